What follows belongs to an exercise in optimizing a design on an open flow for small area; a production flow would make more cautious choices. Only simulation tests tie the RTL to the original design; equivalence was not proved. Runs are listed by start time; runs that overlapped did not see each other's results, and the first one shown may already differ from the original design. Some runs may be left out. An edit can pass the tests and still lose a function that they never use. The flow treats the clock pin as an ideal source, which a real chip does not have. Power is estimated from default activity; no workload was simulated.

## flow/design.v

```verilog
package apb3_pkg;
    typedef enum logic [1:0] {
        IDLE = 2'd0,
        WAIT = 2'd1,
        DONE = 2'd2
    } apb3_state_e;
    localparam int unsigned CNT_W = 4;
    function automatic integer lanes_of(input integer width);
        lanes_of = width / 8;
    endfunction
    function automatic integer idx_shift_of(input integer width);
        idx_shift_of = $clog2(width / 8);
    endfunction
endpackage
import apb3_pkg::*;
module apb3_wait_ctr
(
    input  logic             clk_i,
    input  logic             rst_i,
    input  logic             load_i,
    input  logic [CNT_W-1:0] load_val_i,
    input  logic             dec_i,
    output logic [CNT_W-1:0] value_o,
    output logic             done_o
);
    logic [CNT_W-1:0] cnt_d;
    logic [CNT_W-1:0] cnt_q;
    always_comb begin
        cnt_d = cnt_q;
        if (load_i) begin
            cnt_d = load_val_i;
        end else if (dec_i && (cnt_q != '0)) begin
            cnt_d = cnt_q - 1'b1;
        end
    end
    always_ff @(posedge clk_i) begin
        if (rst_i) begin
            cnt_q <= '0;
        end else begin
            cnt_q <= cnt_d;
        end
    end
    assign value_o = cnt_q;
    assign done_o  = (cnt_q == CNT_W'(1));
endmodule
import apb3_pkg::*;
module apb3_slave_mem
#(
    parameter int unsigned ADDR_WIDTH  = 8,
    parameter int unsigned WIDTH       = 32,
    parameter int unsigned DEPTH       = 48,
    parameter int unsigned WAIT_STATES = 2
) (
    input  logic                  pclk_i,
    input  logic                  preset_i,
    input  logic                  psel_i,
    input  logic                  penable_i,
    input  logic                  pwrite_i,
    input  logic [ADDR_WIDTH-1:0] paddr_i,
    input  logic [WIDTH-1:0]      pwdata_i,
    input  logic [WIDTH/8-1:0]    pstrb_i,
    output logic [WIDTH-1:0]      prdata_o,
    output logic                  pready_o,
    output logic                  pslverr_o,
    output logic [1:0]            dbg_state_o
);
    localparam int unsigned LANES  = WIDTH / 8;
    localparam int unsigned SHIFT  = $clog2(WIDTH / 8);
    localparam int unsigned IDX_W  = ADDR_WIDTH - SHIFT;
    localparam int unsigned MIDX_W = (DEPTH > 1) ? $clog2(DEPTH) : 1;
    localparam logic [ADDR_WIDTH-1:0] ALIGN_MASK = ADDR_WIDTH'((1 << SHIFT) - 1);
    localparam logic [IDX_W:0]        DEPTH_L    = (IDX_W + 1)'(DEPTH);
    localparam logic [CNT_W-1:0]      WS_L       = CNT_W'(WAIT_STATES);
    typedef struct packed {
        logic [MIDX_W-1:0] widx;
        logic              write;
        logic [WIDTH-1:0]  wdata;
        logic              err;
        logic [LANES-1:0]  strb;
    } req_t;
    logic [1:0]       state_d, state_q;
    req_t             req_d, req_q;
    logic             pready_d, pready_q;
    logic             pslverr_d, pslverr_q;
    logic [WIDTH-1:0] prdata_d, prdata_q;
    logic [WIDTH-1:0] mem_d [DEPTH];
    logic [WIDTH-1:0] mem_q [DEPTH];
    logic [IDX_W-1:0] full_idx;
    logic             misaligned;
    logic             oob;
    logic [LANES-1:0] strb_in;
    logic             cnt_load;
    logic             cnt_dec;
    logic             cnt_done;
    logic [CNT_W-1:0] cnt_value;
    logic             enter_done;
    logic             wr_commit;
    always_comb begin
        full_idx   = paddr_i[ADDR_WIDTH-1:SHIFT];
        misaligned = ((paddr_i & ALIGN_MASK) != '0);
        oob        = ({1'b0, full_idx} >= DEPTH_L);
        strb_in    = pstrb_i;
    end
    apb3_wait_ctr u_wait_ctr (
        .clk_i      (pclk_i),
        .rst_i      (preset_i),
        .load_i     (cnt_load),
        .load_val_i (WS_L),
        .dec_i      (cnt_dec),
        .value_o    (cnt_value),
        .done_o     (cnt_done)
    );
    always_comb begin
        state_d    = state_q;
        req_d      = req_q;
        pready_d   = pready_q;
        pslverr_d  = pslverr_q;
        prdata_d   = prdata_q;
        cnt_load   = 1'b0;
        cnt_dec    = 1'b0;
        enter_done = 1'b0;
        wr_commit  = 1'b0;
        case (state_q)
            IDLE: begin
                if (psel_i && !penable_i) begin
                    req_d.widx  = full_idx[MIDX_W-1:0];
                    req_d.write = pwrite_i;
                    req_d.wdata = pwdata_i;
                    req_d.err   = misaligned | oob;
                    req_d.strb  = strb_in;
                    cnt_load    = 1'b1;
                    if (WS_L == '0) begin
                        state_d    = DONE;
                        enter_done = 1'b1;
                    end else begin
                        state_d = WAIT;
                    end
                end
            end
            WAIT: begin
                if (!psel_i) begin
                    state_d = IDLE;
                end else begin
                    cnt_dec = 1'b1;
                    if (cnt_done) begin
                        state_d    = DONE;
                        enter_done = 1'b1;
                    end
                end
            end
            DONE: begin
                if (!psel_i) begin
                    state_d   = IDLE;
                    pready_d  = 1'b0;
                    pslverr_d = 1'b0;
                    prdata_d  = '0;
                end else if (penable_i) begin
                    wr_commit = req_q.write & ~req_q.err;
                    state_d   = IDLE;
                    pready_d  = 1'b0;
                    pslverr_d = 1'b0;
                    prdata_d  = '0;
                end
            end
            default: begin
                state_d   = IDLE;
                pready_d  = 1'b0;
                pslverr_d = 1'b0;
                prdata_d  = '0;
            end
        endcase
        if (enter_done) begin
            pready_d  = 1'b1;
            pslverr_d = req_d.err;
            prdata_d  = (req_d.write || req_d.err) ? '0 : mem_q[req_d.widx];
        end
    end
    always_comb begin
        for (int i = 0; i < int'(DEPTH); i++) begin
            mem_d[i] = mem_q[i];
        end
        if (wr_commit) begin
            for (int b = 0; b < int'(LANES); b++) begin
                if (req_q.strb[b]) begin
                    mem_d[req_q.widx][8*b +: 8] = req_q.wdata[8*b +: 8];
                end
            end
        end
    end
    always_ff @(posedge pclk_i) begin
        if (preset_i) begin
            state_q   <= IDLE;
            req_q     <= '0;
            pready_q  <= 1'b0;
            pslverr_q <= 1'b0;
            prdata_q  <= '0;
        end else begin
            state_q   <= state_d;
            req_q     <= req_d;
            pready_q  <= pready_d;
            pslverr_q <= pslverr_d;
            prdata_q  <= prdata_d;
        end
    end
    always_ff @(posedge pclk_i) begin
        if (preset_i) begin
            for (int i = 0; i < int'(DEPTH); i++) begin
                mem_q[i] <= '0;
            end
        end else begin
            for (int i = 0; i < int'(DEPTH); i++) begin
                mem_q[i] <= mem_d[i];
            end
        end
    end
    assign prdata_o    = prdata_q;
    assign pready_o    = pready_q;
    assign pslverr_o   = pslverr_q;
    assign dbg_state_o = state_q;
endmodule
```

## flow/run.sh

```bash
#!/bin/bash
# synth_recipe.tcl (not shown) runs the flow's synth.tcl, then flattens the netlist and writes it again
# the make line also repeats each setting of config.mk as NAME=value (left out here)
make -C /OpenROAD-flow-scripts/flow DESIGN_CONFIG=/design/flow/config.mk WORK_HOME=/design/flow/orfs CLKGATE_MAP_FILE= SYNTH_SCRIPT=/design/flow/synth_recipe.tcl finish
```

## flow/config.mk

```make
export PLATFORM = sky130hd
export DESIGN_NAME = apb3_slave_mem
export DESIGN_NICKNAME = apb3_slave_mem
export VERILOG_FILES = /design/flow/design.v
export SDC_FILE = /design/flow/constraint.sdc
export NUM_CORES = 4
export LEC_CHECK = 0
export CAP_MARGIN = 20
export CORE_MARGIN = 2
export CORE_UTILIZATION = 40
export SLEW_MARGIN = 20
```

## flow/constraint.sdc

```tcl
create_clock -name core_clock -period 10.0 [get_ports {pclk_i}]
set_input_delay 2.0000 -clock core_clock [delete_from_list [all_inputs] [get_ports {pclk_i}]]
set_output_delay 2.0000 -clock core_clock [all_outputs]
set_load 0.01 [all_outputs]
```

==> impl_metrics.py, run 1 <==
metrics = {
    "clock_tree": {
        "h-tree-depth": 4,
        "cts.sinks": 1620,
        "clock-root-buffer": "clkbuf_16",
        "clk_pin_slew_ps": 60,
        "ctsHoldBuffers": 0,
        "cts_setup_buffers": 0,
        "cts_buffers": 175,
        "cts_resized": 0,
        "clk_latency_ps": 880,
        "cts_buffer_depth": 3,
        "cts_tree": "built",
    },
    "timing": {
        "rsz0062_at_grt": "false",
        "setup-tns-final_ps": 0,
        "slew_viol_final": 0,
        "worstMarginPinSlew_ps": 1420,
        "max_freq_mhz": 172,
        "hold_viol": 0,
        "fin_crit_sh_pct": 58.2,
        "setup_viol": 0,
        "skew_ps": 39.1,
        "relSlewSlack_pct": 4.93,
        "final.min_clock_period_ps": 5820,
    },
    "synth": {
        "synthTopCellsByArea": "dfxtp_1 47%, nand2_1 12%, a21oi_1 12%",
        "synth_flop_cell": "dfxtp_1",
        "async_flop_share_pct": 0,
        "yosys_register_bits": 1620,
        "synth-edff-count": 0,
        "yosysTopAreaCellShare_pct": 47.0,
        "synthMostInstantiatedCell": "nand2_1",
        "synthesis.area_um2": 69000,
        "syn_inst": 9092,
        "synth_common_cells": "2252 x nand2_1, 1625 x a21oi_1, 1620 x dfxtp_1",
        "ys_warn_count": 4,
        "synth_top_area_cell": "dfxtp_1",
        "synth_cell_types": 77,
        "ys_seq_area_share_pct": 47.0,
        "synthesis.nets": 9144,
        "avgSynthCellArea_um2": 7.59,
    },
    "routing": {
        "via_per_inst": 6.70,
        "route.detailed.drc": 0,
        "wl_per_cell_um": 34.6,
        "postRouteAntennaNets": 0,
        "first_iter_violations": 13900,
        "first_pass_iters": 7,
        "routed_wl_mm": 388,
        "num_vias": 75100,
    },
    "placed_design": {
        "dp_hpwl_mm": 250,
        "io_buffers": 84,
        "place.gp.congestion": 1.11,
    },
    "global_route": {
        "grt_overflow": 0,
        "grt_usage_pct": 42.6,
        "grt_max_degree": 237,
        "grt_pass1_vias": 68100,
        "antenna_found_initial": 29,
        "grt_pass1_wl_mm": 532,
    },
    "critical_path": {
        "crit_arrival_ps": 6540,
        "start_kind": "input port",
        "rr_worst_depth": 9,
        "worstSetupPathType": "input port to register",
        "reg2reg_slack_ps": 5360,
        "cp-endpoint": "prdata_q[15]$_SDFFE_PP0P_",
        "r2r_start": "req_q[39]$_SDFF_PP0_",
        "r2r-end": "prdata_q[24]$_SDFFE_PP0P_",
        "cp-end-kind": "register",
        "crit_fanout": 53,
        "crit_start": "penable_i",
        "cp.required_ps": 10720,
    },
    "power": {
        "ir_worst_vdd_uv": 159,
        "finalPower_w": 0.0139,
        "p_leak_nw": 23.4,
        "power-per-cell-area_nw_per_um2": 178,
    },
    "worst_hold_path": {
        "hold_class": "register to register",
    },
    "floorplanning": {
        "fp-row-count": 152,
        "die_w_um": 419,
        "ioPinCount": 85,
        "core_area_um2": 172000,
        "die-area_um2": 176000,
        "die_h_um": 419,
        "initial_core_util_pct": 40.2,
    },
    "finish": {
        "fillers": 17200,
        "final_util_pct": 45.4,
        "nNetsFinal": 8819,
        "drive_above_1_share_pct": 7.69,
        "syn_to_final_growth_pct": 12.8,
    },
    "outcome": {
        "status": "finished clean",
    },
    "job": {
        "maxCapViolations": 0,
    },
}
==> metrics by stage <==
stage / setup slack [ps] / cell area [µm²] / cells / hold slack (ps)
after floorplan: 5600 / 69000 / 9092 / 433
after global placement: 3600 / 71900 / 10900 / 440
after detailed placement: 3550 / 71900 / 10900 / 443
after CTS: 4450 / 77800 / 11200 / 452
after global routing: 4190 / 77800 / 11200 / 461
final: 4180 / 77900 / 11200 / 449
==> placed cells by master (no fill, tap or decap), types with 20 or more instances in the layout <==
cell and count:
clkbuf_1 39, a221oi_1 51, clkbuf_16 176, nand3_1 83, clkbuf_8 48, a22o_1 67, nand2_2 29, nor3_1 77
or2_2 31, a21oi_1 1625, a32oi_1 20, nor4_1 36, clkdlybuf4s50_1 83, dfxtp_1 1588, a222oi_1 62, a22oi_1 487
nand4_1 90, buf_4 229, dfxtp_2 29, a31oi_1 20, nor2_1 223, nand2_1 2220, o21ai_0 1217
==> layout make-up <==
cell class              count  area (µm²)  share of cell area (%)
multi-input cells        6631       33700                    43.3
flip-flops and latches   1620       32500                    41.7
clock buffers             262        5200                    6.67
well taps                2310        2890                    3.71
repair buffers            328        2840                    3.65
clock inverters            40         623                   0.800
diodes                     19        47.5                  0.0611
inverters                  11        41.3                  0.0530
==> registers in the layout (all words and copies together), names as in the netlist <==
register / cells
u_wait_ctr.cnt_q: 4
prdata_q: 32
state_q: 2
mem_q: 1536
pslverr_q: 1
pready_q: 1
req_q: 44
==> report_power, final <==
part	total [W]	internal [W]	leakage, nW	switching, W
Combinational	0.000652	0.000111	7.46	0.000541
Clock	0.00672	0.00383	2.86	0.00289
Sequential	0.00649	0.00646	13.1	0.0000241
Total	0.0139	0.0104	23.4	0.00346
==> kinds of logic (layout without fill, tap and decap cells) <==
family / after synthesis / after routing / synth area share [%]
AOI/OAI and AO/OA: 3639 / 3639 / 29.8
and+or+nand+nor: 2970 / 2970 / 18.1
DFF: 1620 / 1620 / 47.0
buffers and inverters: 841 / 641 / 4.77
muxes: 16 / 16 / 0.281
adders and majority gates: 3 / 3 / 0.0544
xor gates and xnor gates: 3 / 3 / 0.0381
other: 0 / 19 / 0
==> worst max-delay path, cell delays in order <==
cell	delay, ps
clkdlybuf4s50_1	600
or4b_4	670
buf_4	570
nor3_1	140
or2_2	620
buf_4	380
a22oi_1	700
nand2_1	220
nor4_1	400
a22oi_1	140
==> routing by layer <==
metal / vias to the layer above / global-route usage [%] / share of wire, %
met5: - / 0 / 0.047
met4: 26 / 34.9 / 9.5
met3: 1542 / 13.0 / 14
met2: 6031 / 59.1 / 40
met1: 36000 / 54.1 / 37
li1: 31500 / - / -
==> worst min path at each step <==
stage | startpoint | to | slack (ps) | cells past startpoint
CTS | req_q[14]$_SDFFE_PP0P_ | req_q[14]$_SDFFE_PP0P_ | 450 | 2
finish | req_q[14]$_SDFFE_PP0P_ | req_q[14]$_SDFFE_PP0P_ | 450 | 2
detailed placement | req_q[14]$_SDFFE_PP0P_ | req_q[14]$_SDFFE_PP0P_ | 440 | 2
global route | req_q[14]$_SDFFE_PP0P_ | req_q[14]$_SDFFE_PP0P_ | 460 | 2
floorplan | mem_q[13][10]$_SDFFE_PP0P_ | mem_q[13][10]$_SDFFE_PP0P_ | 430 | 2
global placement | mem_q[47][30]$_SDFFE_PP0P_ | mem_q[47][30]$_SDFFE_PP0P_ | 440 | 2
==> run 2, diff against run 1 <==
==> flow/design.v (replaced) <==
package apb3_pkg;
    typedef enum logic [1:0] {
        IDLE = 2'd0,
        WAIT = 2'd1,
        DONE = 2'd2
    } apb3_state_e;
    localparam int unsigned CNT_W = 4;
    function automatic integer lanes_of(input integer width);
        lanes_of = width / 8;
    endfunction
    function automatic integer idx_shift_of(input integer width);
        idx_shift_of = $clog2(width / 8);
    endfunction
endpackage
import apb3_pkg::*;
module apb3_wait_ctr
(
    input  logic             clk_i,
    input  logic             rst_i,
    input  logic             load_i,
    input  logic [CNT_W-1:0] load_val_i,
    input  logic             dec_i,
    output logic [CNT_W-1:0] value_o,
    output logic             done_o
);
    logic [CNT_W-1:0] cnt_d;
    logic [CNT_W-1:0] cnt_q;
    always_comb begin
        cnt_d = cnt_q;
        if (load_i) begin
            cnt_d = load_val_i;
        end else if (dec_i && (cnt_q != '0)) begin
            cnt_d = cnt_q - 1'b1;
        end
    end
    always_ff @(posedge clk_i) begin
        if (rst_i) begin
            cnt_q <= '0;
        end else begin
            cnt_q <= cnt_d;
        end
    end
    assign value_o = cnt_q;
    assign done_o  = (cnt_q == CNT_W'(1));
endmodule
import apb3_pkg::*;
module apb3_slave_mem
#(
    parameter int unsigned ADDR_WIDTH  = 8,
    parameter int unsigned WIDTH       = 32,
    parameter int unsigned DEPTH       = 48,
    parameter int unsigned WAIT_STATES = 2
) (
    input  logic                  pclk_i,
    input  logic                  preset_i,
    input  logic                  psel_i,
    input  logic                  penable_i,
    input  logic                  pwrite_i,
    input  logic [ADDR_WIDTH-1:0] paddr_i,
    input  logic [WIDTH-1:0]      pwdata_i,
    input  logic [WIDTH/8-1:0]    pstrb_i,
    output logic [WIDTH-1:0]      prdata_o,
    output logic                  pready_o,
    output logic                  pslverr_o,
    output logic [1:0]            dbg_state_o
);
    localparam int unsigned LANES  = WIDTH / 8;
    localparam int unsigned SHIFT  = $clog2(WIDTH / 8);
    localparam int unsigned IDX_W  = ADDR_WIDTH - SHIFT;
    logic [1:0]       st_q;
    logic [WIDTH-1:0] mem_q [DEPTH];
    logic [IDX_W-1:0] idx;
    logic             err;
    logic [LANES-1:0] strb_in;
    logic             commit;
    logic [DEPTH-1:0] row_en;
    logic [LANES-1:0] lane_en;
    logic [WIDTH-1:0] wdata;
    logic [WIDTH-1:0] rdata;
    always_comb begin
        idx = paddr_i[ADDR_WIDTH-1:SHIFT];
        err = (paddr_i[SHIFT-1:0] != '0) || ({1'b0, idx} >= (IDX_W + 1)'(DEPTH));
        strb_in = pstrb_i;
    end
    assign pready_o    = st_q[1] & ~st_q[0];
    assign dbg_state_o = {st_q[1] & ~st_q[0], st_q[0]};
    assign pslverr_o   = err;
    assign commit = pready_o & psel_i & penable_i & pwrite_i & ~err;
    always_comb begin
        for (int i = 0; i < int'(DEPTH); i++) begin
            row_en[i] = preset_i | (commit & (idx == IDX_W'(i)));
        end
        for (int b = 0; b < int'(LANES); b++) begin
            lane_en[b] = preset_i | strb_in[b];
        end
        wdata = preset_i ? '0 : pwdata_i;
    end
    always_ff @(posedge pclk_i) begin
        if (preset_i) begin
            st_q <= 2'b00;
        end else begin
            st_q[0] <= psel_i & ~st_q[1] & (st_q[0] | ~penable_i);
            st_q[1] <= psel_i & st_q[0];
        end
    end
    always_ff @(posedge pclk_i) begin
        for (int i = 0; i < int'(DEPTH); i++) begin
            for (int b = 0; b < int'(LANES); b++) begin
                if (row_en[i] && lane_en[b]) begin
                    mem_q[i][8*b +: 8] <= wdata[8*b +: 8];
                end
            end
        end
    end
    always_comb begin
        rdata = '0;
        for (int i = 0; i < int'(DEPTH); i++) begin
            if (idx == IDX_W'(i)) begin
                rdata = rdata | mem_q[i];
            end
        end
    end
    assign prdata_o = rdata;
endmodule
==> run 2 against run 1 <==
Effect of this change:
- area after synthesis fell by 13%
- worst hold slack improved by 5.9 ps
- sequential cell count fell by 82
- sequential power rose by about 20%
- wire length fell by 36%
- cell count fell by 45%
- synthesized cell count fell by 58%
- clock-buffer cell count fell by 67
- utilization rose by 1.7 points
- cell area fell by 9.4%
- critical path depth fell by 1
- register-to-register slack improved by 1800 ps
==> impl_metrics.py, run 2 <==
metrics = {
    "floorplanning": {
        "core_area_um2": 150000,
        "die-area_um2": 154000,
        "die_w_um": 392,
        "initial_core_util_pct": 40.3,
        "ioPinCount": 85,
        "die_h_um": 392,
        "fp-row-count": 142,
    },
    "synth": {
        "synthesis.area_um2": 60300,
        "synth_common_cells": "1536 x edfxtp_1, 659 x nand3_1, 228 x nand4_1",
        "synth_top_area_cell": "edfxtp_1",
        "async_flop_share_pct": 0,
        "synth_flop_cell": "edfxtp_1",
        "synthesis.nets": 3907,
        "yosysTopAreaCellShare_pct": 76.5,
        "avgSynthCellArea_um2": 15.6,
        "synthTopCellsByArea": "edfxtp_1 76%, nand3_1 5.5%, a22oi_1 2.4%",
        "ys_seq_area_share_pct": 76.5,
        "synth_cell_types": 59,
        "synth-edff-count": 1536,
        "synthMostInstantiatedCell": "edfxtp_1",
        "yosys_register_bits": 1538,
        "ys_warn_count": 2,
        "syn_inst": 3858,
    },
    "finish": {
        "top_regs": "mem_q: 1536 flops, st_q: 2 flops",
        "largest_register": "mem_q",
        "drive_above_1_share_pct": 15.9,
        "largest_reg_flops": 1536,
        "final_common_cell": "edfxtp_1",
        "nNetsFinal": 4059,
        "final_util_pct": 47.1,
        "syn_to_final_growth_pct": 16.9,
        "fillers": 12800,
        "final_cell_mix": "1536 x edfxtp_1, 659 x nand3_1, 228 x nand4_1",
    },
    "power": {
        "pwr-share-seq_pct": 53.5,
        "p_int_w": 0.0111,
        "p_clk_share_pct": 39.4,
        "combPwrFrac_pct": 7.1,
        "ir_worst_vdd_uv": 195,
        "p_sw_share_pct": 23.7,
        "power-per-cell-area_nw_per_um2": 207,
        "p_leak_nw": 23.8,
        "switchingPower_w": 0.00346,
    },
    "critical_path": {
        "critPathMostFrequentCell": "buf_4",
        "cp.required_ps": 8000,
        "cp-end-kind": "primary output",
        "rr_worst_depth": 6,
        "start_kind": "input port",
        "crit_arrival_ps": 6440,
        "crit_fanout": 35,
        "worst_path_largest_cell_delay_ps": 930,
        "reg2reg_slack_ps": 7170,
        "cp_cell_sequence": "buf_4 -> buf_4 -> nor4b_4 -> buf_4 -> and2_1 -> a2111oi_0 -> nand4_1 -> or4_1 -> clkdlybuf4s50_1",
        "r2r_start": "st_q[0]$_SDFF_PP0_",
        "cp_slowest_cell": "a2111oi_0",
        "crit_start": "paddr_i[2]",
        "worstSetupPathType": "input port to primary output",
        "r2r-end": "mem_q[25][9]$_DFFE_PP_",
    },
    "placed_design": {
        "place.gp.congestion": 1.04,
        "io_buffers": 84,
        "dp_hpwl_mm": 152,
    },
    "routing": {
        "postRouteAntennaNets": 0,
        "wl_per_cell_um": 40.3,
        "via_per_inst": 6.77,
        "route.detailed.drc": 0,
        "first_pass_iters": 6,
        "num_vias": 41700,
        "first_iter_violations": 8497,
        "routed_wl_mm": 248,
    },
    "worst_hold_path": {
        "hold_start": "st_q[1]$_SDFF_PP0_",
        "hold_depth": 1,
        "hold_end": "st_q[0]$_SDFF_PP0_",
        "hold_class": "register to register",
    },
    "timing": {
        "hold_viol": 0,
        "fin_crit_sh_pct": 84.4,
        "slew_viol_final": 0,
        "worstMarginPinSlew_ps": 1300,
        "setup-tns-final_ps": 0,
        "max_freq_mhz": 119,
        "final.min_clock_period_ps": 8440,
        "skew_ps": 25.4,
        "rsz0062_at_grt": "false",
        "relSlewSlack_pct": 13.4,
        "setup_viol": 0,
    },
    "global_route": {
        "grt_pass1_wl_mm": 332,
        "grt_pass1_vias": 38200,
        "grt_usage_pct": 31.9,
        "grt_overflow": 0,
        "grt_max_degree": 113,
        "antenna_found_initial": 19,
    },
    "clock_tree": {
        "clock-root-buffer": "clkbuf_16",
        "h-tree-depth": 4,
        "cts_resized": 0,
        "clk_latency_ps": 840,
        "cts.sinks": 1538,
        "ctsHoldBuffers": 0,
        "cts_buffers": 157,
        "cts_buffer_depth": 3,
        "cts_tree": "built",
        "cts_setup_buffers": 0,
        "clk_pin_slew_ps": 50,
    },
    "job": {
        "maxCapViolations": 0,
    },
    "outcome": {
        "status": "finished clean",
    },
}
[run 2: per-stage QoR]
stage / area [µm²] / hold WS (ps) / power [W] / instances / worst slack, ps
detailed placement: 65100 / 443 / 0.00890 / 5843 / 1840
floorplan: 60300 / 417 / 0.00828 / 3858 / 3920
finish: 70500 / 455 / 0.0146 / 6160 / 1560
CTS: 70000 / 464 / 0.0145 / 6123 / 1830
global placement: 64900 / 444 / 0.00887 / 5838 / 1780
global route: 70500 / 486 / 0.0148 / 6148 / 1670
[run 2: worst max-delay path by stage]
stage                     slack [ps]           end  depth (start not counted)
after global placement          1780  prdata_o[29]                          9
after floorplan                 3920   prdata_o[4]                          8
after CTS                       1830  prdata_o[19]                          9
after global routing            1670   prdata_o[0]                         10
final                           1560  prdata_o[19]                          9
after detailed placement        1840  prdata_o[19]                          9
[run 2: cells by family (layout without fill, tap and decap cells)]
logic type	Yosys count	count (layout)	synth area share, %
flip-flops	1538	1538	76.5
AO/OA/AOI/OAI	549	549	7.06
multiplexers	68	68	1.20
AND/OR/NAND/NOR	1380	1380	13.0
buffers and inverters	323	596	2.22
other	0	13	0
[run 2: critical path: cells and delay by family]
family / cells / cell delay, ps
buffers and inverters: 4 / 1890
AOI/OAI and AO/OA: 1 / 930
and+or+nand+nor: 4 / 1510
[run 2: cell type report]
type	instances	area [µm²]	share of cell area, %
sequential	1538	46200	65.4
multi-input combinational	1997	13800	19.6
clock buffer	195	4160	5.89
timing repair buffer	316	3130	4.44
antenna	13	32.5	0.0461
tap	2016	2520	3.58
clock inverter	85	738	1.05
[run 2: power by group through the flow]
stage | clock (W) | sequential (W) | combinational (W)
2_1_floorplan | 0 | 0.00788 | 0.000402
3_5_place_dp | 0 | 0.00793 | 0.000970
5_1_grt | 0.00596 | 0.00784 | 0.00104
4_1_cts | 0.00572 | 0.00780 | 0.000973
6_report | 0.00575 | 0.00779 | 0.00103
3_3_place_gp | 0 | 0.00791 | 0.000961
[run 2: routing by layer]
layer  wire length (µm)  vias to the layer above  part of all wire [%]  track usage (%)
met5                 86                        -                 0.035                0
met4              14900                       12                   6.0             16.5
met3              37600                      759                    15             11.1
met2             106000                     3897                    43             46.2
met1              89400                    21000                    36             42.3
li1                   -                    16000                     -                -
==> run 3, diff against run 2 <==
--- a/flow/design.v
+++ b/flow/design.v
@@ -69,2 +69,6 @@
     localparam int unsigned IDX_W  = ADDR_WIDTH - SHIFT;
+    localparam int unsigned LO_W   = 3;
+    localparam int unsigned NLO    = 1 << LO_W;
+    localparam int unsigned NHI    = (DEPTH + NLO - 1) / NLO;
+    localparam int unsigned NTRI   = (DEPTH + 2) / 3;
     logic [1:0]       st_q;
@@ -75,6 +79,9 @@
     logic             commit;
-    logic [DEPTH-1:0] row_en;
-    logic [LANES-1:0] lane_en;
+    logic [NHI-1:0]   hi_dec;
+    logic [NHI-1:0]   hi_wr;
+    logic [NLO-1:0]   lo_dec;
+    logic [DEPTH-1:0] row_en_n;
+    logic [LANES-1:0] lane_en_n;
+    logic [DEPTH-1:0] rd_sel;
     logic [WIDTH-1:0] wdata;
-    logic [WIDTH-1:0] rdata;
     always_comb begin
@@ -88,11 +95,2 @@
     assign commit = pready_o & psel_i & penable_i & pwrite_i & ~err;
-    always_comb begin
-        for (int i = 0; i < int'(DEPTH); i++) begin
-            row_en[i] = preset_i | (commit & (idx == IDX_W'(i)));
-        end
-        for (int b = 0; b < int'(LANES); b++) begin
-            lane_en[b] = preset_i | strb_in[b];
-        end
-        wdata = preset_i ? '0 : pwdata_i;
-    end
     always_ff @(posedge pclk_i) begin
@@ -105,6 +103,34 @@
     end
-    always_ff @(posedge pclk_i) begin
+    always_comb begin
+        for (int h = 0; h < int'(NHI); h++) begin
+            hi_dec[h] = (idx[IDX_W-1:LO_W] == (IDX_W - LO_W)'(h));
+            hi_wr[h]  = commit & hi_dec[h];
+        end
+        for (int l = 0; l < int'(NLO); l++) begin
+            lo_dec[l] = (idx[LO_W-1:0] == LO_W'(l));
+        end
+        for (int b = 0; b < int'(LANES); b++) begin
+            lane_en_n[b] = ~(preset_i | strb_in[b]);
+        end
         for (int i = 0; i < int'(DEPTH); i++) begin
-            for (int b = 0; b < int'(LANES); b++) begin
-                if (row_en[i] && lane_en[b]) begin
+            rd_sel[i] = hi_dec[i / NLO] & lo_dec[i % NLO];
+        end
+        wdata = preset_i ? '0 : pwdata_i;
+    end
+    for (genvar i = 0; i < int'(DEPTH); i++) begin : g_row
+        apb3_row_en u_row (
+            .a_i   (hi_wr[i / NLO]),
+            .b_i   (lo_dec[i % NLO]),
+            .c_i   (preset_i),
+            .y_n_o (row_en_n[i])
+        );
+        for (genvar b = 0; b < int'(LANES); b++) begin : g_lane
+            logic en;
+            apb3_nor2 u_en (
+                .a_i (row_en_n[i]),
+                .b_i (lane_en_n[b]),
+                .y_o (en)
+            );
+            always_ff @(posedge pclk_i) begin
+                if (en) begin
                     mem_q[i][8*b +: 8] <= wdata[8*b +: 8];
@@ -114,11 +140,47 @@
     end
-    always_comb begin
-        rdata = '0;
-        for (int i = 0; i < int'(DEPTH); i++) begin
-            if (idx == IDX_W'(i)) begin
-                rdata = rdata | mem_q[i];
-            end
+    for (genvar k = 0; k < int'(WIDTH); k++) begin : g_rd
+        logic [NTRI-1:0] part_n;
+        for (genvar t = 0; t < int'(NTRI); t++) begin : g_tri
+            apb3_aoi222 u_aoi (
+                .s_i ({rd_sel[3*t+2], rd_sel[3*t+1], rd_sel[3*t]}),
+                .d_i ({mem_q[3*t+2][k], mem_q[3*t+1][k], mem_q[3*t][k]}),
+                .y_n_o (part_n[t])
+            );
         end
+        apb3_nand_n #(.N(NTRI)) u_or (
+            .a_i (part_n),
+            .y_o (prdata_o[k])
+        );
     end
-    assign prdata_o = rdata;
 endmodule
+module apb3_row_en (
+    input  logic a_i,
+    input  logic b_i,
+    input  logic c_i,
+    output logic y_n_o
+);
+    assign y_n_o = ~((a_i & b_i) | c_i);
+endmodule
+module apb3_nor2 (
+    input  logic a_i,
+    input  logic b_i,
+    output logic y_o
+);
+    assign y_o = ~(a_i | b_i);
+endmodule
+module apb3_aoi222 (
+    input  logic [2:0] s_i,
+    input  logic [2:0] d_i,
+    output logic       y_n_o
+);
+    assign y_n_o = ~|(s_i & d_i);
+endmodule
+module apb3_nand_n
+#(
+    parameter int unsigned N = 16
+) (
+    input  logic [N-1:0] a_i,
+    output logic         y_o
+);
+    assign y_o = ~&a_i;
+endmodule
--- a/flow/config.mk
+++ b/flow/config.mk
@@ -9,3 +9,5 @@
 export CORE_MARGIN = 2
-export CORE_UTILIZATION = 40
+export CORE_UTILIZATION = 60
 export SLEW_MARGIN = 20
+export SYNTH_HIERARCHICAL = 1
+export SYNTH_MINIMUM_KEEP_SIZE = 0
==> run 3 against run 2 <==
Effect of this change:
- sequential share of layout area is 8.1 points higher
- maximum frequency up 5.5%
- largest power group unchanged
- largest cell class unchanged
- utilization is 23 points higher
- non-clock buffer count down 144
- worst hold slack better by 7.2 ps
- wire length fell by 36%
- via count down 25%
- die area shrank 40%
- clock power shrank 8.0%
- sequential power grew 1%
- sequential cell count unchanged
==> impl_metrics.py, run 3 <==
metrics = {
    "outcome": {
        "status": "finished clean",
    },
    "synth": {
        "syn_inst": 2583,
        "synthesis.area_um2": 54200,
        "yosysTopAreaCellShare_pct": 85.1,
        "async_flop_share_pct": 0,
        "synthAdderAreaFrac_pct": 0,
        "synth_comb_area_leader": "compound AO/OA/AOI/OAI gates",
        "synth_flop_cell": "edfxtp_1",
        "synthMostInstantiatedCell": "edfxtp_1",
        "yosys.area_share.simple_pct": 4.37,
        "ys_seq_area_share_pct": 85.2,
        "synthesis.nets": 2632,
        "synth_top_area_cell": "edfxtp_1",
        "ys_warn_count": 8,
        "synth-edff-count": 1536,
        "synth_cell_types": 23,
        "avgSynthCellArea_um2": 21.0,
        "yosys_register_bits": 1538,
        "synth_common_cells": "1536 x edfxtp_1, 512 x a222oi_1, 244 x nor2_1",
        "synth_mux_area_share_pct": 0,
        "synth-xor-area-share_pct": 0,
        "synthTopCellsByArea": "edfxtp_1 85%, a222oi_1 9.5%, nor2_1 1.7%",
        "synth-compound-area-share_pct": 10.3,
    },
    "critical_path": {
        "start_kind": "input port",
        "cpLargestDelayFamily": "simple AND/OR/NAND/NOR gates",
        "reg2reg_slack_ps": 6460,
        "cp.required_ps": 8000,
        "crit_buf_inv": 3,
        "critPathMostFrequentCell": "clkdlybuf4s50_1",
        "crit_fanout": 24,
        "worst_path_largest_cell_delay_ps": 660,
        "cp_cell_sequence": "clkdlybuf4s50_1 -> or3b_1 -> nor2_2 -> buf_4 -> a222oi_1 -> nand4_1 -> or4_1 -> clkdlybuf4s50_1",
        "worstSetupPathType": "input port to primary output",
        "cp-end-kind": "primary output",
        "cp_slowest_cell": "a222oi_1",
        "crit_arrival_ps": 5990,
    },
    "floorplanning": {
        "initial_core_util_pct": 60.4,
        "fp-row-count": 110,
        "die_h_um": 305,
        "die-area_um2": 92700,
        "ioPinCount": 85,
        "core_area_um2": 89700,
        "die_w_um": 305,
    },
    "routing": {
        "num_vias": 31100,
        "route.detailed.drc": 0,
        "via_per_inst": 7.44,
        "first_pass_iters": 9,
        "first_iter_violations": 6945,
        "postRouteAntennaNets": 0,
        "routed_wl_mm": 159,
        "wl_per_cell_um": 38.0,
    },
    "clock_tree": {
        "cts_buffers": 152,
        "cts_buffer_depth": 3,
        "cts.sinks": 1538,
        "h-tree-depth": 4,
        "cts_setup_buffers": 0,
        "ctsHoldBuffers": 0,
        "cts_resized": 0,
        "clock-root-buffer": "clkbuf_16",
        "clk_pin_slew_ps": 60,
        "clk_latency_ps": 750,
        "cts_tree": "built",
    },
    "job": {
        "maxCapViolations": 0,
    },
    "timing": {
        "worstMarginPinSlew_ps": 1160,
        "rsz0062_at_grt": "false",
        "relSlewSlack_pct": 22.7,
        "setup_viol": 0,
        "fin_crit_sh_pct": 79.9,
        "setup-tns-final_ps": 0,
        "hold_viol": 0,
        "final.min_clock_period_ps": 7990,
        "slew_viol_final": 0,
        "layout_setup_ws_ps": 2010,
        "max_freq_mhz": 125,
        "skew_ps": 24.9,
    },
    "finish": {
        "fillers": 5567,
        "nNetsFinal": 2944,
        "largest_register": "mem_q",
        "regArea_um2": 46200,
        "syn_to_final_growth_pct": 15.9,
        "final_cell_mix": "1536 x edfxtp_1, 512 x a222oi_1, 192 x nor2_1",
        "top_regs": "mem_q: 1536 flops, st_q: 2 flops",
        "final_common_cell": "edfxtp_1",
        "multi_input_area_um2": 8410,
        "largest_reg_flops": 1536,
        "drive_above_1_share_pct": 14.0,
    },
    "global_route": {
        "grt_overflow": 0,
        "antenna_found_initial": 4,
        "grt_max_degree": 64,
        "grt_pass1_vias": 29700,
        "grt_pass1_wl_mm": 221,
        "grt_usage_pct": 34.2,
    },
    "placed_design": {
        "preCtsSetupSlack_ps": 2100,
        "io_buffers": 84,
        "place.gp.congestion": 0.883,
        "dp_hpwl_mm": 95.7,
    },
    "power": {
        "ir_worst_vdd_uv": 196,
        "power-per-cell-area_nw_per_um2": 221,
        "p_leak_nw": 19.8,
    },
    "worst_hold_path": {
        "hold_class": "register to register",
    },
}
## run 3: cell types whose count changed after synthesis, moves of 48 or more
| cell | change |
|---|---|
| nand3_1 | -658 |
| a222oi_1 | +503 |
| nor2_1 | +228 |
| clkbuf_1 | -199 |
| a22oi_1 | -194 |
| o21bai_1 | -192 |
| and3_1 | -159 |
| nand4_1 | -100 |
| nand2_1 | -60 |
| buf_2 | -58 |
| a2111oi_0 | -53 |
| mux2i_1 | -50 |
| a21oi_2 | +48 |
## run 3: path summary, 6_finish.rpt
check / end / start / cells past startpoint
worst min register to register: st_q[0]$_SDFF_PP0_ / st_q[1]$_SDFF_PP0_ / 1
worst min-delay path: st_q[0]$_SDFF_PP0_ / st_q[1]$_SDFF_PP0_ / 1
worst max-delay path: prdata_o[7] / paddr_i[7] / 8
worst max register to register: mem_q[44][2]$_DFFE_PP_ / st_q[0]$_SDFF_PP0_ / 4
## run 3: cell type report
cell class / count / share of cell area, %
clock inverter: 64 / 0.755
multi-input combinational: 1022 / 13.4
inverter: 9 / 0.0538
antenna: 2 / 0.00797
tap: 1176 / 2.34
clock buffer: 197 / 6.50
sequential: 1538 / 73.5
timing repair buffer: 172 / 3.42
## run 3: where the power goes
group / internal [W] / switching (W)
clock network: 0.00303 / 0.00225
registers: 0.00773 / 0.000154
logic: 0.000188 / 0.000531
## run 3: cell families (layout without fill, tap and decap cells)
family                 after synthesis  count (layout)
flip-flops                        1538            1538
other                                0               2
AO/OA/AOI/OAI                      561             561
buffers and inverters               23             442
AND/OR/NAND/NOR                    461             461
## run 3: metal layers
| layer | GRT usage (%) | wire length [µm] |
|---|---|---|
| met1 | 48.5 | 58500 |
| met3 | 8.91 | 20500 |
| met4 | 13.2 | 6160 |
| met2 | 51.7 | 73600 |
| met5 | 0.413 | 28 |
## run 3: worst register-to-register path, delay by kind of cell, from the launching register on
family          cells  cell delay (ps)
compound gates      1              490
simple gates        3             2350
flops               1              330
## run 3: Yosys stat by module, one instance, submodules excluded, excerpt
module | copies in the design | area [µm²] | cells inside | flops+latches
apb3_nor2 | 192 | 3.75 | 1 | 0
apb3_row_en | 48 | 8.76 | 1 | 0
apb3_aoi222 | 512 | 10.0 | 1 | 0
apb3_slave_mem | 1 | 46900 | 1671 | 1538
## run 3: through the flow
step / std cells / power, W / area [µm²] / hold WS (ps) / utilization, %
after detailed placement: 3882 / 0.00869 / 57300 / 448 / 63.9
after floorplan: 2583 / 0.00827 / 54200 / 416 / -
final: 4180 / 0.0139 / 62800 / 463 / 70.0
after global placement: 3880 / 0.00864 / 57300 / 426 / 63.8
after global routing: 4178 / 0.0143 / 62800 / 488 / 70.0
after CTS: 4143 / 0.0139 / 61900 / 461 / 69.0
==> run 4, diff against run 3 <==
--- a/flow/config.mk
+++ b/flow/config.mk
@@ -7,6 +7,9 @@
 export LEC_CHECK = 0
-export CAP_MARGIN = 20
+export CAP_MARGIN = 15
 export CORE_MARGIN = 2
-export CORE_UTILIZATION = 60
-export SLEW_MARGIN = 20
+export CORE_UTILIZATION = 75
+export CTS_BUF_LIST = sky130_fd_sc_hd__clkbuf_16
+export CTS_CLUSTER_DIAMETER = 80
+export CTS_CLUSTER_SIZE = 25
+export SLEW_MARGIN = 15
 export SYNTH_HIERARCHICAL = 1
==> run 4 against run 3 <==
Effect of this change:
- total power fell by 15%
- setup slack got worse by 330 ps
- wire length down 6.0%
- first-iteration DRC count increased by 16%
- cell count fell by 9.9%
- largest power group unchanged
- still clean
==> impl_metrics.py, run 4 <==
metrics = {
    "outcome": {
        "status": "finished clean",
    },
    "floorplanning": {
        "die_h_um": 273,
        "die-area_um2": 74400,
        "die_w_um": 273,
        "fp-row-count": 98,
        "initial_core_util_pct": 75.8,
        "ioPinCount": 85,
        "core_area_um2": 71500,
    },
    "routing": {
        "first_pass_iters": 10,
        "via_per_inst": 8.31,
        "wl_per_cell_um": 39.7,
        "postRouteAntennaNets": 0,
        "route.detailed.drc": 0,
        "num_vias": 31300,
        "routed_wl_mm": 149,
        "first_iter_violations": 8036,
    },
    "synth": {
        "synthTopCellsByArea": "edfxtp_1 85%, a222oi_1 9.5%, nor2_1 1.7%",
        "synthesis.area_um2": 54200,
        "synth-edff-count": 1536,
        "synth_top_area_cell": "edfxtp_1",
        "synth_cell_types": 23,
        "yosys_register_bits": 1538,
        "ys_warn_count": 8,
        "synth_common_cells": "1536 x edfxtp_1, 512 x a222oi_1, 244 x nor2_1",
        "synth_flop_cell": "edfxtp_1",
        "syn_inst": 2583,
        "async_flop_share_pct": 0,
        "avgSynthCellArea_um2": 21.0,
        "yosysTopAreaCellShare_pct": 85.1,
        "ys_seq_area_share_pct": 85.2,
        "synthesis.nets": 2632,
        "synthMostInstantiatedCell": "edfxtp_1",
    },
    "worst_hold_path": {
        "hold_class": "register to register",
        "hold_depth": 1,
        "hold_end": "st_q[0]$_SDFF_PP0_",
        "hold_start": "st_q[1]$_SDFF_PP0_",
    },
    "critical_path": {
        "critPathMostFrequentCell": "clkdlybuf4s50_1",
        "crit_fanout": 17,
        "worst_path_largest_cell_delay_ps": 730,
        "rr_worst_depth": 4,
        "cp_cell_sequence": "clkdlybuf4s50_1 -> or3b_1 -> nor2_2 -> buf_4 -> a222oi_1 -> nand4_1 -> or4_1 -> clkdlybuf4s50_1",
        "cpLargestDelayFamily": "simple AND/OR/NAND/NOR gates",
        "reg2reg_slack_ps": 6010,
        "cp_slowest_cell": "clkdlybuf4s50_1",
        "cp.depth": 8,
        "crit_arrival_ps": 6330,
        "crit_buf_inv": 3,
        "r2r_start": "st_q[0]$_SDFF_PP0_",
        "cp-end-kind": "primary output",
        "start_kind": "input port",
        "cp.required_ps": 8000,
        "worstSetupPathType": "input port to primary output",
        "r2r-end": "mem_q[9][27]$_DFFE_PP_",
    },
    "clock_tree": {
        "cts_buffer_depth": 3,
        "clock-root-buffer": "clkbuf_16",
        "ctsHoldBuffers": 0,
        "cts.sinks": 1538,
        "clk_pin_slew_ps": 90,
        "h-tree-depth": 3,
        "cts_resized": 0,
        "clk_latency_ps": 650,
        "cts_setup_buffers": 0,
        "cts_tree": "built",
        "cts_buffers": 71,
    },
    "timing": {
        "setup_viol": 0,
        "hold_viol": 0,
        "relSlewSlack_pct": 8.89,
        "rsz0062_at_grt": "false",
        "final.min_clock_period_ps": 8330,
        "max_freq_mhz": 120,
        "worstMarginPinSlew_ps": 1370,
        "slew_viol_final": 0,
        "setup-tns-final_ps": 0,
        "skew_ps": 14.8,
        "layout_setup_ws_ps": 1670,
        "fin_crit_sh_pct": 83.3,
    },
    "placed_design": {
        "dp_hpwl_mm": 93.8,
        "place_inst": 3657,
        "preCtsSetupSlack_ps": 2030,
        "io_buffers": 84,
        "place.gp.congestion": 0.955,
    },
    "finish": {
        "largest_reg_flops": 1536,
        "final_common_cell": "edfxtp_1",
        "final_util_pct": 82.9,
        "nNetsFinal": 2844,
        "drive_above_1_share_pct": 10.4,
        "syn_to_final_growth_pct": 9.43,
        "largest_register": "mem_q",
        "final_cell_count_no_fill": 3765,
        "top_regs": "mem_q: 1536 flops, st_q: 2 flops",
        "final_cell_mix": "1536 x edfxtp_1, 512 x a222oi_1, 192 x nor2_1",
    },
    "power": {
        "switchingPower_w": 0.00250,
        "ir_worst_vdd_uv": 160,
        "p_clk_share_pct": 27.1,
        "p_int_w": 0.00927,
        "finalPower_w": 0.0118,
        "power-per-cell-area_nw_per_um2": 198,
        "p_sw_share_pct": 21.2,
        "pwr-share-seq_pct": 67.1,
        "combPwrFrac_pct": 5.8,
        "p_leak_nw": 18.3,
    },
    "global_route": {
        "grt_max_degree": 53,
        "grt_overflow": 0,
        "grt_usage_pct": 40.4,
        "grt_pass1_wl_mm": 208,
        "grt_pass1_vias": 29400,
        "antenna_found_initial": 7,
    },
    "job": {
        "maxCapViolations": 0,
    },
}
[run 4: per-stage QoR]
stage          hold WS (ps)  area (µm²)
2_1_floorplan           416       54200
3_3_place_gp            426       57000
3_5_place_dp            455       57000
4_1_cts                 470       58900
5_1_grt                 484       59300
6_report                467       59300
[run 4: worst max-delay path by stage]
| stage | start | to | slack (ps) |
|---|---|---|---|
| 2_1_floorplan | paddr_i[2] | prdata_o[0] | 3910 |
| 3_3_place_gp | paddr_i[7] | prdata_o[5] | 2190 |
| 3_5_place_dp | paddr_i[7] | prdata_o[24] | 2030 |
| 5_1_grt | paddr_i[7] | prdata_o[24] | 1800 |
| 4_1_cts | paddr_i[7] | prdata_o[24] | 2030 |
| 6_report | paddr_i[7] | prdata_o[24] | 1670 |
[run 4: Yosys stat by module (local to each module, per instance), excerpt]
module / times used / area (µm²) / cells
apb3_row_en: 48 / 8.76 / 1
apb3_nor2: 192 / 3.75 / 1
apb3_slave_mem: 1 / 46900 / 1671
apb3_aoi222: 512 / 10.0 / 1
[run 4: cells by family after synthesis]
group | share of synthesized area, %
flip-flops | 85.2
AO/OA/AOI/OAI | 10.3
AND/OR/NAND/NOR | 4.37
buffers and inverters | 0.182
[run 4: worst reg2reg max path: stages (launching register included)]
cell and delay, ps:
dfxtp_1 350, nand4b_1 670, nor4_2 1200, a21oi_2 570, nor2_1 840
[run 4: power groups by stage]
stage	clock, W	combinational, W	sequential (W)
6_report	0.00319	0.000683	0.00789
3_5_place_dp	0	0.000646	0.00803
4_1_cts	0.00319	0.000648	0.00788
3_3_place_gp	0	0.000624	0.00798
5_1_grt	0.00339	0.000702	0.00793
2_1_floorplan	0	0.000309	0.00796
[run 4: final cells by class]
class | count | area [µm²]
antenna | 7 | 17.5
clock buffer | 75 | 1880
clock inverter | 11 | 87.6
fill | 3223 | 12200
inverter | 9 | 33.8
multi-input combinational | 1022 | 8350
sequential | 1538 | 46200
tap | 950 | 1190
timing repair buffer | 153 | 1570
[run 4: layer usage]
metal | global-route usage [%] | part of all wire, % | vias up
li1 | - | - | 12200
met1 | 53.7 | 31 | 15500
met2 | 62.5 | 47 | 3149
met3 | 11.0 | 16 | 428
met4 | 21.8 | 6.0 | 4
met5 | 0 | 0.023 | -
==> run 5, diff against run 4 <==
==> flow/flow/run.sh (new file) <==
#!/bin/bash
# Own layout flow: the standard ORFS flow (standard.sh, which also runs
# the standard synthesis unchanged) with two changes:
#  - clock tree: no dummy loads (clock_tree_synthesis -dont_use_dummy_load),
#    clkbuf_16 clusters of at most 30 sinks within 100 um;
#  - port buffers: every input and output port still gets a buffer, but the
#    smallest buffer cell (buf_1) rather than the resizer's default pick.
# The tools' full output goes to standard_flow.log here; ORFS's per-step
# logs stay under orfs/logs/.
set -euo pipefail
export CTS_ARGS="-sink_clustering_enable -repair_clock_nets -dont_use_dummy_load -buf_list sky130_fd_sc_hd__clkbuf_16 -sink_clustering_size 30 -sink_clustering_max_diameter 100"
export BUFFER_PORTS_ARGS="-buffer_cell sky130_fd_sc_hd__buf_1"
bash standard.sh > standard_flow.log 2>&1
==> flow/standard.sh (new file) <==
#!/bin/bash
# synth_recipe.tcl (not shown) runs the flow's synth.tcl, then flattens the netlist and writes it again
# the make line also repeats each setting of config.mk as NAME=value (left out here)
make -C /OpenROAD-flow-scripts/flow DESIGN_CONFIG=/design/flow/config.mk WORK_HOME=/design/flow/orfs CLKGATE_MAP_FILE= SYNTH_SCRIPT=/design/flow/synth_recipe.tcl "${@:-finish}"
--- a/flow/config.mk
+++ b/flow/config.mk
@@ -11,4 +11,4 @@
 export CTS_BUF_LIST = sky130_fd_sc_hd__clkbuf_16
-export CTS_CLUSTER_DIAMETER = 80
-export CTS_CLUSTER_SIZE = 25
+export CTS_CLUSTER_DIAMETER = 100
+export CTS_CLUSTER_SIZE = 30
 export SLEW_MARGIN = 15
removed: flow/run.sh
==> run 5 against run 4 <==
Effect of this change:
- wire length shrank 2.4%
- combinational power is 8.8% lower
- still clean
- sequential cell count is the same
- synthesized cell count is the same
- highest routed layer unchanged
- largest cell class unchanged
==> impl_metrics.py, run 5 <==
metrics = {
    "outcome": {
        "status": "finished clean",
    },
    "worst_hold_path": {
        "hold_depth": 1,
        "hold_class": "register to register",
    },
    "placed_design": {
        "io_buffers": 84,
        "dp_hpwl_mm": 92.0,
        "place_area_um2": 56400,
        "place.gp.congestion": 0.915,
    },
    "critical_path": {
        "critPathMostFrequentCell": "buf_1",
        "cp_slowest_cell": "or4_1",
        "worst_path_largest_cell_delay_ps": 630,
        "start_kind": "input port",
        "crit_start": "paddr_i[7]",
        "rr_worst_depth": 4,
        "r2r_start": "st_q[0]$_SDFF_PP0_",
        "worstSetupPathType": "input port to primary output",
        "crit_fanout": 17,
        "r2r-end": "mem_q[17][30]$_DFFE_PP_",
        "reg2reg_slack_ps": 5990,
        "cp_cell_sequence": "buf_1 -> nand3b_1 -> nor2_2 -> buf_4 -> a222oi_1 -> nand4_1 -> or4_1 -> buf_1",
        "crit_arrival_ps": 5350,
        "cp-end-kind": "primary output",
        "cp-endpoint": "prdata_o[6]",
        "cp.required_ps": 8000,
    },
    "routing": {
        "num_vias": 30800,
        "via_per_inst": 8.27,
        "first_pass_iters": 13,
        "postRouteAntennaNets": 0,
        "route.detailed.drc": 0,
        "first_iter_violations": 8049,
        "routed_wl_mm": 146,
        "wl_per_cell_um": 39.1,
    },
    "floorplanning": {
        "die_h_um": 273,
        "core_area_um2": 71500,
        "die-area_um2": 74400,
        "fp-row-count": 98,
        "ioPinCount": 85,
        "die_w_um": 273,
        "initial_core_util_pct": 75.8,
    },
    "clock_tree": {
        "cts.sinks": 1538,
        "clk_pin_slew_ps": 100,
        "cts_tree": "built",
        "cts_setup_buffers": 0,
        "clk_latency_ps": 690,
        "cts_resized": 0,
        "cts_buffers": 57,
        "ctsHoldBuffers": 0,
    },
    "finish": {
        "stdcell_area_um2": 58100,
        "largest_reg_flops": 1536,
        "nNetsFinal": 2822,
        "final_cell_mix": "1536 x edfxtp_1, 512 x a222oi_1, 192 x nor2_1",
        "largest_register": "mem_q",
        "regArea_um2": 46200,
        "top_regs": "mem_q: 1536 flops, st_q: 2 flops",
        "final_common_cell": "edfxtp_1",
        "syn_to_final_growth_pct": 7.25,
        "multi_input_area_um2": 8340,
        "drive_above_1_share_pct": 9.42,
        "fillers": 3383,
    },
    "synth": {
        "synthTopCellsByArea": "edfxtp_1 85%, a222oi_1 9.5%, nor2_1 1.7%",
        "synthesis.area_um2": 54200,
        "ys_seq_area_share_pct": 85.2,
        "synthMostInstantiatedCell": "edfxtp_1",
        "synth_common_cells": "1536 x edfxtp_1, 512 x a222oi_1, 244 x nor2_1",
        "ys_warn_count": 8,
        "synthesis.nets": 2632,
        "yosysTopAreaCellShare_pct": 85.1,
        "avgSynthCellArea_um2": 21.0,
        "yosys_register_bits": 1538,
        "synth_cell_types": 23,
        "syn_inst": 2583,
        "synth-edff-count": 1536,
        "async_flop_share_pct": 0,
        "synth_top_area_cell": "edfxtp_1",
        "synth_flop_cell": "edfxtp_1",
    },
    "global_route": {
        "grt_max_degree": 49,
        "grt_pass1_vias": 29000,
        "grt_pass1_wl_mm": 206,
        "antenna_found_initial": 10,
        "grt_overflow": 0,
        "grt_usage_pct": 39.5,
    },
    "timing": {
        "setup-tns-final_ps": 0,
        "worstMarginPinSlew_ps": 1300,
        "relSlewSlack_pct": 13.2,
        "slew_viol_final": 0,
        "setup_viol": 0,
        "hold_viol": 0,
        "rsz0062_at_grt": "false",
        "final.min_clock_period_ps": 7350,
        "fin_crit_sh_pct": 73.5,
        "max_freq_mhz": 136,
        "skew_ps": 34.7,
    },
    "power": {
        "power-per-cell-area_nw_per_um2": 194,
        "p_leak_nw": 17.8,
        "finalPower_w": 0.0112,
        "ir_worst_vdd_uv": 176,
    },
    "job": {
        "maxCapViolations": 0,
    },
}
[run 5: cell counts after synthesis]
Identical to the previous run, type by type.
[run 5: final cells by class]
cell class,instances,area share (%)
diodes,6,0.0258
clock buffers,57,2.45
inverters,9,0.0581
multi-input cells,1022,14.4
flip-flops and latches,1538,79.4
well taps,950,2.05
repair buffers,145,1.62
[run 5: worst min path at each step]
stage / slack [ps] / endpoint / start
CTS: 460 / st_q[0]$_SDFF_PP0_ / st_q[1]$_SDFF_PP0_
detailed placement: 450 / st_q[0]$_SDFF_PP0_ / st_q[1]$_SDFF_PP0_
floorplan: 420 / st_q[0]$_SDFF_PP0_ / st_q[1]$_SDFF_PP0_
global placement: 430 / st_q[0]$_SDFF_PP0_ / st_q[1]$_SDFF_PP0_
finish: 470 / st_q[0]$_SDFF_PP0_ / st_q[1]$_SDFF_PP0_
global route: 490 / st_q[0]$_SDFF_PP0_ / st_q[1]$_SDFF_PP0_
[run 5: cells by family after synthesis]
family / after synthesis / synth area share (%)
AND/OR/NAND/NOR: 461 / 4.37
flip-flops: 1538 / 85.2
AO/OA/AOI/OAI: 561 / 10.3
buffers and inverters: 23 / 0.182
[run 5: modules after synthesis, one instance, submodules excluded, a selection]
module	area (µm²)	cells inside	flops+latches	times used
apb3_slave_mem	46900	1671	1538	1
apb3_aoi222	10.0	1	0	512
apb3_row_en	8.76	1	0	48
apb3_nor2	3.75	1	0	192
[run 5: routing by layer]
layer	GRT usage, %	vias up	wire length [µm]
li1	-	12200	-
met1	55.5	15300	46700
met2	60.7	2949	67800
met3	9.93	397	23200
met4	17.1	6	8090
met5	0.963	-	42
[run 5: where the power goes]
group          total (W)  internal (W)  switching (W)
Clock            0.00274       0.00102        0.00172
Sequential       0.00789       0.00772       0.000166
Combinational   0.000623      0.000118       0.000505
Total             0.0112       0.00886        0.00239
[run 5: metrics by stage]
step	util, %	worst slack [ps]	std cells	hold slack [ps]
after detailed placement	78.9	2880	3655	448
after global routing	81.3	2620	3723	492
after CTS	80.9	2880	3712	463
final	81.3	2650	3727	471
after floorplan	-	3910	2583	416
after global placement	78.9	2900	3654	427
[run 5: critical path, delay by kind of cell]
kind,cells,cell delay [ps]
and+or+nand+nor,4,1860
AOI/OAI and AO/OA,1,590
buffers and inverters,3,910
==> run 6, diff against run 5 <==
--- a/flow/design.v
+++ b/flow/design.v
@@ -82,2 +82,3 @@
     logic [NLO-1:0]   lo_dec;
+    logic [NLO-1:0]   lo_wr;
     logic [DEPTH-1:0] row_en_n;
@@ -106,3 +107,3 @@
             hi_dec[h] = (idx[IDX_W-1:LO_W] == (IDX_W - LO_W)'(h));
-            hi_wr[h]  = commit & hi_dec[h];
+            hi_wr[h]  = preset_i | (commit & hi_dec[h]);
         end
@@ -110,2 +111,3 @@
             lo_dec[l] = (idx[LO_W-1:0] == LO_W'(l));
+            lo_wr[l]  = preset_i | lo_dec[l];
         end
@@ -120,6 +122,5 @@
     for (genvar i = 0; i < int'(DEPTH); i++) begin : g_row
-        apb3_row_en u_row (
+        apb3_nand2 u_row (
             .a_i   (hi_wr[i / NLO]),
-            .b_i   (lo_dec[i % NLO]),
-            .c_i   (preset_i),
+            .b_i   (lo_wr[i % NLO]),
             .y_n_o (row_en_n[i])
@@ -155,9 +156,8 @@
 endmodule
-module apb3_row_en (
+module apb3_nand2 (
     input  logic a_i,
     input  logic b_i,
-    input  logic c_i,
     output logic y_n_o
 );
-    assign y_n_o = ~((a_i & b_i) | c_i);
+    assign y_n_o = ~(a_i & b_i);
 endmodule
==> run 6 against run 5 <==
Effect of this change:
- wire length rose by 2.5%
- die area fell by 0.44%
- cell area fell by 0.14%
- largest cell class unchanged
- utilization barely moved
- critical endpoint is now prdata_o[25]
- largest power group unchanged
- still clean on timing, DRC and antenna
==> impl_metrics.py, run 6 <==
metrics = {
    "outcome": {
        "status": "finished clean",
    },
    "critical_path": {
        "critPathMostFrequentCell": "buf_1",
        "worstSetupPathType": "input port to primary output",
        "crit_fanout": 17,
        "start_kind": "input port",
        "cp_slowest_cell": "or4_1",
        "rr_worst_depth": 4,
        "r2r_start": "st_q[0]$_SDFF_PP0_",
        "crit_buf_inv": 3,
        "cp-end-kind": "primary output",
        "worst_path_largest_cell_delay_ps": 660,
        "cp.required_ps": 8000,
        "crit_arrival_ps": 5230,
        "cpLargestDelayFamily": "simple AND/OR/NAND/NOR gates",
        "r2r-end": "mem_q[42][17]$_DFFE_PP_",
        "cp_cell_sequence": "buf_1 -> nand3b_1 -> nor2_2 -> buf_4 -> a222oi_1 -> nand4_1 -> or4_1 -> buf_1",
        "reg2reg_slack_ps": 6170,
    },
    "synth": {
        "syn_inst": 2585,
        "synth-edff-count": 1536,
        "yosysTopAreaCellShare_pct": 85.5,
        "ys_seq_area_share_pct": 85.6,
        "synth_cell_types": 24,
        "yosys_register_bits": 1538,
        "synthTopCellsByArea": "edfxtp_1 86%, a222oi_1 9.5%, nor2_1 1.7%",
        "synth_common_cells": "1536 x edfxtp_1, 512 x a222oi_1, 244 x nor2_1",
        "synthesis.area_um2": 53900,
        "async_flop_share_pct": 0,
        "ys_warn_count": 8,
        "avgSynthCellArea_um2": 20.9,
        "synth_top_area_cell": "edfxtp_1",
        "synth_flop_cell": "edfxtp_1",
        "synthesis.nets": 2634,
        "synthMostInstantiatedCell": "edfxtp_1",
    },
    "floorplanning": {
        "initial_core_util_pct": 75.6,
        "die_h_um": 272,
        "fp-row-count": 98,
        "die-area_um2": 74100,
        "ioPinCount": 85,
        "die_w_um": 272,
        "core_area_um2": 71400,
    },
    "routing": {
        "first_pass_iters": 12,
        "routed_wl_mm": 149,
        "first_iter_violations": 7836,
        "postRouteAntennaNets": 0,
        "route.detailed.drc": 0,
        "via_per_inst": 8.30,
        "num_vias": 31000,
        "wl_per_cell_um": 40.0,
    },
    "timing": {
        "slew_viol_final": 0,
        "final.min_clock_period_ps": 7230,
        "worstMarginPinSlew_ps": 1280,
        "setup_viol": 0,
        "hold_viol": 0,
        "max_freq_mhz": 138,
        "setup-tns-final_ps": 0,
        "rsz0062_at_grt": "false",
        "skew_ps": 48.8,
        "relSlewSlack_pct": 14.7,
        "fin_crit_sh_pct": 72.3,
    },
    "clock_tree": {
        "clk_pin_slew_ps": 110,
        "cts_setup_buffers": 0,
        "cts_resized": 0,
        "ctsHoldBuffers": 0,
        "clk_latency_ps": 700,
        "cts.sinks": 1538,
        "cts_tree": "built",
        "cts_buffers": 57,
    },
    "finish": {
        "drive_above_1_share_pct": 7.84,
        "nNetsFinal": 2832,
        "top_regs": "mem_q: 1536 flops, st_q: 2 flops",
        "largest_reg_flops": 1536,
        "final_cell_mix": "1536 x edfxtp_1, 512 x a222oi_1, 192 x nor2_1",
        "stdcell_area_um2": 58000,
        "syn_to_final_growth_pct": 7.58,
        "final_util_pct": 81.3,
        "fillers": 3496,
        "final_common_cell": "edfxtp_1",
        "largest_register": "mem_q",
    },
    "worst_hold_path": {
        "hold_depth": 1,
        "hold_start": "st_q[1]$_SDFF_PP0_",
        "hold_end": "st_q[0]$_SDFF_PP0_",
        "hold_class": "register to register",
    },
    "global_route": {
        "grt_pass1_wl_mm": 207,
        "grt_usage_pct": 40.3,
        "grt_overflow": 0,
        "antenna_found_initial": 9,
        "grt_pass1_vias": 29200,
        "grt_max_degree": 49,
    },
    "power": {
        "p_leak_nw": 17.1,
        "power-per-cell-area_nw_per_um2": 193,
        "ir_worst_vdd_uv": 225,
    },
    "placed_design": {
        "io_buffers": 84,
        "place_area_um2": 56200,
        "dp_hpwl_mm": 90.0,
        "place.gp.congestion": 0.993,
    },
    "job": {
        "maxCapViolations": 0,
    },
}
## run 6: cell families after synthesis
logic type / Yosys count / share of synthesized area, %
flip-flops: 1538 / 85.6
AO/OA/AOI/OAI: 520 / 9.64
AND/OR/NAND/NOR: 509 / 4.63
buffers and inverters: 18 / 0.146
## run 6: per-stage QoR
stage | total power, W | hold WS (ps) | worst slack (ps) | std cells
global placement | 0.00846 | 433 | 3030 | 3658
floorplan | 0.00816 | 414 | 3810 | 2585
CTS | 0.0111 | 478 | 2930 | 3716
finish | 0.0112 | 479 | 2770 | 3741
detailed placement | 0.00852 | 463 | 2970 | 3659
global route | 0.0114 | 538 | 2770 | 3733
## run 6: routing by layer
layer  global-route usage, %  vias to the layer above  part of all wire, %
met5                    1.48                        -                 0.19
met4                    17.8                       27                  5.4
met3                    13.4                      423                   17
met2                    60.2                     3143                   46
met1                    55.7                    15300                   32
li1                        -                    12100                    -
## run 6: per-module statistics from Yosys (local to each module, per instance), excerpt
module          flops+latches  cells inside  copies in the design
apb3_nor2                   0             1                   192
apb3_nand2                  0             1                    48
apb3_slave_mem           1538          1673                     1
apb3_aoi222                 0             1                   512
## run 6: layout make-up
| cell class | instances | area (µm²) | share of cell area [%] |
|---|---|---|---|
| Multi-Input combinational cell | 1029 | 8100 | 14.0 |
| Tap cell | 950 | 1190 | 2.05 |
| Timing Repair Buffer | 154 | 1110 | 1.92 |
| Inverter | 3 | 11.3 | 0.0194 |
| Clock buffer | 57 | 1430 | 2.46 |
| Sequential cell | 1538 | 46200 | 79.6 |
| Antenna cell | 10 | 25.0 | 0.0431 |
## run 6: how the worst max path moves through the flow
stage                     startpoint           end  slack [ps]  cells after the start
after CTS                 paddr_i[7]  prdata_o[25]        2930                      8
final                     paddr_i[7]  prdata_o[25]        2770                      8
after global placement    paddr_i[7]  prdata_o[25]        3030                      8
after detailed placement  paddr_i[7]  prdata_o[25]        2970                      8
after global routing      paddr_i[7]  prdata_o[25]        2770                      8
after floorplan           paddr_i[4]   prdata_o[0]        3810                      6
## run 6: power by group
group	total, W	internal [W]	switching (W)	leakage (nW)
clock	0.00275	0.00102	0.00173	0.702
combinational	0.000650	0.000124	0.000526	3.18
sequential	0.00777	0.00763	0.000142	13.2
total	0.0112	0.00878	0.00239	17.1
==> run 7, diff against run 6 <==
--- a/flow/flow/run.sh
+++ b/flow/flow/run.sh
@@ -4,3 +4,3 @@
 #  - clock tree: no dummy loads (clock_tree_synthesis -dont_use_dummy_load),
-#    clkbuf_16 clusters of at most 30 sinks within 100 um;
+#    clkbuf_16 clusters of at most 33 sinks within 110 um;
 #  - port buffers: every input and output port still gets a buffer, but the
@@ -10,3 +10,3 @@
 set -euo pipefail
-export CTS_ARGS="-sink_clustering_enable -repair_clock_nets -dont_use_dummy_load -buf_list sky130_fd_sc_hd__clkbuf_16 -sink_clustering_size 30 -sink_clustering_max_diameter 100"
+export CTS_ARGS="-sink_clustering_enable -repair_clock_nets -dont_use_dummy_load -buf_list sky130_fd_sc_hd__clkbuf_16 -sink_clustering_size 33 -sink_clustering_max_diameter 110"
 export BUFFER_PORTS_ARGS="-buffer_cell sky130_fd_sc_hd__buf_1"
--- a/flow/config.mk
+++ b/flow/config.mk
@@ -11,4 +11,4 @@
 export CTS_BUF_LIST = sky130_fd_sc_hd__clkbuf_16
-export CTS_CLUSTER_DIAMETER = 100
-export CTS_CLUSTER_SIZE = 30
+export CTS_CLUSTER_DIAMETER = 110
+export CTS_CLUSTER_SIZE = 33
 export SLEW_MARGIN = 15
==> run 7 against run 6 <==
Effect of this change:
- maximum frequency increased by 0.45%
- worst hold slack improved by 7.5 ps
- still clean on timing, DRC and antenna
- cell count decreased by 0.11%
- total power decreased by 0.88%
- clock skew decreased by 20 ps
==> impl_metrics.py, run 7 <==
metrics = {
    "synth": {
        "synth-edff-count": 1536,
        "synth_top_area_cell": "edfxtp_1",
        "synthesis.area_um2": 53900,
        "avgSynthCellArea_um2": 20.9,
        "ys_warn_count": 8,
        "ys_seq_area_share_pct": 85.6,
        "synthMostInstantiatedCell": "edfxtp_1",
        "yosysTopAreaCellShare_pct": 85.5,
        "synthesis.nets": 2634,
        "synth_flop_cell": "edfxtp_1",
        "async_flop_share_pct": 0,
        "synth_common_cells": "1536 x edfxtp_1, 512 x a222oi_1, 244 x nor2_1",
        "yosys_register_bits": 1538,
        "synthTopCellsByArea": "edfxtp_1 86%, a222oi_1 9.5%, nor2_1 1.7%",
        "syn_inst": 2585,
        "synth_cell_types": 24,
    },
    "timing": {
        "skew_ps": 29.1,
        "slew_viol_final": 0,
        "hold_viol": 0,
        "max_freq_mhz": 139,
        "setup_viol": 0,
        "relSlewSlack_pct": 14.0,
        "final.min_clock_period_ps": 7200,
        "worstMarginPinSlew_ps": 1290,
        "fin_crit_sh_pct": 72.0,
        "setup-tns-final_ps": 0,
        "rsz0062_at_grt": "false",
    },
    "global_route": {
        "grt_max_degree": 49,
        "grt_overflow": 0,
        "grt_pass1_vias": 29300,
        "grt_usage_pct": 40.2,
        "antenna_found_initial": 5,
        "grt_pass1_wl_mm": 207,
    },
    "power": {
        "power-per-cell-area_nw_per_um2": 191,
        "combPwrFrac_pct": 5.9,
        "p_int_w": 0.00870,
        "p_clk_share_pct": 24.0,
        "finalPower_w": 0.0111,
        "switchingPower_w": 0.00238,
        "p_sw_share_pct": 21.5,
        "ir_worst_vdd_uv": 172,
        "pwr-share-seq_pct": 70.2,
        "p_leak_nw": 17.0,
    },
    "routing": {
        "wl_per_cell_um": 39.8,
        "first_iter_violations": 8161,
        "routed_wl_mm": 149,
        "postRouteAntennaNets": 0,
        "num_vias": 30900,
        "first_pass_iters": 12,
        "via_per_inst": 8.28,
        "route.detailed.drc": 0,
    },
    "finish": {
        "largest_reg_flops": 1536,
        "drive_above_1_share_pct": 7.67,
        "nNetsFinal": 2827,
        "fillers": 3494,
        "top_regs": "mem_q: 1536 flops, st_q: 2 flops",
        "largest_register": "mem_q",
        "syn_to_final_growth_pct": 7.33,
        "final_cell_mix": "1536 x edfxtp_1, 512 x a222oi_1, 192 x nor2_1",
        "final_common_cell": "edfxtp_1",
    },
    "job": {
        "maxCapViolations": 0,
    },
    "clock_tree": {
        "cts_resized": 0,
        "ctsHoldBuffers": 0,
        "clk_pin_slew_ps": 110,
        "cts_setup_buffers": 0,
        "cts_buffers": 52,
        "cts.sinks": 1538,
        "clk_latency_ps": 690,
        "cts_tree": "built",
    },
    "placed_design": {
        "io_buffers": 84,
        "place.gp.congestion": 0.993,
        "dp_hpwl_mm": 90.0,
    },
    "critical_path": {
        "crit_start": "paddr_i[7]",
        "cp.required_ps": 8000,
        "crit_arrival_ps": 5200,
        "crit_fanout": 17,
        "reg2reg_slack_ps": 6170,
        "cp-end-kind": "primary output",
        "start_kind": "input port",
        "r2r_start": "st_q[0]$_SDFF_PP0_",
        "worstSetupPathType": "input port to primary output",
        "r2r-end": "mem_q[42][19]$_DFFE_PP_",
        "rr_worst_depth": 4,
    },
    "outcome": {
        "status": "finished clean",
    },
    "floorplanning": {
        "die-area_um2": 74100,
        "ioPinCount": 85,
        "die_h_um": 272,
        "fp-row-count": 98,
        "die_w_um": 272,
        "core_area_um2": 71400,
        "initial_core_util_pct": 75.6,
    },
    "worst_hold_path": {
        "hold_start": "st_q[1]$_SDFF_PP0_",
        "hold_depth": 1,
        "hold_end": "st_q[0]$_SDFF_PP0_",
        "hold_class": "register to register",
    },
}
run 7: cell counts after synthesis:
No cell type changed its count.
run 7: power groups by stage:
| stage | Sequential [W] | Combinational, W | Clock [W] |
|---|---|---|---|
| finish | 0.00777 | 0.000648 | 0.00266 |
| CTS | 0.00777 | 0.000608 | 0.00264 |
| global placement | 0.00788 | 0.000586 | 0 |
| detailed placement | 0.00792 | 0.000606 | 0 |
| global route | 0.00781 | 0.000663 | 0.00283 |
| floorplan | 0.00786 | 0.000305 | 0 |
run 7: cell type report:
cell class                 instances  area [µm²]  area share [%]
antenna                           11        27.5          0.0475
multi-input combinational       1029        8100            14.0
tap                              950        1190            2.05
sequential                      1538       46200            79.7
clock buffer                      52        1300            2.25
timing repair buffer             154        1100            1.90
inverter                           3        11.3          0.0195
run 7: cell families (layout without fill, tap and decap cells):
group / after synthesis / in the layout / share of synthesized area [%]
buffers and inverters: 18 / 209 / 0.146
AND/OR/NAND/NOR: 509 / 509 / 4.63
AO/OA/AOI/OAI: 520 / 520 / 9.64
flip-flops: 1538 / 1538 / 85.6
other: 0 / 11 / 0
run 7: Yosys stat by module (local to each module, per instance), a selection:
module	cell area, µm²	times used
apb3_slave_mem	46900	1
apb3_nor2	3.75	192
apb3_nand2	3.75	48
apb3_aoi222	10.0	512
run 7: how the worst max path moves through the flow:
stage | end | cells past startpoint
finish | prdata_o[25] | 8
global route | prdata_o[25] | 8
CTS | prdata_o[31] | 8
detailed placement | prdata_o[25] | 8
global placement | prdata_o[25] | 8
floorplan | prdata_o[0] | 6
run 7: critical path, cell delays in order:
cell and delay [ps]:
buf_1 270, nand3b_1 540, nor2_2 330, buf_4 330, a222oi_1 510, nand4_1 370
or4_1 670, buf_1 170
run 7: metrics by stage:
step           setup WS, ps  hold WS, ps  util (%)  instance area (µm²)  instances
6_report               2800          487      81.1                57900       3737
5_1_grt                2820          539      81.1                57900       3728
4_1_cts                2980          479      80.6                57500       3711
3_5_place_dp           2970          463      78.7                56200       3659
3_3_place_gp           3030          433      78.7                56200       3658
2_1_floorplan          3810          414         -                53900       2585
run 7: per-layer routing:
layer	global-route usage [%]	up-vias	wire (µm)
met4	17.5	8	6980
met5	1.41	-	117
li1	-	12100	-
met2	60.4	3061	69200
met3	12.6	394	24700
met1	55.9	15400	47800

[separate check: timing with driven ports]
No port has a modelled driver above. Below, the same layouts with a new extraction and two added sets of constraints. Step 1: set_driving_cell puts a clkbuf_16 on pclk_i and a buf_2 on each other input, an assumption about the parent block. Step 2 moves the port delays by t, midway between the first and last clock arrival at a register: inputs arrive t later, outputs are due t later. That takes back most of the time a late clock gives input paths. a / b / c = ideal / step 1 / step 2; a / b = the first two.
run | t (ns) | slack for setup (ns) | clock arrival spread, ns
run 1 | 0.944 | 4.182 / 4.240 / 3.296 | 0.044 / 0.044
run 2 | 0.897 | 1.562 / 1.522 / 1.522 | 0.037 / 0.037
run 3 | 0.806 | 2.005 / 1.979 / 1.979 | 0.027 / 0.027
run 4 | 0.709 | 1.670 / 1.647 / 1.647 | 0.021 / 0.022
run 5 | 0.734 | 2.645 / 2.621 / 2.621 | 0.053 / 0.053
run 6 | 0.740 | 2.766 / 2.730 / 2.730 | 0.054 / 0.054
run 7 | 0.738 | 2.799 / 2.762 / 2.762 | 0.039 / 0.038
After both steps setup and hold are still met in every run listed. For run 1, which loses most, drivers alone change the setup slack by +0.058 ns; drivers and shift together by -0.886 ns.
